Context: an optimization exercise on an open-source flow, tuned for small area. The choices shown serve that exercise and are no tape-out recipe.
Function was checked by simulation only, so behaviour that the tests miss may differ from the original.
Runs are listed by start time; runs that overlapped did not see each other's results, and the first one shown may already differ from the original design.
Not every run is shown, and edits may drop behaviour that the tests do not exercise.
Power figures rest on the tool's default switching activity, not on a simulated workload.

**flow/design.v**
```verilog
module up_processor_set_pipelinemult1 #(
  parameter int z        = 32,
  parameter int fi       = 16,
  parameter int width    = 10,
  parameter int int_bits = 2
) (
  input  logic                                      clk,
  input  logic                                      reset,
  input  logic [$clog2(width-int_bits+1)-1:0]       etapos,
  input  logic [width*z/fi-1:0]                     del_in_package,
  input  logic [width*z-1:0]                        wt_package,
  input  logic [width*z/fi-1:0]                     bias_package,
  input  logic [width*z-1:0]                        act_in_package,
  output logic [width*z-1:0]                        wt_UP_package,
  output logic [width*z/fi-1:0]                     bias_UP_package
);
  localparam int frac_bits = width - int_bits - 1;
  localparam int N         = z / fi;
  localparam int EW        = $clog2(frac_bits + 2);
  localparam int PW        = 2 * width;
  localparam int XW        = 2 * width + 1;
  localparam logic signed [XW-1:0] MAX_V = {{(XW-width+1){1'b0}}, {(width-1){1'b1}}};
  localparam logic signed [XW-1:0] MIN_V = ~MAX_V;
  function automatic logic [width-1:0] sat(input logic signed [XW-1:0] v);
    if (v > MAX_V)      sat = MAX_V[width-1:0];
    else if (v < MIN_V) sat = MIN_V[width-1:0];
    else                sat = v[width-1:0];
  endfunction
  logic [EW-1:0] eta_q;
  logic [7:0]    wsh;
  logic [7:0]    bsh;
  logic          eta_zero;
  always_ff @(posedge clk) begin
    if (reset) eta_q <= '0;
    else       eta_q <= etapos;
  end
  assign wsh      = 8'(frac_bits) + 8'(eta_q) - 8'd1;
  assign bsh      = 8'(eta_q) - 8'd1;
  assign eta_zero = (eta_q == '0);
  genvar gi;
  generate
    for (gi = 0; gi < z; gi++) begin : g_wt
      logic signed [PW-1:0]    prod_d;
      logic signed [PW-1:0]    prod_q;
      logic        [width-1:0] wt_q;
      logic signed [PW-1:0]    scaled;
      logic signed [XW-1:0]    term;
      logic signed [XW-1:0]    diff;
      logic        [width-1:0] wt_up_d;
      logic        [width-1:0] wt_up_q;
      assign prod_d = $signed(act_in_package[width*gi +: width])
                    * $signed(del_in_package[width*(gi/fi) +: width]);
      always_ff @(posedge clk) begin
        if (reset) begin
          prod_q  <= '0;
          wt_q    <= '0;
          wt_up_q <= '0;
        end else begin
          prod_q  <= prod_d;
          wt_q    <= wt_package[width*gi +: width];
          wt_up_q <= wt_up_d;
        end
      end
      assign scaled  = prod_q >>> wsh;
      assign term    = eta_zero ? '0 : {scaled[PW-1], scaled};
      assign diff    = {{(XW-width){wt_q[width-1]}}, wt_q} - term;
      assign wt_up_d = sat(diff);
      assign wt_UP_package[width*gi +: width] = wt_up_q;
    end
    for (gi = 0; gi < N; gi++) begin : g_bias
      logic signed [width-1:0] del_q;
      logic        [width-1:0] bias_q;
      logic signed [width-1:0] scaled;
      logic signed [XW-1:0]    term;
      logic signed [XW-1:0]    diff;
      logic        [width-1:0] bias_up_d;
      logic        [width-1:0] bias_up_q;
      always_ff @(posedge clk) begin
        if (reset) begin
          del_q     <= '0;
          bias_q    <= '0;
          bias_up_q <= '0;
        end else begin
          del_q     <= del_in_package[width*gi +: width];
          bias_q    <= bias_package[width*gi +: width];
          bias_up_q <= bias_up_d;
        end
      end
      assign scaled    = del_q >>> bsh;
      assign term      = eta_zero ? '0 : {{(XW-width){scaled[width-1]}}, scaled};
      assign diff      = {{(XW-width){bias_q[width-1]}}, bias_q} - term;
      assign bias_up_d = sat(diff);
      assign bias_UP_package[width*gi +: width] = bias_up_q;
    end
  endgenerate
endmodule
```
**flow/run.sh**
```bash
#!/bin/bash
# synth_recipe.tcl (not shown) runs the flow's synth.tcl, then flattens the netlist and writes it again
# the make line also repeats each setting of config.mk as NAME=value (left out here)
make -C /OpenROAD-flow-scripts/flow DESIGN_CONFIG=/design/flow/config.mk WORK_HOME=/design/flow/orfs CLKGATE_MAP_FILE= SYNTH_SCRIPT=/design/flow/synth_recipe.tcl finish
```
**flow/constraint.sdc**
```tcl
create_clock -name core_clock -period 14.0 [get_ports {clk}]
set_input_delay 2.8000 -clock core_clock [delete_from_list [all_inputs] [get_ports {clk}]]
set_output_delay 2.8000 -clock core_clock [all_outputs]
set_load 0.01 [all_outputs]
```
**flow/config.mk**
```make
export PLATFORM = sky130hd
export DESIGN_NAME = up_processor_set_pipelinemult1
export DESIGN_NICKNAME = up_processor_set_pipelinemult1
export VERILOG_FILES = /design/flow/design.v
export SDC_FILE = /design/flow/constraint.sdc
export NUM_CORES = 4
export LEC_CHECK = 0
export CAP_MARGIN = 20
export CORE_MARGIN = 2
export CORE_UTILIZATION = 30
export PLACE_DENSITY = 0.4
export SLEW_MARGIN = 20
```
==> metrics.yaml, run 1 <==
drc_errors: 0
tritoncts: "built"
cts-root-buf: "clkbuf_16"
dr.pass1.iters: 8
core.rowCount: 315
h-tree-depth: 4
maxCapViolCount: 0
p_per_area_nw_per_um2: 232
gp_congestion: 0.941
vias: 186000
hold_path.class: "reg -> reg"
drive_above_1_share_pct: 3.82
area_growth_syn_to_layout_pct: 11.8
start_kind: "flip-flop"
synth-seq-cells: 1344
cts_resized: 0
rsz0062_at_grt: "no"
seq_area_frac_synth_pct: 12.1
grt_pass1_wl_um: 1330000
grt_max_degree: 143
regArea_sq_um: 26900
clk_pin_slew_ps: 60
fin_nets: 31800
cts_setup_buffers: 0
syn-cell-area_sq_um: 222000
wire_per_inst_um: 25.5
synth_area_per_cell_sq_um: 8.55
cp_max_fo: 41
worst_slew_pin_slew_ps: 1250
dp_cells: 35600
hold_violations: 0
status: "no timing/DRC/antenna violations"
grt_use_total_pct: 24.0
antenna_found_initial: 265
p_leak_nw: 112
routed_via_density: 5.16
cts_sinks: 1344
insertion_delay_ps: 1000
initial_core_util_pct: 30.1
synth_ff_type: "dfxtp_1"
crit_arrival_ps: 9640
path_class: "reg -> reg"
die-area_sq_um: 746000
drtAntennaViolNets: 0
multi_input_area_sq_um: 178000
cts_made_buffers: 187
wl_um: 920000
endpoint_kind: "flip-flop"
clock_skew_ps: 103
report.final.slew_viol_count: 0
vdd_drop_max_uv: 343
post-dp-hpwl_um: 750000
cts_hold_buffers: 0
place.port_buffers: 1025
slew-limit-headroom_pct: 15.7
ioPinCount: 1026
grt-ovfl-total: 0
ys_warn_count: 1
async_flop_share_pct: 0
n_fill_cell: 77500
fin_crit_sh_pct: 63.5
fp.dieW_um: 864
finalNonFillerCells: 36000
cts_buffer_depth: 4
tns_ps: 0
grt_pass1_vias: 182000
synth_edf_count: 0
synth_cell_type_count: 117
core_area_sq_um: 736000
crit_required_ps: 14750
fin_crit_ps: 8880
finalSetupViolCount: 0
die_y_um: 864
fmaxAchievable_mhz: 113
synthCells: 26000
initialDrtViolationCount: 17000
state kept, by name, summed over array words and instances, names as in the netlist:
register          cells
eta_q                 4
g_bias.bias_q        20
g_bias.bias_up_q     20
g_bias.del_q         20
g_wt.prod_q         640
g_wt.wt_q           320
g_wt.wt_up_q        320
power by group:
group | leakage, nW | switching (mW) | internal [mW]
registers | 11.2 | 1.77 | 5.18
logic | 97.5 | 28.0 | 17.0
clock network | 3.24 | 2.26 | 3.17
Yosys cell counts, drive strengths merged (33+ instances only):
| cell | n | share of area, % |
|---|---|---|
| inv | 3138 | 5.3 |
| fa | 2946 | 27 |
| nand2 | 2919 | 4.9 |
| ha | 2233 | 13 |
| and2 | 1554 | 4.4 |
| nor2 | 1375 | 2.3 |
| dfxtp | 1344 | 12 |
| a21oi | 1296 | 2.9 |
| o21ai | 1056 | 2.4 |
| clkbuf | 1018 | 1.7 |
| xnor2 | 774 | 3.1 |
| mux2i | 745 | 3.4 |
| nor2b | 719 | 2.0 |
| a21o | 380 | 1.3 |
| buf | 375 | 0.65 |
| nand2b | 374 | 1.1 |
| xor2 | 363 | 1.4 |
| nor3 | 303 | 0.69 |
| nand3 | 273 | 0.62 |
| a211oi | 244 | 0.83 |
| and3 | 239 | 0.68 |
| o22ai | 215 | 0.61 |
| o21a | 185 | 0.63 |
| a31oi | 155 | 0.44 |
| o21bai | 144 | 0.49 |
| mux4 | 129 | 1.3 |
| nand4 | 110 | 0.31 |
| mux2 | 101 | 0.51 |
| o211ai | 100 | 0.34 |
| o31ai | 100 | 0.36 |
| or2 | 77 | 0.22 |
| nor4 | 72 | 0.20 |
| or3 | 72 | 0.20 |
| o221ai | 68 | 0.27 |
| o41ai | 57 | 0.28 |
| a211o | 50 | 0.20 |
| nor3b | 49 | 0.17 |
| o311ai | 37 | 0.16 |
| o31a | 37 | 0.15 |
| a2111oi | 33 | 0.15 |
| a31o | 33 | 0.13 |
per-stage QoR:
stage                     power, mW  util, %  setup slack [ps]  area (sq um)  hold WS, ps
final                          57.4     33.7              5120        248000          561
after global routing           62.7     33.7              4820        248000          606
after CTS                      56.8     33.7              5330        248000          565
after detailed placement       51.0     32.7              4430        241000          557
after global placement         50.9     32.7              4350        241000          565
after floorplan                35.1        -              5530        222000          533
placed cells by master, fill, tap and decap left out, drive strengths merged, types with 144 or more instances in the layout:
master,count
nand2b,374
mux2i,745
nor2b,719
a211oi,244
dfxtp,1344
xor2,363
xnor2,774
o21a,185
and3,239
o21ai,1056
and2,1554
a21o,380
a31oi,155
clkbuf,227
ha,2233
nor2,1375
nor3,303
clkdlybuf4s50,1004
nand2,2919
nand3,273
inv,3162
o22ai,215
buf,213
fa,2946
o21bai,144
a21oi,1296
per-layer routing:
layer | routed length, um | GRT usage (%) | share of wire, %
met4 | 11500 | 2.93 | 1.3
met3 | 92400 | 7.93 | 10
met1 | 485000 | 39.2 | 53
met5 | 489 | 0 | 0.053
met2 | 331000 | 30.3 | 36
logic make-up after synthesis:
group | share of synthesized area (%)
multiplexers | 5.18
XOR/XNOR | 4.49
adder cells (fa/ha/maj) | 39.2
buffers and inverters | 7.71
flip-flops | 12.1
AND/OR/NAND/NOR | 18.4
AO/OA/AOI/OAI | 12.9
path summary, 6_finish.rpt:
check	to	cells after the start	startpoint	slack, ps
worst min register to register	g_wt[12].wt_up_q[0]	3	g_wt[12].wt_q[0]	560
worst max register to register	g_wt[19].wt_up_q[2]	20	eta_q[1]	5120
worst max-delay path	g_wt[19].wt_up_q[2]	20	eta_q[1]	5120
worst min-delay path	g_wt[12].wt_up_q[0]	3	g_wt[12].wt_q[0]	560
cell type report:
cell class | instances | share of cell area, %
Inverter | 3138 | 4.76
Clock inverter | 120 | 0.678
Timing Repair Buffer | 1219 | 4.83
Antenna cell | 79 | 0.0797
Sequential cell | 1344 | 10.8
Multi-Input combinational cell | 20100 | 71.8
Tap cell | 9827 | 4.96
Clock buffer | 225 | 2.03
worst max-delay path: stages (launching register included):
cell,delay (ps)
dfxtp_4,480
inv_2,140
buf_4,360
ha_1,470
xnor2_2,210
nand2_4,420
buf_4,590
buf_4,570
o22ai_1,180
o21ai_0,920
ha_1,390
nor2b_1,140
o31a_1,280
o31ai_1,490
a2111oi_0,300
o211ai_1,390
a21boi_0,210
o21ai_0,250
o311a_1,250
a41oi_2,400
o31ai_1,1120
==> inputs of run 2 (changes only) <==
==> flow/design.v (replaced) <==
module up_processor_set_pipelinemult1 (
  input  logic         clk,
  input  logic         reset,
  input  logic [3:0]   etapos,
  input  logic [19:0]  del_in_package,
  input  logic [319:0] wt_package,
  input  logic [19:0]  bias_package,
  input  logic [319:0] act_in_package,
  output logic [319:0] wt_UP_package,
  output logic [19:0]  bias_UP_package
);
  logic [3:0] sh;
  logic       nz, is0, is1;
  assign sh  = etapos - 4'd1;
  assign nz  = |etapos;
  assign is0 = (etapos == 4'd1);
  assign is1 = (etapos == 4'd2);
  logic rst_q, kill;
  always_ff @(posedge clk) rst_q <= reset;
  assign kill = reset | rst_q;
  genvar gi;
  generate
    for (gi = 0; gi < 32; gi++) begin : g_wt
      logic [4-1:0] rlo, rlo_q;
      logic [10:4]  tnh, tnh_q;
      logic [9:4]   wh_q;
      logic         cm, cm_q, ovf, ovf_q, tneg, tneg_q;
      logic [9:0]   y, q2;
      wlane1 u_s1 (
        .a    (act_in_package[10*gi +: 10]),
        .d    (del_in_package[10*(gi/16) +: 10]),
        .w    (wt_package[10*gi +: 10]),
        .sh   (sh),
        .nz   (nz),
        .is0  (is0),
        .is1  (is1),
        .rlo  (rlo),
        .cm   (cm),
        .tnh  (tnh),
        .ovf  (ovf),
        .tneg (tneg)
      );
      always_ff @(posedge clk) begin
        rlo_q  <= rlo;
        cm_q   <= cm;
        tnh_q  <= tnh;
        wh_q   <= wt_package[10*gi+4 +: 10-4];
        ovf_q  <= ovf;
        tneg_q <= tneg;
      end
      wlane2 u_s2 (
        .rlo  (rlo_q),
        .cm   (cm_q),
        .tnh  (tnh_q),
        .wh   (wh_q),
        .ovf  (ovf_q),
        .tneg (tneg_q),
        .kill (kill),
        .y    (y)
      );
      always_ff @(posedge clk) q2 <= y;
      assign wt_UP_package[10*gi +: 10] = q2;
    end
    for (gi = 0; gi < 2; gi++) begin : g_bias
      logic signed [9:0]  dd, t;
      logic signed [11:0] r;
      logic [9:0] y, q1, q2;
      assign dd = del_in_package[10*gi +: 10];
      assign t  = nz ? (dd >>> sh) : 10'sd0;
      assign r  = $signed({{2{bias_package[10*gi+9]}}, bias_package[10*gi +: 10]}) - t;
      always_comb begin
        if (r > 12'sd511)       y = 10'h1FF;
        else if (r < -12'sd512) y = 10'h200;
        else                    y = r[9:0];
      end
      always_ff @(posedge clk) begin
        if (reset) begin q1 <= '0; q2 <= '0; end
        else begin q1 <= y; q2 <= q1; end
      end
      assign bias_UP_package[10*gi +: 10] = q2;
    end
  endgenerate
endmodule
module wlane1 (
  input  wire [9:0]  a,
  input  wire [9:0]  d,
  input  wire [9:0]  w,
  input  wire [3:0]  sh,
  input  wire        nz,
  input  wire        is0,
  input  wire        is1,
  output wire [4-1:0] rlo,
  output wire        cm,
  output wire [10:4] tnh,
  output wire        ovf,
  output wire        tneg
);
  wire K = 1'b0;
  wire p0 = ~(a[0] & d[0]);
  wire p1 = ~(a[0] & d[1]);
  wire p2 = ~(a[0] & d[2]);
  wire p3 = ~(a[0] & d[3]);
  wire p4 = ~(a[0] & d[4]);
  wire p5 = ~(a[0] & d[5]);
  wire p6 = ~(a[0] & d[6]);
  wire p7 = ~(a[0] & d[7]);
  wire p8 = ~(a[0] & d[8]);
  wire p9 = a[0] & d[9];
  wire p10 = ~(a[1] & d[0]);
  wire p11 = ~(a[1] & d[1]);
  wire p12 = ~(a[1] & d[2]);
  wire p13 = ~(a[1] & d[3]);
  wire p14 = ~(a[1] & d[4]);
  wire p15 = ~(a[1] & d[5]);
  wire p16 = ~(a[1] & d[6]);
  wire p17 = ~(a[1] & d[7]);
  wire p18 = ~(a[1] & d[8]);
  wire p19 = a[1] & d[9];
  wire p20 = ~(a[2] & d[0]);
  wire p21 = ~(a[2] & d[1]);
  wire p22 = ~(a[2] & d[2]);
  wire p23 = ~(a[2] & d[3]);
  wire p24 = ~(a[2] & d[4]);
  wire p25 = ~(a[2] & d[5]);
  wire p26 = ~(a[2] & d[6]);
  wire p27 = ~(a[2] & d[7]);
  wire p28 = ~(a[2] & d[8]);
  wire p29 = a[2] & d[9];
  wire p30 = ~(a[3] & d[0]);
  wire p31 = ~(a[3] & d[1]);
  wire p32 = ~(a[3] & d[2]);
  wire p33 = ~(a[3] & d[3]);
  wire p34 = ~(a[3] & d[4]);
  wire p35 = ~(a[3] & d[5]);
  wire p36 = ~(a[3] & d[6]);
  wire p37 = ~(a[3] & d[7]);
  wire p38 = ~(a[3] & d[8]);
  wire p39 = a[3] & d[9];
  wire p40 = ~(a[4] & d[0]);
  wire p41 = ~(a[4] & d[1]);
  wire p42 = ~(a[4] & d[2]);
  wire p43 = ~(a[4] & d[3]);
  wire p44 = ~(a[4] & d[4]);
  wire p45 = ~(a[4] & d[5]);
  wire p46 = ~(a[4] & d[6]);
  wire p47 = ~(a[4] & d[7]);
  wire p48 = ~(a[4] & d[8]);
  wire p49 = a[4] & d[9];
  wire p50 = ~(a[5] & d[0]);
  wire p51 = ~(a[5] & d[1]);
  wire p52 = ~(a[5] & d[2]);
  wire p53 = ~(a[5] & d[3]);
  wire p54 = ~(a[5] & d[4]);
  wire p55 = ~(a[5] & d[5]);
  wire p56 = ~(a[5] & d[6]);
  wire p57 = ~(a[5] & d[7]);
  wire p58 = ~(a[5] & d[8]);
  wire p59 = a[5] & d[9];
  wire p60 = ~(a[6] & d[0]);
  wire p61 = ~(a[6] & d[1]);
  wire p62 = ~(a[6] & d[2]);
  wire p63 = ~(a[6] & d[3]);
  wire p64 = ~(a[6] & d[4]);
  wire p65 = ~(a[6] & d[5]);
  wire p66 = ~(a[6] & d[6]);
  wire p67 = ~(a[6] & d[7]);
  wire p68 = ~(a[6] & d[8]);
  wire p69 = a[6] & d[9];
  wire p70 = ~(a[7] & d[0]);
  wire p71 = ~(a[7] & d[1]);
  wire p72 = ~(a[7] & d[2]);
  wire p73 = ~(a[7] & d[3]);
  wire p74 = ~(a[7] & d[4]);
  wire p75 = ~(a[7] & d[5]);
  wire p76 = ~(a[7] & d[6]);
  wire p77 = ~(a[7] & d[7]);
  wire p78 = ~(a[7] & d[8]);
  wire p79 = a[7] & d[9];
  wire p80 = ~(a[8] & d[0]);
  wire p81 = ~(a[8] & d[1]);
  wire p82 = ~(a[8] & d[2]);
  wire p83 = ~(a[8] & d[3]);
  wire p84 = ~(a[8] & d[4]);
  wire p85 = ~(a[8] & d[5]);
  wire p86 = ~(a[8] & d[6]);
  wire p87 = ~(a[8] & d[7]);
  wire p88 = ~(a[8] & d[8]);
  wire p89 = a[8] & d[9];
  wire p90 = a[9] & d[0];
  wire p91 = a[9] & d[1];
  wire p92 = a[9] & d[2];
  wire p93 = a[9] & d[3];
  wire p94 = a[9] & d[4];
  wire p95 = a[9] & d[5];
  wire p96 = a[9] & d[6];
  wire p97 = a[9] & d[7];
  wire p98 = a[9] & d[8];
  wire p99 = ~(a[9] & d[9]);
  wire s100 = ~(p1 ^ p10);
  wire c101 = p1 | p10;
  wire s102, c102;
  fa3 u_s102 (p2, p11, p20, s102, c102);
  wire s103 = ~(c101 ^ s102);
  wire c104 = c101 | s102;
  wire s105, c105;
  fa3 u_s105 (p3, p12, p21, s105, c105);
  wire s106, c106;
  fa3 u_s106 (p30, c102, s105, s106, c106);
  wire s107 = ~(c104 ^ s106);
  wire c108 = c104 | s106;
  wire s109, c109;
  fa3 u_s109 (p4, p13, p22, s109, c109);
  wire s110, c110;
  fa3 u_s110 (p31, p40, c105, s110, c110);
  wire s111, c111;
  fa3 u_s111 (s109, s110, c106, s111, c111);
  wire s112 = ~(c108 ^ s111);
  wire c113 = c108 | s111;
  wire s114, c114;
  fa3 u_s114 (p5, p14, p23, s114, c114);
  wire s115, c115;
  fa3 u_s115 (p32, p41, p50, s115, c115);
  wire s116, c116;
  fa3 u_s116 (c109, s114, s115, s116, c116);
  wire s117, c117;
  fa3 u_s117 (c110, s116, c111, s117, c117);
  wire s118 = ~(c113 ^ s117);
  wire c119 = c113 | s117;
  wire s120, c120;
  fa3 u_s120 (p6, p15, p24, s120, c120);
  wire s121, c121;
  fa3 u_s121 (p33, p42, p51, s121, c121);
  wire s122, c122;
  fa3 u_s122 (p60, c114, c115, s122, c122);
  wire s123, c123;
  fa3 u_s123 (s120, s121, s122, s123, c123);
  wire s124, c124;
  fa3 u_s124 (c116, s123, c117, s124, c124);
  wire s125 = ~(c119 ^ s124);
  wire c126 = c119 | s124;
  wire s127, c127;
  fa3 u_s127 (p7, p16, p25, s127, c127);
  wire s128, c128;
  fa3 u_s128 (p34, p43, p52, s128, c128);
  wire s129, c129;
  fa3 u_s129 (p61, p70, c120, s129, c129);
  wire s130, c130;
  fa3 u_s130 (c121, s127, s128, s130, c130);
  wire s131, c131;
  fa3 u_s131 (c122, s129, s130, s131, c131);
  wire s132, c132;
  fa3 u_s132 (c123, s131, c124, s132, c132);
  wire s133 = ~(c126 ^ s132);
  wire c134 = c126 | s132;
  wire s135, c135;
  fa3 u_s135 (p8, p17, p26, s135, c135);
  wire s136, c136;
  fa3 u_s136 (p35, p44, p53, s136, c136);
  wire s137, c137;
  fa3 u_s137 (p62, p71, p80, s137, c137);
  wire s138, c138;
  fa3 u_s138 (c127, c128, s135, s138, c138);
  wire s139, c139;
  fa3 u_s139 (s136, s137, c129, s139, c139);
  wire s140, c140;
  fa3 u_s140 (c130, s138, s139, s140, c140);
  wire s141, c141;
  fa3 u_s141 (c131, s140, c132, s141, c141);
  wire s142 = ~(c134 ^ s141);
  wire c143 = c134 | s141;
  wire s144, c144;
  fa3 u_s144 (p9, p18, p27, s144, c144);
  wire s145, c145;
  fa3 u_s145 (p36, p45, p54, s145, c145);
  wire s146, c146;
  fa3 u_s146 (p63, p72, p81, s146, c146);
  wire s147, c147;
  fa3 u_s147 (p90, c135, c136, s147, c147);
  wire s148, c148;
  fa3 u_s148 (c137, s144, s145, s148, c148);
  wire s149, c149;
  fa3 u_s149 (s146, s147, c138, s149, c149);
  wire s150, c150;
  fa3 u_s150 (s148, c139, s149, s150, c150);
  wire s151, c151;
  fa3 u_s151 (c140, s150, c141, s151, c151);
  wire s152 = ~(c143 ^ s151);
  wire c153 = c143 | s151;
  wire s154, c154;
  hax u_s154 (p19, p28, s154, c154);
  wire s155, c155;
  fa3 u_s155 (p37, p46, p55, s155, c155);
  wire s156, c156;
  fa3 u_s156 (p64, p73, p82, s156, c156);
  wire s157, c157;
  fa3 u_s157 (p91, s154, c144, s157, c157);
  wire s158, c158;
  fa3 u_s158 (c145, c146, s155, s158, c158);
  wire s159, c159;
  fa3 u_s159 (s156, c147, s157, s159, c159);
  wire s160, c160;
  fa3 u_s160 (c148, s158, c149, s160, c160);
  wire s161, c161;
  fa3 u_s161 (s159, s160, c150, s161, c161);
  wire s162, c162;
  fa3 u_s162 (s161, c151, c153, s162, c162);
  wire s163, c163;
  fa3 u_s163 (p29, p38, p47, s163, c163);
  wire s164, c164;
  fa3 u_s164 (p56, p65, p74, s164, c164);
  wire s165, c165;
  fa3 u_s165 (p83, p92, c154, s165, c165);
  wire s166, c166;
  fa3 u_s166 (c155, c156, s163, s166, c166);
  wire s167, c167;
  fa3 u_s167 (s164, s165, c157, s167, c167);
  wire s168, c168;
  fa3 u_s168 (c158, s166, c159, s168, c168);
  wire s169, c169;
  fa3 u_s169 (s167, c160, s168, s169, c169);
  wire s170, c170;
  fa3 u_s170 (c161, s169, c162, s170, c170);
  wire s171, c171;
  fa3 u_s171 (p39, p48, p57, s171, c171);
  wire s172, c172;
  fa3 u_s172 (p66, p75, p84, s172, c172);
  wire s173, c173;
  fa3 u_s173 (p93, c163, c164, s173, c173);
  wire s174, c174;
  fa3 u_s174 (s171, s172, c165, s174, c174);
  wire s175, c175;
  fa3 u_s175 (s173, c166, s174, s175, c175);
  wire s176, c176;
  fa3 u_s176 (c167, s175, c168, s176, c176);
  wire s177, c177;
  fa3 u_s177 (c169, s176, c170, s177, c177);
  wire s178, c178;
  fa3 u_s178 (p49, p58, p67, s178, c178);
  wire s179, c179;
  fa3 u_s179 (p76, p85, p94, s179, c179);
  wire s180, c180;
  fa3 u_s180 (c171, c172, s178, s180, c180);
  wire s181, c181;
  fa3 u_s181 (s179, c173, s180, s181, c181);
  wire s182, c182;
  fa3 u_s182 (c174, s181, c175, s182, c182);
  wire s183, c183;
  fa3 u_s183 (s182, c176, c177, s183, c183);
  wire s184, c184;
  fa3 u_s184 (p59, p68, p77, s184, c184);
  wire s185, c185;
  fa3 u_s185 (p86, p95, c178, s185, c185);
  wire s186, c186;
  fa3 u_s186 (c179, s184, s185, s186, c186);
  wire s187, c187;
  fa3 u_s187 (c180, c181, s186, s187, c187);
  wire s188, c188;
  fa3 u_s188 (s187, c182, c183, s188, c188);
  wire s189, c189;
  fa3 u_s189 (p69, p78, p87, s189, c189);
  wire s190, c190;
  fa3 u_s190 (p96, c184, s189, s190, c190);
  wire s191, c191;
  fa3 u_s191 (c185, s190, c186, s191, c191);
  wire s192, c192;
  fa3 u_s192 (c187, s191, c188, s192, c192);
  wire s193, c193;
  fa3 u_s193 (p79, p88, p97, s193, c193);
  wire s194, c194;
  fa3 u_s194 (c189, s193, c190, s194, c194);
  wire s195, c195;
  fa3 u_s195 (s194, c191, c192, s195, c195);
  wire s196, c196;
  fa3 u_s196 (p89, p98, c193, s196, c196);
  wire s197, c197;
  fa3 u_s197 (s196, c194, c195, s197, c197);
  wire s198, c198;
  fa3 u_s198 (p99, c196, c197, s198, c198);
  wire s199 = ~c198;
  wire [12:0] xsn = {s199, s198, s197, s195, s192, s188, s183, s177, s170, s162, s152, s142, s133};
  wire fn = xsn[12] | ~nz;
  wire [12:0] s8 = sh[3] ? {{8{fn}}, xsn[12:8]} : xsn;
  wire [12:0] s4 = sh[2] ? {{4{fn}}, s8[12:4]} : s8;
  wire [11:0] s2 = sh[1] ? {{2{fn}}, s4[12:2]} : s4[11:0];
  wire [10:0] tn = sh[0] ? s2[11:1] : s2[10:0];
  assign ovf  = (is0 & ~((xsn[12] == xsn[11]) & (xsn[11] == xsn[10])))
              | (is1 & (xsn[12] != xsn[11]));
  assign tneg = ~xsn[12];
  wire s200 = ~(w[0] ^ tn[0]);
  wire c201 = w[0] | tn[0];
  wire s202, c202;
  fa3 u_s202 (w[1], tn[1], c201, s202, c202);
  wire s203, c203;
  fa3 u_s203 (w[2], tn[2], c202, s203, c203);
  wire s204, c204;
  fa3 u_s204 (w[3], tn[3], c203, s204, c204);
  assign rlo = {s204, s203, s202, s200};
  assign cm  = c204;
  assign tnh = tn[10:4];
endmodule
module wlane2 (
  input  wire [4-1:0] rlo,
  input  wire        cm,
  input  wire [10:4] tnh,
  input  wire [9:4]  wh,
  input  wire        ovf,
  input  wire        tneg,
  input  wire        kill,
  output wire [9:0]  y
);
  wire [10:0] tn;
  wire [9:0]  w;
  assign tn[10:4] = tnh;
  assign w[9:4]   = wh;
  assign tn[3:0] = '0;
  assign w[3:0] = '0;
  wire s205, c205;
  fa3 u_s205 (w[4], tn[4], cm, s205, c205);
  wire s206, c206;
  fa3 u_s206 (w[5], tn[5], c205, s206, c206);
  wire s207, c207;
  fa3 u_s207 (w[6], tn[6], c206, s207, c207);
  wire s208, c208;
  fa3 u_s208 (w[7], tn[7], c207, s208, c208);
  wire s209, c209;
  fa3 u_s209 (w[8], tn[8], c208, s209, c209);
  wire s210, c210;
  fa3 u_s210 (w[9], tn[9], c209, s210, c210);
  wire s211, c211;
  fa3 u_s211 (w[9], tn[10], c210, s211, c211);
  wire s212 = w[9] ^ tn[10] ^ c211;
  wire [11:0] r;
  assign r[11:4] = {s212, s211, s210, s209, s208, s207, s206, s205};
  assign r[3:0] = rlo;
  wire pos = ovf ? tneg : (~r[11] & (r[10] | r[9]));
  wire neg = ovf ? ~tneg : (r[11] & ~(r[10] & r[9]));
  assign y[8:0] = (r[8:0] | {9{pos & ~kill}}) & ~{9{neg | kill}};
  assign y[9]   = (r[9] | (neg & ~kill)) & ~(pos | kill);
endmodule
module fa3 (input wire a, input wire b, input wire c, output wire s, output wire co);
  assign s  = a ^ b ^ c;
  assign co = (a & b) | (a & c) | (b & c);
endmodule
module hax (input wire a, input wire b, output wire s, output wire co);
  assign s  = a ^ b;
  assign co = a & b;
endmodule
--- a/flow/config.mk
+++ b/flow/config.mk
@@ -7,6 +7,7 @@
 export LEC_CHECK = 0
 export CAP_MARGIN = 20
 export CORE_MARGIN = 2
-export CORE_UTILIZATION = 30
-export PLACE_DENSITY = 0.4
+export CORE_UTILIZATION = 55
+export PLACE_DENSITY = 0.65
 export SLEW_MARGIN = 20
+export SYNTH_HIERARCHICAL = 1
==> run 2 against run 1 <==
  * Final area fell by 43%
  * Combinational power decreased by 53%
  * First-iteration DRC count down 58%
  * Clock power fell by 41%
  * Register-to-register slack gained 4300 ps
  * Critical path depth grew 12
  * Clock skew down 31 ps
  * Still clean
  * Critical path type is now in -> reg
  * Synthesized cell count down 53%
  * Global-route usage increased by 6.7 points
  * Setup slack worse by 3900 ps
  * Via count fell by 50%
==> metrics.yaml, run 2 <==
n_fill_cell: 19100  # was 77500
tns_ps: 0  # unchanged
reg2reg_to: "g_wt[8].q2[8]"  # was g_wt[19].wt_up_q[2]
min_path_cells: 1  # was 3
hold_violations: 0  # unchanged
insertion_delay_ps: 810  # was 1000 ps
grt-ovfl-total: 0  # unchanged
largest_reg_flops: 320  # was 640
wire_per_inst_um: 23.2  # was 25.5 um
start_kind: "primary input"  # was flip-flop
cts_resized: 0  # unchanged
slew-limit-headroom_pct: 35.2  # was 15.7%
grt_pass1_wl_um: 566000  # was 1330000 um
fin_nets: 16100  # was 31800
synth_area_leaders: "fa_1, dfxtp_1, nand2_1"  # was fa_1, ha_1, dfxtp_1
synth_edf_count: 0  # unchanged
wl_um: 361000  # was 920000 um
mostFrequentLayoutCells: "fa_1, nand2_1, clkdlybuf4s50_1"  # was inv_1, fa_1, nand2_1
maxCapViolCount: 0  # unchanged
worst_slew_pin_slew_ps: 973  # was 1250 ps
cts-root-buf: "clkbuf_16"  # unchanged
largestRegisters: "g_wt.q2: 320 flops, g_wt.tnh_q: 224 flops, g_wt.wh_q: 192 flops"  # was g_wt.prod_q: 640 flops, g_wt.wt_q: 320 flops, g_wt.wt_up_q: 320 flops
finalNonFillerCells: 15600  # was 36000
ioPinCount: 1026  # unchanged
layout_commonest_cell: "fa_1"  # was inv_1
multi_input_area_sq_um: 99600  # was 178000 sq um
p_per_area_nw_per_um2: 204  # was 232 nW/um^2
initial_core_util_pct: 55.2  # was 30.1%
synth_top_cell_by_area: "fa_1"  # unchanged
h-tree-depth: 3  # was 4
die-area_sq_um: 237000  # was 746000 sq um
core.rowCount: 177  # was 315
tritoncts: "built"  # unchanged
crit_required_ps: 14630  # was 14750 ps
synth_ff_type: "dfxtp_1"  # unchanged
critPathSlowestCell: "fa_1"  # was o31ai_1
async_flop_share_pct: 0  # unchanged
syn-cell-area_sq_um: 128000  # was 222000 sq um
post-dp-hpwl_um: 280000  # was 750000 um
hold_path.class: "reg -> reg"  # unchanged
dr.pass1.iters: 6  # was 8
rsz0062_at_grt: "no"  # unchanged
fmaxAchievable_mhz: 78.2  # was 113 MHz
cts_setup_buffers: 0  # unchanged
grt_max_degree: 143  # unchanged
yosys-top-cells-count: "fa_1, nand2_1, dfxtp_1"  # was inv_1, fa_1, nand2_1
min_to: "g_wt[23].q2[1]"  # was g_wt[12].wt_up_q[0]
regArea_sq_um: 20000  # was 26900 sq um
fin_crit_ps: 12780  # was 8880 ps
vias: 92300  # was 186000
clk_pin_slew_ps: 70  # was 60 ps
grt_pass1_vias: 99800  # was 182000
rr_worst_depth: 10  # was 20
regMostFlops: "g_wt.q2"  # was g_wt.prod_q
synth_area_per_cell_sq_um: 10.5  # was 8.55 sq um
vdd_drop_max_uv: 160  # was 343 uV
final_core_util_pct: 61.2  # was 33.7%
routed_via_density: 5.93  # was 5.16
cts_hold_buffers: 0  # unchanged
ys_warn_count: 7  # was 1
dp_cells: 15300  # was 35600
seq_area_frac_synth_pct: 15.7  # was 12.1%
crit_top_cell: "fa_1"  # was buf_4
die_y_um: 486  # was 864 um
report.final.slew_viol_count: 0  # unchanged
cts_sinks: 1001  # was 1344
drtAntennaViolNets: 0  # unchanged
cp_max_fo: 44  # was 41
synthCells: 12200  # was 26000
antenna_found_initial: 148  # was 265
cts_made_buffers: 110  # was 187
synth_cell_type_count: 66  # was 117
fp.dieW_um: 486  # was 864 um
endpoint_kind: "flip-flop"  # unchanged
whs_ps: 390  # was 561 ps
place.port_buffers: 1025  # unchanged
finalSetupViolCount: 0  # unchanged
synth-seq-cells: 1001  # was 1344
path_class: "in -> reg"  # was reg -> reg
drive_above_1_share_pct: 8.95  # was 3.82%
fin_crit_sh_pct: 91.3  # was 63.5%
drc_errors: 0  # unchanged
initialDrtViolationCount: 7089  # was 17000
yosysMostFrequentCell: "fa_1"  # was inv_1
p_leak_nw: 54.1  # was 112 nW
r2r_slack_ps: 9390  # was 5120 ps
hold_path.startpoint: "g_wt[23].rlo_q[1]"  # was g_wt[12].wt_q[0]
finalPower_mw: 29.0  # was 57.4 mW
area_growth_syn_to_layout_pct: 10.9  # was 11.8%
cts_buffer_depth: 3  # was 4
slowest_delay_ps: 560  # was 1120 ps
core_area_sq_um: 232000  # was 736000 sq um
status: "no timing/DRC/antenna violations"  # unchanged
grt_use_total_pct: 30.8  # was 24.0%
r2r_start: "g_wt[8].tnh_q[4]"  # was eta_q[1]
gp_congestion: 0.921  # was 0.941
clock_skew_ps: 71.8  # was 103 ps
synthDominantCellAreaShare_pct: 45.1  # was 26.6%
crit_arrival_ps: 13420  # was 9640 ps
## run 2: cell count changes after synthesis, sizes merged, moves of 766 or more
cell / before / now
a21oi: 1296 / 157
and2: 1554 / 614
ha: 2233 / 184
inv: 3138 / 429
nor2: 1375 / 366
o21ai: 1056 / 211
xnor2: 774 / 8
## run 2: per-stage QoR
step,instance area (sq um),setup WS (ps)
floorplan,128000,1210
global placement,138000,681
detailed placement,138000,452
CTS,142000,1340
global route,142000,853
finish,142000,1220
## run 2: logic make-up after synthesis
kind of cell	after synthesis	synth area share [%]
muxes	626	6.20
AOI/OAI and AO/OA	1462	9.04
buffers and inverters	1663	6.48
xor gates and xnor gates	47	0.729
DFF	1001	15.7
adders and majority gates	3070	46.9
and+or+nand+nor	4312	15.0
## run 2: layout make-up
type,count,area share [%]
flip-flops and latches,1001,14.1
repair buffers,1293,8.90
multi-input cells,9517,70.2
clock inverters,61,0.650
clock buffers,145,2.17
diodes,73,0.129
inverters,432,1.16
well taps,3043,2.68
## run 2: how the worst max path moves through the flow
stage,start,end,slack [ps],cells past startpoint
5_1_grt,del_in_package[3],g_wt[7].rlo_q[3],850,32
6_report,del_in_package[2],g_wt[0].rlo_q[3],1220,32
4_1_cts,del_in_package[2],g_wt[0].rlo_q[3],1340,32
3_5_place_dp,del_in_package[2],g_wt[12].rlo_q[3],450,32
3_3_place_gp,del_in_package[12],g_wt[25].rlo_q[3],680,32
2_1_floorplan,etapos[0],g_wt[0].rlo_q[3],1210,16
## run 2: routing by layer
metal / wire [um] / track usage (%)
met4: 16000 / 13.3
met5: 826 / 0
met3: 32400 / 7.72
met2: 173000 / 49.8
met1: 138000 / 39.4
## run 2: Yosys stat by module, one instance, submodules excluded
| module | cells | flops+latches |
|---|---|---|
| up_processor_set_pipelinemult1 | 1333 | 1001 |
| wlane1 | 231 | 0 |
| wlane2 | 17 | 0 |
| fa3 | 1 | 0 |
| hax | 1 | 0 |
## run 2: critical path: cells and delay by family
family,cells,cell delay (ps)
muxes,2,500
adders and majority gates,22,8480
buffers and inverters,5,1090
and+or+nand+nor,1,110
AOI/OAI and AO/OA,2,360
## run 2: power breakdown
part | switching (mW) | internal (mW) | total (mW)
combinational | 11.1 | 10.1 | 21.2
sequential | 0.553 | 4.04 | 4.59
clock | 1.32 | 1.87 | 3.19
==> inputs of run 3 (changes only) <==
==> flow/design.v (replaced) <==
module up_processor_set_pipelinemult1 (
  input  logic         clk,
  input  logic         reset,
  input  logic [3:0]   etapos,
  input  logic [19:0]  del_in_package,
  input  logic [319:0] wt_package,
  input  logic [19:0]  bias_package,
  input  logic [319:0] act_in_package,
  output logic [319:0] wt_UP_package,
  output logic [19:0]  bias_UP_package
);
  logic [3:0] sh;
  logic       nz, is0, is1;
  assign sh  = etapos - 4'd1;
  assign nz  = |etapos;
  assign is0 = (etapos == 4'd1);
  assign is1 = (etapos == 4'd2);
  logic signed [11:0] m1 [2], m2 [2], m3 [2], n1 [2], n2 [2];
  for (genvar g = 0; g < 2; g++) begin : g_mult
    assign m1[g] = 12'($signed(del_in_package[10*g +: 10]));
    assign m2[g] = m1[g] <<< 1;
    assign m3[g] = m1[g] + m2[g];
    assign n1[g] = -m1[g];
    assign n2[g] = -m2[g];
  end
  logic rst_q, kill;
  always_ff @(posedge clk) rst_q <= reset;
  assign kill = reset | rst_q;
  genvar gi;
  generate
    for (gi = 0; gi < 32; gi++) begin : g_wt
      logic [4-1:0] rlo, rlo_q;
      logic [10:4]  tnh, tnh_q;
      logic [9:4]   wh_q;
      logic         cm, cm_q, ovf, ovf_q, tneg, tneg_q;
      logic [9:0]   y, q2;
      wlane1 u_s1 (
        .a    (act_in_package[10*gi +: 10]),
        .m1   (m1[gi/16]),
        .m2   (m2[gi/16]),
        .m3   (m3[gi/16]),
        .n1   (n1[gi/16]),
        .n2   (n2[gi/16]),
        .m1n  (~m1[gi/16]),
        .m2n  (~m2[gi/16]),
        .n2n  (~n2[gi/16]),
        .w    (wt_package[10*gi +: 10]),
        .sh   (sh),
        .nz   (nz),
        .is0  (is0),
        .is1  (is1),
        .rlo  (rlo),
        .cm   (cm),
        .tnh  (tnh),
        .ovf  (ovf),
        .tneg (tneg)
      );
      always_ff @(posedge clk) begin
        rlo_q  <= rlo;
        cm_q   <= cm;
        tnh_q  <= tnh;
        wh_q   <= wt_package[10*gi+4 +: 10-4];
        ovf_q  <= ovf;
        tneg_q <= tneg;
      end
      wlane2 u_s2 (
        .rlo  (rlo_q),
        .cm   (cm_q),
        .tnh  (tnh_q),
        .wh   (wh_q),
        .ovf  (ovf_q),
        .tneg (tneg_q),
        .kill (kill),
        .y    (y)
      );
      always_ff @(posedge clk) q2 <= y;
      assign wt_UP_package[10*gi +: 10] = q2;
    end
    for (gi = 0; gi < 2; gi++) begin : g_bias
      logic signed [9:0]  dd, t;
      logic signed [11:0] r;
      logic [9:0] y, q1, q2;
      assign dd = del_in_package[10*gi +: 10];
      assign t  = nz ? (dd >>> sh) : 10'sd0;
      assign r  = $signed({{2{bias_package[10*gi+9]}}, bias_package[10*gi +: 10]}) - t;
      always_comb begin
        if (r > 12'sd511)       y = 10'h1FF;
        else if (r < -12'sd512) y = 10'h200;
        else                    y = r[9:0];
      end
      always_ff @(posedge clk) begin
        if (reset) begin q1 <= '0; q2 <= '0; end
        else begin q1 <= y; q2 <= q1; end
      end
      assign bias_UP_package[10*gi +: 10] = q2;
    end
  endgenerate
endmodule
module wlane1 (
  input  wire [9:0]  a,
  input  wire [11:0] m1, m2, m3, n1, n2,
  input  wire [11:0] m1n, m2n, n2n,
  input  wire [9:0]  w,
  input  wire [3:0]  sh,
  input  wire        nz,
  input  wire        is0,
  input  wire        is1,
  output wire [4-1:0] rlo,
  output wire        cm,
  output wire [10:4] tnh,
  output wire        ovf,
  output wire        tneg
);
  wire K = 1'b0;
  wire e0 = a[0] & ~a[1];
  wire e1 = ~a[0] & a[1];
  wire e2 = a[0] & a[1];
  wire e0n = ~a[0] | a[1];
  wire e1n = a[0] | ~a[1];
  wire p3h;
  oai22 u_p3h (e0n, m1n[0], e1n, m2n[0], p3h);
  wire p3 = ~((e2 & m3[0]) | p3h);
  wire p4h;
  oai22 u_p4h (e0n, m1n[1], e1n, m2n[1], p4h);
  wire p4 = ~((e2 & m3[1]) | p4h);
  wire p5h;
  oai22 u_p5h (e0n, m1n[2], e1n, m2n[2], p5h);
  wire p5 = ~((e2 & m3[2]) | p5h);
  wire p6h;
  oai22 u_p6h (e0n, m1n[3], e1n, m2n[3], p6h);
  wire p6 = ~((e2 & m3[3]) | p6h);
  wire p7h;
  oai22 u_p7h (e0n, m1n[4], e1n, m2n[4], p7h);
  wire p7 = ~((e2 & m3[4]) | p7h);
  wire p8h;
  oai22 u_p8h (e0n, m1n[5], e1n, m2n[5], p8h);
  wire p8 = ~((e2 & m3[5]) | p8h);
  wire p9h;
  oai22 u_p9h (e0n, m1n[6], e1n, m2n[6], p9h);
  wire p9 = ~((e2 & m3[6]) | p9h);
  wire p10h;
  oai22 u_p10h (e0n, m1n[7], e1n, m2n[7], p10h);
  wire p10 = ~((e2 & m3[7]) | p10h);
  wire p11h;
  oai22 u_p11h (e0n, m1n[8], e1n, m2n[8], p11h);
  wire p11 = ~((e2 & m3[8]) | p11h);
  wire p12h;
  oai22 u_p12h (e0n, m1n[9], e1n, m2n[9], p12h);
  wire p12 = ~((e2 & m3[9]) | p12h);
  wire p13h;
  oai22 u_p13h (e0n, m1n[10], e1n, m2n[10], p13h);
  wire p13 = ~((e2 & m3[10]) | p13h);
  wire p14h;
  oai22 u_p14h (e0n, m1n[11], e1n, m2n[11], p14h);
  wire p14 = ~((e2 & m3[11]) | p14h);
  wire p15 = ~p14;
  wire e16 = a[2] & ~a[3];
  wire e17 = ~a[2] & a[3];
  wire e18 = a[2] & a[3];
  wire e16n = ~a[2] | a[3];
  wire e17n = a[2] | ~a[3];
  wire p19h;
  oai22 u_p19h (e16n, m1n[0], e17n, m2n[0], p19h);
  wire p19 = ~((e18 & m3[0]) | p19h);
  wire p20h;
  oai22 u_p20h (e16n, m1n[1], e17n, m2n[1], p20h);
  wire p20 = ~((e18 & m3[1]) | p20h);
  wire p21h;
  oai22 u_p21h (e16n, m1n[2], e17n, m2n[2], p21h);
  wire p21 = ~((e18 & m3[2]) | p21h);
  wire p22h;
  oai22 u_p22h (e16n, m1n[3], e17n, m2n[3], p22h);
  wire p22 = ~((e18 & m3[3]) | p22h);
  wire p23h;
  oai22 u_p23h (e16n, m1n[4], e17n, m2n[4], p23h);
  wire p23 = ~((e18 & m3[4]) | p23h);
  wire p24h;
  oai22 u_p24h (e16n, m1n[5], e17n, m2n[5], p24h);
  wire p24 = ~((e18 & m3[5]) | p24h);
  wire p25h;
  oai22 u_p25h (e16n, m1n[6], e17n, m2n[6], p25h);
  wire p25 = ~((e18 & m3[6]) | p25h);
  wire p26h;
  oai22 u_p26h (e16n, m1n[7], e17n, m2n[7], p26h);
  wire p26 = ~((e18 & m3[7]) | p26h);
  wire p27h;
  oai22 u_p27h (e16n, m1n[8], e17n, m2n[8], p27h);
  wire p27 = ~((e18 & m3[8]) | p27h);
  wire p28h;
  oai22 u_p28h (e16n, m1n[9], e17n, m2n[9], p28h);
  wire p28 = ~((e18 & m3[9]) | p28h);
  wire p29h;
  oai22 u_p29h (e16n, m1n[10], e17n, m2n[10], p29h);
  wire p29 = ~((e18 & m3[10]) | p29h);
  wire p30h;
  oai22 u_p30h (e16n, m1n[11], e17n, m2n[11], p30h);
  wire p30 = ~((e18 & m3[11]) | p30h);
  wire p31 = ~p30;
  wire e32 = a[4] & ~a[5];
  wire e33 = ~a[4] & a[5];
  wire e34 = a[4] & a[5];
  wire e32n = ~a[4] | a[5];
  wire e33n = a[4] | ~a[5];
  wire p35h;
  oai22 u_p35h (e32n, m1n[0], e33n, m2n[0], p35h);
  wire p35 = ~((e34 & m3[0]) | p35h);
  wire p36h;
  oai22 u_p36h (e32n, m1n[1], e33n, m2n[1], p36h);
  wire p36 = ~((e34 & m3[1]) | p36h);
  wire p37h;
  oai22 u_p37h (e32n, m1n[2], e33n, m2n[2], p37h);
  wire p37 = ~((e34 & m3[2]) | p37h);
  wire p38h;
  oai22 u_p38h (e32n, m1n[3], e33n, m2n[3], p38h);
  wire p38 = ~((e34 & m3[3]) | p38h);
  wire p39h;
  oai22 u_p39h (e32n, m1n[4], e33n, m2n[4], p39h);
  wire p39 = ~((e34 & m3[4]) | p39h);
  wire p40h;
  oai22 u_p40h (e32n, m1n[5], e33n, m2n[5], p40h);
  wire p40 = ~((e34 & m3[5]) | p40h);
  wire p41h;
  oai22 u_p41h (e32n, m1n[6], e33n, m2n[6], p41h);
  wire p41 = ~((e34 & m3[6]) | p41h);
  wire p42h;
  oai22 u_p42h (e32n, m1n[7], e33n, m2n[7], p42h);
  wire p42 = ~((e34 & m3[7]) | p42h);
  wire p43h;
  oai22 u_p43h (e32n, m1n[8], e33n, m2n[8], p43h);
  wire p43 = ~((e34 & m3[8]) | p43h);
  wire p44h;
  oai22 u_p44h (e32n, m1n[9], e33n, m2n[9], p44h);
  wire p44 = ~((e34 & m3[9]) | p44h);
  wire p45h;
  oai22 u_p45h (e32n, m1n[10], e33n, m2n[10], p45h);
  wire p45 = ~((e34 & m3[10]) | p45h);
  wire p46h;
  oai22 u_p46h (e32n, m1n[11], e33n, m2n[11], p46h);
  wire p46 = ~((e34 & m3[11]) | p46h);
  wire p47 = ~p46;
  wire e48 = a[6] & ~a[7];
  wire e49 = ~a[6] & a[7];
  wire e50 = a[6] & a[7];
  wire e48n = ~a[6] | a[7];
  wire e49n = a[6] | ~a[7];
  wire p51h;
  oai22 u_p51h (e48n, m1n[0], e49n, m2n[0], p51h);
  wire p51 = ~((e50 & m3[0]) | p51h);
  wire p52h;
  oai22 u_p52h (e48n, m1n[1], e49n, m2n[1], p52h);
  wire p52 = ~((e50 & m3[1]) | p52h);
  wire p53h;
  oai22 u_p53h (e48n, m1n[2], e49n, m2n[2], p53h);
  wire p53 = ~((e50 & m3[2]) | p53h);
  wire p54h;
  oai22 u_p54h (e48n, m1n[3], e49n, m2n[3], p54h);
  wire p54 = ~((e50 & m3[3]) | p54h);
  wire p55h;
  oai22 u_p55h (e48n, m1n[4], e49n, m2n[4], p55h);
  wire p55 = ~((e50 & m3[4]) | p55h);
  wire p56h;
  oai22 u_p56h (e48n, m1n[5], e49n, m2n[5], p56h);
  wire p56 = ~((e50 & m3[5]) | p56h);
  wire p57h;
  oai22 u_p57h (e48n, m1n[6], e49n, m2n[6], p57h);
  wire p57 = ~((e50 & m3[6]) | p57h);
  wire p58h;
  oai22 u_p58h (e48n, m1n[7], e49n, m2n[7], p58h);
  wire p58 = ~((e50 & m3[7]) | p58h);
  wire p59h;
  oai22 u_p59h (e48n, m1n[8], e49n, m2n[8], p59h);
  wire p59 = ~((e50 & m3[8]) | p59h);
  wire p60h;
  oai22 u_p60h (e48n, m1n[9], e49n, m2n[9], p60h);
  wire p60 = ~((e50 & m3[9]) | p60h);
  wire p61h;
  oai22 u_p61h (e48n, m1n[10], e49n, m2n[10], p61h);
  wire p61 = ~((e50 & m3[10]) | p61h);
  wire p62h;
  oai22 u_p62h (e48n, m1n[11], e49n, m2n[11], p62h);
  wire p62 = ~((e50 & m3[11]) | p62h);
  wire p63 = ~p62;
  wire e64 = a[8] & ~a[9];
  wire e65 = ~a[8] & a[9];
  wire e66 = a[8] & a[9];
  wire e64n = ~a[8] | a[9];
  wire e65n = a[8] | ~a[9];
  wire p67h;
  oai22 u_p67h (e64n, m1n[0], e65n, n2n[0], p67h);
  wire p67 = ~((e66 & n1[0]) | p67h);
  wire p68h;
  oai22 u_p68h (e64n, m1n[1], e65n, n2n[1], p68h);
  wire p68 = ~((e66 & n1[1]) | p68h);
  wire p69h;
  oai22 u_p69h (e64n, m1n[2], e65n, n2n[2], p69h);
  wire p69 = ~((e66 & n1[2]) | p69h);
  wire p70h;
  oai22 u_p70h (e64n, m1n[3], e65n, n2n[3], p70h);
  wire p70 = ~((e66 & n1[3]) | p70h);
  wire p71h;
  oai22 u_p71h (e64n, m1n[4], e65n, n2n[4], p71h);
  wire p71 = ~((e66 & n1[4]) | p71h);
  wire p72h;
  oai22 u_p72h (e64n, m1n[5], e65n, n2n[5], p72h);
  wire p72 = ~((e66 & n1[5]) | p72h);
  wire p73h;
  oai22 u_p73h (e64n, m1n[6], e65n, n2n[6], p73h);
  wire p73 = ~((e66 & n1[6]) | p73h);
  wire p74h;
  oai22 u_p74h (e64n, m1n[7], e65n, n2n[7], p74h);
  wire p74 = ~((e66 & n1[7]) | p74h);
  wire p75h;
  oai22 u_p75h (e64n, m1n[8], e65n, n2n[8], p75h);
  wire p75 = ~((e66 & n1[8]) | p75h);
  wire p76h;
  oai22 u_p76h (e64n, m1n[9], e65n, n2n[9], p76h);
  wire p76 = ~((e66 & n1[9]) | p76h);
  wire p77h;
  oai22 u_p77h (e64n, m1n[10], e65n, n2n[10], p77h);
  wire p77 = ~((e66 & n1[10]) | p77h);
  wire p78h;
  oai22 u_p78h (e64n, m1n[11], e65n, n2n[11], p78h);
  wire p78 = ~((e66 & n1[11]) | p78h);
  wire p79 = ~p78;
  wire c80 = p5 | p19;
  wire c81 = (p6 & p20) | (p6 & c80) | (p20 & c80);
  wire s82, c82;
  fa3 u_s82 (p7, p21, p35, s82, c82);
  wire c83 = s82 | c81;
  wire s84, c84;
  fa3 u_s84 (p8, p22, p36, s84, c84);
  wire c85 = (c82 & s84) | (c82 & c83) | (s84 & c83);
  wire s86, c86;
  fa3 u_s86 (p9, p23, p37, s86, c86);
  wire s87, c87;
  fa3 u_s87 (p51, c84, s86, s87, c87);
  wire c88 = s87 | c85;
  wire s89, c89;
  fa3 u_s89 (p10, p24, p38, s89, c89);
  wire s90, c90;
  fa3 u_s90 (p52, c86, s89, s90, c90);
  wire s91, c91;
  fa3 u_s91 (c87, s90, c88, s91, c91);
  wire s92, c92;
  fa3 u_s92 (p11, p25, p39, s92, c92);
  wire s93, c93;
  fa3 u_s93 (p53, p67, c89, s93, c93);
  wire s94, c94;
  fa3 u_s94 (s92, s93, c90, s94, c94);
  wire s95, c95;
  xnr2 u_s95 (s94, c91, s95);
  orx2 u_c95 (s94, c91, c95);
  wire s96, c96;
  fa3 u_s96 (p12, p26, p40, s96, c96);
  wire s97, c97;
  fa3 u_s97 (p54, p68, c92, s97, c97);
  wire s98, c98;
  fa3 u_s98 (s96, c93, s97, s98, c98);
  wire s99, c99;
  fa3 u_s99 (c94, s98, c95, s99, c99);
  wire s100, c100;
  fa3 u_s100 (p13, p27, p41, s100, c100);
  wire s101, c101;
  fa3 u_s101 (p55, p69, c96, s101, c101);
  wire s102, c102;
  fa3 u_s102 (s100, c97, s101, s102, c102);
  wire s103, c103;
  fa3 u_s103 (c98, s102, c99, s103, c103);
  wire s104, c104;
  hax u_s104 (p15, p28, s104, c104);
  wire s105, c105;
  fa3 u_s105 (p42, p56, p70, s105, c105);
  wire s106, c106;
  fa3 u_s106 (s104, c100, s105, s106, c106);
  wire s107, c107;
  fa3 u_s107 (c101, s106, c102, s107, c107);
  wire s108, c108;
  xnr2 u_s108 (s107, c103, s108);
  orx2 u_c108 (s107, c103, c108);
  wire s109, c109;
  hax u_s109 (p29, p43, s109, c109);
  wire s110, c110;
  fa3 u_s110 (p57, p71, c104, s110, c110);
  wire s111, c111;
  fa3 u_s111 (s109, c105, s110, s111, c111);
  wire s112, c112;
  fa3 u_s112 (c106, s111, c107, s112, c112);
  wire s113, c113;
  xnr2 u_s113 (s112, c108, s113);
  orx2 u_c113 (s112, c108, c113);
  wire s114, c114;
  fa3 u_s114 (p31, p44, p58, s114, c114);
  wire s115, c115;
  fa3 u_s115 (p72, c109, s114, s115, c115);
  wire s116, c116;
  fa3 u_s116 (c110, s115, c111, s116, c116);
  wire s117, c117;
  fa3 u_s117 (s116, c112, c113, s117, c117);
  wire s118, c118;
  hax u_s118 (p45, p59, s118, c118);
  wire s119, c119;
  fa3 u_s119 (p73, s118, c114, s119, c119);
  wire s120, c120;
  fa3 u_s120 (s119, c115, c116, s120, c120);
  wire s121, c121;
  xnr2 u_s121 (s120, c117, s121);
  orx2 u_c121 (s120, c117, c121);
  wire s122, c122;
  fa3 u_s122 (p47, p60, p74, s122, c122);
  wire s123, c123;
  fa3 u_s123 (c118, s122, c119, s123, c123);
  wire s124, c124;
  fa3 u_s124 (s123, c120, c121, s124, c124);
  wire s125, c125;
  hax u_s125 (p61, p75, s125, c125);
  wire s126, c126;
  fa3 u_s126 (s125, c122, c123, s126, c126);
  wire s127, c127;
  xnr2 u_s127 (s126, c124, s127);
  orx2 u_c127 (s126, c124, c127);
  wire s128, c128;
  fa3 u_s128 (p63, p76, c125, s128, c128);
  wire s129, c129;
  fa3 u_s129 (s128, c126, c127, s129, c129);
  wire s130, c130;
  hax u_s130 (p77, c128, s130, c130);
  wire s131, c131;
  xnr2 u_s131 (s130, c129, s131);
  orx2 u_c131 (s130, c129, c131);
  wire s132, c132;
  fa3 u_s132 (p79, c130, c131, s132, c132);
  wire [12:0] xsn = {s132, s131, s129, s127, s124, s121, s117, s113, s108, s103, s99, s95, s91};
  wire fn = xsn[12] | ~nz;
  wire [12:0] s8 = sh[3] ? {{8{fn}}, xsn[12:8]} : xsn;
  wire [12:0] s4 = sh[2] ? {{4{fn}}, s8[12:4]} : s8;
  wire [11:0] s2 = sh[1] ? {{2{fn}}, s4[12:2]} : s4[11:0];
  wire [10:0] tn = sh[0] ? s2[11:1] : s2[10:0];
  assign ovf  = (is0 & ~((xsn[12] == xsn[11]) & (xsn[11] == xsn[10])))
              | (is1 & (xsn[12] != xsn[11]));
  assign tneg = ~xsn[12];
  wire s133, c133;
  xnr2 u_s133 (w[0], tn[0], s133);
  orx2 u_c133 (w[0], tn[0], c133);
  wire s134, c134;
  fa3 u_s134 (w[1], tn[1], c133, s134, c134);
  wire s135, c135;
  fa3 u_s135 (w[2], tn[2], c134, s135, c135);
  wire s136, c136;
  fa3 u_s136 (w[3], tn[3], c135, s136, c136);
  assign rlo = {s136, s135, s134, s133};
  assign cm  = c136;
  assign tnh = tn[10:4];
endmodule
module wlane2 (
  input  wire [4-1:0] rlo,
  input  wire        cm,
  input  wire [10:4] tnh,
  input  wire [9:4]  wh,
  input  wire        ovf,
  input  wire        tneg,
  input  wire        kill,
  output wire [9:0]  y
);
  wire [10:0] tn;
  wire [9:0]  w;
  assign tn[10:4] = tnh;
  assign w[9:4]   = wh;
  assign tn[3:0] = '0;
  assign w[3:0] = '0;
  wire s137, c137;
  fa3 u_s137 (w[4], tn[4], cm, s137, c137);
  wire s138, c138;
  fa3 u_s138 (w[5], tn[5], c137, s138, c138);
  wire s139, c139;
  fa3 u_s139 (w[6], tn[6], c138, s139, c139);
  wire s140, c140;
  fa3 u_s140 (w[7], tn[7], c139, s140, c140);
  wire s141, c141;
  fa3 u_s141 (w[8], tn[8], c140, s141, c141);
  wire s142, c142;
  fa3 u_s142 (w[9], tn[9], c141, s142, c142);
  wire s143, c143;
  fa3 u_s143 (w[9], tn[10], c142, s143, c143);
  wire s144 = w[9] ^ tn[10] ^ c143;
  wire [11:0] r;
  assign r[11:4] = {s144, s143, s142, s141, s140, s139, s138, s137};
  assign r[3:0] = rlo;
  wire pos = ovf ? tneg : (~r[11] & (r[10] | r[9]));
  wire neg = ovf ? ~tneg : (r[11] & ~(r[10] & r[9]));
  assign y[8:0] = (r[8:0] | {9{pos & ~kill}}) & ~{9{neg | kill}};
  assign y[9]   = (r[9] | (neg & ~kill)) & ~(pos | kill);
endmodule
module fa3 (input wire a, input wire b, input wire c, output wire s, output wire co);
  assign s  = a ^ b ^ c;
  assign co = (a & b) | (a & c) | (b & c);
endmodule
module aoi222 (input wire a1, input wire a2, input wire b1, input wire b2,
               input wire c1, input wire c2, output wire y);
  assign y = ~((a1 & a2) | (b1 & b2) | (c1 & c2));
endmodule
module xnr2 (input wire a, input wire b, output wire y);
  assign y = ~(a ^ b);
endmodule
module orx2 (input wire a, input wire b, output wire y);
  assign y = a | b;
endmodule
module hax (input wire a, input wire b, output wire s, output wire co);
  assign s  = a ^ b;
  assign co = a & b;
endmodule
module oai22 (input wire a1, input wire a2, input wire b1, input wire b2, output wire y);
  assign y = ~((a1 | a2) & (b1 | b2));
endmodule
module aoi21 (input wire a1, input wire a2, input wire b1, output wire y);
  assign y = ~((a1 & a2) | b1);
endmodule
==> flow/flow/run.sh (new file) <==
#!/bin/bash
# The standard layout, except that the port buffers placed before global
# placement are sky130_fd_sc_hd__buf_1 cells, and clock tree synthesis uses
# sky130_fd_sc_hd__clkbuf_8 buffers without dummy loads.
set -euo pipefail
export BUFFER_PORTS_ARGS="-buffer_cell sky130_fd_sc_hd__buf_1"
export CTS_ARGS="-sink_clustering_enable -repair_clock_nets -buf_list sky130_fd_sc_hd__clkbuf_8 -dont_use_dummy_load"
bash standard.sh finish > standard_flow.log 2>&1
==> flow/standard.sh (new file) <==
#!/bin/bash
# synth_recipe.tcl (not shown) runs the flow's synth.tcl, then flattens the netlist and writes it again
# the make line also repeats each setting of config.mk as NAME=value (left out here)
make -C /OpenROAD-flow-scripts/flow DESIGN_CONFIG=/design/flow/config.mk WORK_HOME=/design/flow/orfs CLKGATE_MAP_FILE= SYNTH_SCRIPT=/design/flow/synth_recipe.tcl "${@:-finish}"
--- a/flow/config.mk
+++ b/flow/config.mk
@@ -7,7 +7,7 @@
 export LEC_CHECK = 0
 export CAP_MARGIN = 20
 export CORE_MARGIN = 2
-export CORE_UTILIZATION = 55
-export PLACE_DENSITY = 0.65
+export CORE_UTILIZATION = 45
+export PLACE_DENSITY = 0.55
 export SLEW_MARGIN = 20
 export SYNTH_HIERARCHICAL = 1
removed: flow/run.sh
==> run 3 against run 2 <==
  * Sequential power increased by 2%
  * Sequential share of layout area is 2.2 points higher
  * Non-clock buffer count fell by 66
  * Hold slack improved by 31 ps
  * Core utilization decreased by 12 points
  * Clock power is about 30% lower
  * Power decreased by 7.4%
  * Flip-flop and latch count stayed put
  * Register-to-register slack better by 320 ps
  * Via count grew 10%
  * Synthesized area decreased by 11%
==> metrics.yaml, run 3 <==
status: "no timing/DRC/antenna violations"  # unchanged
grt_use_total_pct: 33.1  # was 30.8%
cts_resized: 0  # unchanged
hold_path.class: "reg -> reg"  # unchanged
fin_nets: 14500  # was 16100
r2r_slack_ps: 9710  # was 9390 ps
synthCells: 11300  # was 12200
dpl_worst_slack_ps: 223  # was 452 ps
die-area_sq_um: 256000  # was 237000 sq um
rsz0062_at_grt: "no"  # unchanged
hold_violations: 0  # unchanged
fin_crit_sh_pct: 92.4  # was 91.3%
whs_ps: 422  # was 390 ps
cts_sinks: 1001  # unchanged
p_per_area_nw_per_um2: 218  # was 204 nW/um^2
core_area_sq_um: 251000  # was 232000 sq um
finalNonFillerCells: 15500  # was 15600
vdd_drop_max_uv: 125  # was 160 uV
cts-root-buf: "clkbuf_8"  # was clkbuf_16
clk_pin_slew_ps: 60  # was 70 ps
h-tree-depth: 4  # was 3
cts_setup_buffers: 0  # unchanged
min_to: "g_bias[1].q2[6]"  # was g_wt[23].q2[1]
layout_commonest_cell: "o22ai_1"  # was fa_1
path_class: "in -> reg"  # unchanged
wl_met3_um: 45400  # was 32400 um
mostFrequentLayoutCells: "o22ai_1, a21oi_1, fa_1"  # was fa_1, nand2_1, clkdlybuf4s50_1
area_growth_syn_to_layout_pct: 8.61  # was 10.9%
grt_pass1_wl_um: 649000  # was 566000 um
drtAntennaViolNets: 0  # unchanged
grt-ovfl-total: 0  # unchanged
fmaxAchievable_mhz: 77.3  # was 78.2 MHz
route.met2.wl_um: 201000  # was 173000 um
drc_errors: 0  # unchanged
initial_core_util_pct: 45.2  # was 55.2%
post-route-worst-setup-slack_ps: 1070  # was 1220 ps
crit_top_cell: "fa_1"  # unchanged
insertion_delay_ps: 920  # was 810 ps
crit_arrival_ps: 13650  # was 13420 ps
worst_slew_pin_slew_ps: 1060  # was 973 ps
dp_cells: 15200  # was 15300
maxCapViolCount: 0  # unchanged
r2r_start: "g_wt[15].wh_q[4]"  # was g_wt[8].tnh_q[4]
cts_buffer_depth: 3  # unchanged
place.port_buffers: 1025  # unchanged
initialDrtViolationCount: 10300  # was 7089
wl_um: 436000  # was 361000 um
largestRegisters: "g_wt.q2: 320 flops, g_wt.tnh_q: 224 flops, g_wt.wh_q: 192 flops"  # unchanged
endpoint_kind: "flip-flop"  # unchanged
report.final.slew_viol_count: 0  # unchanged
die_y_um: 506  # was 486 um
dr.pass1.iters: 9  # was 6
fin_crit_ps: 12930  # was 12780 ps
grt_max_degree: 182  # was 143
routed_via_density: 6.57  # was 5.93
reg2reg_to: "g_wt[15].q2[6]"  # was g_wt[8].q2[8]
drive_above_1_share_pct: 12.0  # was 8.95%
critPathSlowestCell: "fa_1"  # unchanged
syn-cell-area_sq_um: 113000  # was 128000 sq um
ioPinCount: 1026  # unchanged
gp_congestion: 0.935  # was 0.921
cp_max_fo: 48  # was 44
final_core_util_pct: 49.1  # was 61.2%
min_path_cells: 1  # unchanged
p_leak_nw: 41.7  # was 54.1 nW
grt_pass1_vias: 103000  # was 99800
clock_skew_ps: 89.0  # was 71.8 ps
cts_made_buffers: 175  # was 110
wire_per_inst_um: 28.2  # was 23.2 um
vias: 102000  # was 92300
largest_reg_flops: 320  # unchanged
core.rowCount: 184  # was 177
start_kind: "primary input"  # unchanged
rr_worst_depth: 10  # unchanged
slowest_delay_ps: 590  # was 560 ps
synth_area_per_cell_sq_um: 10.1  # was 10.5 sq um
routed.top_layer: "met5"  # unchanged
finalSetupViolCount: 0  # unchanged
cts_hold_buffers: 0  # unchanged
fp.dieW_um: 506  # was 486 um
regMostFlops: "g_wt.q2"  # unchanged
hold_path.startpoint: "g_bias[1].q1[6]"  # was g_wt[23].rlo_q[1]
wl_met1_um: 161000  # was 138000 um
crit_required_ps: 14710  # was 14630 ps
post-dp-hpwl_um: 303000  # was 280000 um
tritoncts: "built"  # unchanged
antenna_found_initial: 163  # was 148
ys_warn_count: 17  # was 7
slew-limit-headroom_pct: 28.7  # was 35.2%
## run 3: worst max-delay path, delay by kind of cell
kind	cells	cell delay, ps
buffers and inverters	3	670
AO/OA/AOI/OAI	5	970
adder cells (fa/ha/maj)	14	5910
AND/OR/NAND/NOR	10	2390
multiplexers	2	680
XOR/XNOR	1	160
## run 3: metrics by stage
step	cell area (sq um)	setup TNS, ps	power (mW)
final	123000	0	26.9
after global routing	123000	0	29.2
after CTS	123000	0	26.9
after detailed placement	121000	0	24.5
after global placement	121000	0	24.1
after floorplan	115000	-327890	20.9
## run 3: layout make-up
class | count | area [sq um]
fill | 23600 | 128000
multi-input combinational | 9481 | 89700
sequential | 1001 | 20000
timing repair buffer | 1227 | 5970
tap | 3348 | 4190
clock buffer | 175 | 2410
inverter | 160 | 691
antenna | 69 | 173
## run 3: per-layer routing
metal	vias to the layer above	GRT usage, %
met5	-	0.241
met4	154	20.1
met3	1480	9.65
met2	5852	52.6
met1	50000	39.7
li1	44000	-
## run 3: worst max path at each step
stage	startpoint	endpoint	slack (ps)	cells past startpoint
2_1_floorplan	del_in_package[9]	g_wt[0].rlo_q[3]	-2270	28
3_3_place_gp	del_in_package[1]	g_wt[4].rlo_q[3]	370	35
3_5_place_dp	del_in_package[1]	g_wt[6].rlo_q[3]	220	35
4_1_cts	del_in_package[1]	g_wt[6].rlo_q[3]	1180	35
5_1_grt	del_in_package[1]	g_wt[6].rlo_q[3]	550	35
6_report	del_in_package[1]	g_wt[6].rlo_q[3]	1070	35
## run 3: power breakdown
group / switching (mW) / internal, mW / leakage, nW
combinational: 10.6 / 9.40 / 32.1
clock: 1.13 / 1.09 / 1.26
sequential: 0.577 / 4.09 / 8.36
total: 12.3 / 14.6 / 41.7
==> inputs of run 4 (changes only) <==
--- a/flow/design.v
+++ b/flow/design.v
@@ -89,8 +89,8 @@
         else                    y = r[9:0];
       end
       always_ff @(posedge clk) begin
-        if (reset) begin q1 <= '0; q2 <= '0; end
-        else begin q1 <= y; q2 <= q1; end
+        q1 <= y;
+        q2 <= kill ? '0 : q1;
       end
       assign bias_UP_package[10*gi +: 10] = q2;
     end
@@ -117,8 +117,7 @@
   wire e2 = a[0] & a[1];
   wire e0n = ~a[0] | a[1];
   wire e1n = a[0] | ~a[1];
-  wire p3h;
-  oai22 u_p3h (e0n, m1n[0], e1n, m2n[0], p3h);
+  wire p3h = ~(e0n | m1n[0]);
   wire p3 = ~((e2 & m3[0]) | p3h);
   wire p4h;
   oai22 u_p4h (e0n, m1n[1], e1n, m2n[1], p4h);
@@ -159,8 +158,7 @@
   wire e18 = a[2] & a[3];
   wire e16n = ~a[2] | a[3];
   wire e17n = a[2] | ~a[3];
-  wire p19h;
-  oai22 u_p19h (e16n, m1n[0], e17n, m2n[0], p19h);
+  wire p19h = ~(e16n | m1n[0]);
   wire p19 = ~((e18 & m3[0]) | p19h);
   wire p20h;
   oai22 u_p20h (e16n, m1n[1], e17n, m2n[1], p20h);
@@ -201,8 +199,7 @@
   wire e34 = a[4] & a[5];
   wire e32n = ~a[4] | a[5];
   wire e33n = a[4] | ~a[5];
-  wire p35h;
-  oai22 u_p35h (e32n, m1n[0], e33n, m2n[0], p35h);
+  wire p35h = ~(e32n | m1n[0]);
   wire p35 = ~((e34 & m3[0]) | p35h);
   wire p36h;
   oai22 u_p36h (e32n, m1n[1], e33n, m2n[1], p36h);
@@ -243,8 +240,7 @@
   wire e50 = a[6] & a[7];
   wire e48n = ~a[6] | a[7];
   wire e49n = a[6] | ~a[7];
-  wire p51h;
-  oai22 u_p51h (e48n, m1n[0], e49n, m2n[0], p51h);
+  wire p51h = ~(e48n | m1n[0]);
   wire p51 = ~((e50 & m3[0]) | p51h);
   wire p52h;
   oai22 u_p52h (e48n, m1n[1], e49n, m2n[1], p52h);
@@ -285,8 +281,7 @@
   wire e66 = a[8] & a[9];
   wire e64n = ~a[8] | a[9];
   wire e65n = a[8] | ~a[9];
-  wire p67h;
-  oai22 u_p67h (e64n, m1n[0], e65n, n2n[0], p67h);
+  wire p67h = ~(e64n | m1n[0]);
   wire p67 = ~((e66 & n1[0]) | p67h);
   wire p68h;
   oai22 u_p68h (e64n, m1n[1], e65n, n2n[1], p68h);
==> run 4 against run 3 <==
  * Count of clock-buffer cells in the layout shrank 4
  * Largest cell class unchanged
  * Clock skew rose by 29 ps
  * Hold slack worse by 50 ps
  * Critical path type unchanged
  * Via count up 0.55%
  * Final cell count up 1.9%
  * Critical endpoint is now g_wt[29].rlo_q[3]
  * Global-route usage grew 1.1 points
==> metrics.yaml, run 4 <==
endpoint_kind: "flip-flop"  # unchanged
status: "no timing/DRC/antenna violations"  # unchanged
synth_area_per_cell_sq_um: 9.62  # was 10.1 sq um
fin_nets: 14800  # was 14500
min_to: "g_bias[0].q2[2]"  # was g_bias[1].q2[6]
vdd_drop_max_uv: 124  # was 125 uV
hold_path.class: "reg -> reg"  # unchanged
fin_crit_sh_pct: 93.6  # was 92.4%
stdcell_area_sq_um: 121000  # was 123000 sq um
hold_violations: 0  # unchanged
r2r_slack_ps: 9320  # was 9710 ps
wire_per_inst_um: 28.3  # was 28.2 um
grt_pass1_vias: 101000  # was 103000
drc_errors: 0  # unchanged
ys_warn_count: 17  # unchanged
cts_resized: 0  # unchanged
fin_crit_ps: 13100  # was 12930 ps
layout_commonest_cell: "o22ai_1"  # unchanged
insertion_delay_ps: 1060  # was 920 ps
cts-root-buf: "clkbuf_8"  # unchanged
clock_skew_ps: 118  # was 89.0 ps
grt_pass1_wl_um: 658000  # was 649000 um
slowest_delay_ps: 610  # was 590 ps
core_area_sq_um: 248000  # was 251000 sq um
drive_above_1_share_pct: 9.23  # was 12.0%
p_clk_share_pct: 8.5  # was 8.2%
largest_reg_flops: 320  # unchanged
finalNonFillerCells: 15800  # was 15500
regMostFlops: "g_wt.q2"  # unchanged
h-tree-depth: 4  # unchanged
grt_max_degree: 181  # was 182
gp_congestion: 0.960  # was 0.935
place.port_buffers: 1025  # unchanged
die_y_um: 503  # was 506 um
cpLargestDelayFamily: "adder cells"  # unchanged
syn-cell-area_sq_um: 112000  # was 113000 sq um
seq_power_share_pct: 18.0  # was 17.4%
report.final.slew_viol_count: 0  # unchanged
crit_required_ps: 14780  # was 14710 ps
initial_core_util_pct: 45.2  # about the same
routed_via_density: 6.48  # was 6.57
fmaxAchievable_mhz: 76.3  # was 77.3 MHz
grt_use_total_pct: 34.3  # was 33.1%
cts_made_buffers: 171  # was 175
maxCapViolCount: 0  # unchanged
largestRegisters: "g_wt.q2: 320 flops, g_wt.tnh_q: 224 flops, g_wt.wh_q: 192 flops"  # unchanged
p_leak_nw: 42.2  # was 41.7 nW
cts_setup_buffers: 0  # unchanged
reg2reg_to: "g_wt[16].q2[1]"  # was g_wt[15].q2[6]
post-dp-hpwl_um: 315000  # was 303000 um
start_kind: "primary input"  # unchanged
cts_hold_buffers: 0  # unchanged
pwr-share-comb_pct: 73.4  # was 74.4%
cts_buffer_depth: 3  # unchanged
die-area_sq_um: 253000  # was 256000 sq um
rr_worst_depth: 10  # unchanged
mostFrequentLayoutCells: "o22ai_1, a21oi_1, fa_1"  # unchanged
whs_ps: 371  # was 422 ps
fp.dieW_um: 503  # was 506 um
cp_max_fo: 23  # was 48
crit_top_cell: "fa_1"  # unchanged
path_class: "in -> reg"  # unchanged
min_path_cells: 1  # unchanged
synthCells: 11600  # was 11300
p_per_area_nw_per_um2: 213  # was 218 nW/um^2
place_area_sq_um: 119000  # was 121000 sq um
antenna_found_initial: 180  # was 163
internal-power_mw: 13.5  # was 14.6 mW
area_growth_syn_to_layout_pct: 8.34  # was 8.61%
dr.pass1.iters: 7  # was 9
critPathSlowestCell: "fa_1"  # unchanged
p_switching_mw: 12.3  # about the same
dp_cells: 15500  # was 15200
rsz0062_at_grt: "no"  # unchanged
slew-limit-headroom_pct: 22.7  # was 28.7%
finalSetupViolCount: 0  # unchanged
drtAntennaViolNets: 0  # unchanged
initialDrtViolationCount: 11300  # was 10300
tritoncts: "built"  # unchanged
netSwitchingFraction_pct: 47.8  # was 45.7%
vias: 102000  # about the same
path_buf_inv: 4  # was 3
crit_arrival_ps: 13880  # was 13650 ps
clk_pin_slew_ps: 60  # about the same
hold_path.startpoint: "g_bias[0].q1[2]"  # was g_bias[1].q1[6]
ioPinCount: 1026  # unchanged
cts_sinks: 1001  # unchanged
core.rowCount: 183  # was 184
r2r_start: "g_wt[16].tnh_q[4]"  # was g_wt[15].wh_q[4]
wl_um: 446000  # was 436000 um
worst_slew_pin_slew_ps: 1160  # was 1060 ps
grt-ovfl-total: 0  # unchanged
-- run 4: power groups by stage --
stage | clock, mW | sequential (mW) | combinational (mW)
final | 2.20 | 4.65 | 18.9
after global routing | 2.39 | 4.77 | 20.8
after CTS | 2.29 | 4.67 | 18.8
after detailed placement | 0 | 4.70 | 18.6
after global placement | 0 | 4.70 | 18.3
after floorplan | 0 | 4.75 | 14.6
-- run 4: layout make-up --
type	count	area [sq um]
timing repair buffer	1270	6330
inverter	227	986
antenna	96	240
sequential	1001	20000
tap	3330	4170
multi-input combinational	9667	87200
fill	23600	127000
clock buffer	171	2350
-- run 4: worst register-to-register path, cell delays in order (launching register included) --
cell and delay [ps]:
dfxtp_1 390, fa_1 440, fa_1 400, fa_1 400, fa_1 410, fa_1 510, fa_1 440, fa_1 390
xor3_2 300, a221oi_4 540, o21a_1 310
-- run 4: routing by layer --
layer,part of all wire (%),global-route usage (%),vias up
met4,5.6,19.3,126
met5,0.19,0,-
met3,11,9.89,1253
met2,43,49.5,5940
li1,-,-,44600
met1,41,45.8,50200
-- run 4: worst max-delay path by stage --
| stage | from | cells after the start | end |
|---|---|---|---|
| 2_1_floorplan | del_in_package[12] | 34 | g_wt[16].rlo_q[3] |
| 3_3_place_gp | del_in_package[11] | 37 | g_wt[27].rlo_q[3] |
| 3_5_place_dp | del_in_package[11] | 37 | g_wt[29].rlo_q[3] |
| 4_1_cts | del_in_package[11] | 37 | g_wt[29].rlo_q[3] |
| 5_1_grt | del_in_package[12] | 32 | g_wt[29].rlo_q[3] |
| 6_report | del_in_package[11] | 37 | g_wt[29].rlo_q[3] |
-- run 4: metrics by stage --
step	total power, mW	setup slack (ps)	setup TNS, ps	utilization (%)
3_3_place_gp	23.0	281	0	47.9
3_5_place_dp	23.3	74.3	0	47.9
5_1_grt	27.9	567	0	48.9
6_report	25.8	895	0	48.9
2_1_floorplan	19.3	-922	-75310	-
4_1_cts	25.7	1070	0	48.8
==> inputs of run 5 (changes only) <==
--- a/flow/design.v
+++ b/flow/design.v
@@ -29,9 +29,9 @@
   genvar gi;
   generate
     for (gi = 0; gi < 32; gi++) begin : g_wt
-      logic [4-1:0] rlo, rlo_q;
-      logic [10:4]  tnh, tnh_q;
-      logic [9:4]   wh_q;
+      logic [5-1:0] rlo, rlo_q;
+      logic [10:5]  tnh, tnh_q;
+      logic [9:5]   wh_q;
       logic         cm, cm_q, ovf, ovf_q, tneg, tneg_q;
       logic [9:0]   y, q2;
       wlane1 u_s1 (
@@ -59,7 +59,7 @@
         rlo_q  <= rlo;
         cm_q   <= cm;
         tnh_q  <= tnh;
-        wh_q   <= wt_package[10*gi+4 +: 10-4];
+        wh_q   <= wt_package[10*gi+5 +: 10-5];
         ovf_q  <= ovf;
         tneg_q <= tneg;
       end
@@ -105,9 +105,9 @@
   input  wire        nz,
   input  wire        is0,
   input  wire        is1,
-  output wire [4-1:0] rlo,
+  output wire [5-1:0] rlo,
   output wire        cm,
-  output wire [10:4] tnh,
+  output wire [10:5] tnh,
   output wire        ovf,
   output wire        tneg
 );
@@ -442,15 +442,17 @@
   fa3 u_s135 (w[2], tn[2], c134, s135, c135);
   wire s136, c136;
   fa3 u_s136 (w[3], tn[3], c135, s136, c136);
-  assign rlo = {s136, s135, s134, s133};
-  assign cm  = c136;
-  assign tnh = tn[10:4];
+  wire s137, c137;
+  fa3 u_s137 (w[4], tn[4], c136, s137, c137);
+  assign rlo = {s137, s136, s135, s134, s133};
+  assign cm  = c137;
+  assign tnh = tn[10:5];
 endmodule
 module wlane2 (
-  input  wire [4-1:0] rlo,
+  input  wire [5-1:0] rlo,
   input  wire        cm,
-  input  wire [10:4] tnh,
-  input  wire [9:4]  wh,
+  input  wire [10:5] tnh,
+  input  wire [9:5]  wh,
   input  wire        ovf,
   input  wire        tneg,
   input  wire        kill,
@@ -458,14 +460,12 @@
 );
   wire [10:0] tn;
   wire [9:0]  w;
-  assign tn[10:4] = tnh;
-  assign w[9:4]   = wh;
-  assign tn[3:0] = '0;
-  assign w[3:0] = '0;
-  wire s137, c137;
-  fa3 u_s137 (w[4], tn[4], cm, s137, c137);
+  assign tn[10:5] = tnh;
+  assign w[9:5]   = wh;
+  assign tn[4:0] = '0;
+  assign w[4:0] = '0;
   wire s138, c138;
-  fa3 u_s138 (w[5], tn[5], c137, s138, c138);
+  fa3 u_s138 (w[5], tn[5], cm, s138, c138);
   wire s139, c139;
   fa3 u_s139 (w[6], tn[6], c138, s139, c139);
   wire s140, c140;
@@ -478,8 +478,8 @@
   fa3 u_s143 (w[9], tn[10], c142, s143, c143);
   wire s144 = w[9] ^ tn[10] ^ c143;
   wire [11:0] r;
-  assign r[11:4] = {s144, s143, s142, s141, s140, s139, s138, s137};
-  assign r[3:0] = rlo;
+  assign r[11:5] = {s144, s143, s142, s141, s140, s139, s138};
+  assign r[4:0] = rlo;
   wire pos = ovf ? tneg : (~r[11] & (r[10] | r[9]));
   wire neg = ovf ? ~tneg : (r[11] & ~(r[10] & r[9]));
   assign y[8:0] = (r[8:0] | {9{pos & ~kill}}) & ~{9{neg | kill}};
--- a/flow/config.mk
+++ b/flow/config.mk
@@ -7,7 +7,7 @@
 export LEC_CHECK = 0
 export CAP_MARGIN = 20
 export CORE_MARGIN = 2
-export CORE_UTILIZATION = 45
-export PLACE_DENSITY = 0.55
+export CORE_UTILIZATION = 50
+export PLACE_DENSITY = 0.6
 export SLEW_MARGIN = 20
 export SYNTH_HIERARCHICAL = 1
==> run 5 against run 4 <==
  * Routed wire length is 1.8% lower
  * Maximum frequency is 0.74% lower
  * Critical path depth is 1 lower
  * Power is 0.61% lower
  * Synthesized cell count is 0.27% lower
  * Via count hardly changed
  * Clock power is 3% lower
  * Largest power group unchanged
  * Highest routed layer unchanged
==> metrics.yaml, run 5 <==
post-dp-hpwl_um: 311000  # was 315000 um
initial_core_util_pct: 50.2  # was 45.2%
cts_resized: 0  # unchanged
h-tree-depth: 4  # unchanged
hold_path.class: "reg -> reg"  # unchanged
cp_max_fo: 18  # was 23
path_class: "in -> reg"  # unchanged
wire_per_inst_um: 28.4  # was 28.3 um
vdd_drop_max_uv: 160  # was 124 uV
cp.depth: 36  # was 37
post-route-worst-setup-slack_ps: 797  # was 895 ps
status: "no timing/DRC/antenna violations"  # unchanged
ioPinCount: 1026  # unchanged
cts-root-buf: "clkbuf_8"  # unchanged
mostFrequentLayoutCells: "o22ai_1, a21oi_1, fa_1"  # unchanged
largestRegisters: "g_wt.q2: 320 flops, g_wt.tnh_q: 192 flops"  # was g_wt.q2: 320 flops, g_wt.tnh_q: 224 flops, g_wt.wh_q: 192 flops
wl_um: 437000  # was 446000 um
rsz0062_at_grt: "no"  # unchanged
die-area_sq_um: 226000  # was 253000 sq um
whs_ps: 381  # was 371 ps
internal-power_mw: 13.4  # was 13.5 mW
gp_congestion: 0.963  # was 0.960
reg2reg_to: "g_wt[9].q2[1]"  # was g_wt[16].q2[1]
hold_violations: 0  # unchanged
drc_errors: 0  # unchanged
slowest_delay_ps: 570  # was 610 ps
ys_warn_count: 17  # unchanged
synth_area_per_cell_sq_um: 9.59  # was 9.62 sq um
grt_max_degree: 198  # was 181
core_area_sq_um: 222000  # was 248000 sq um
fp.dieW_um: 476  # was 503 um
pwr-share-comb_pct: 74.0  # was 73.4%
p_leak_nw: 42.1  # was 42.2 nW
fin_crit_sh_pct: 94.3  # was 93.6%
report.final.slew_viol_count: 0  # unchanged
cts_hold_buffers: 0  # unchanged
endpoint_kind: "flip-flop"  # unchanged
critical_path.startpoint: "del_in_package[0]"  # was del_in_package[11]
fmaxAchievable_mhz: 75.7  # was 76.3 MHz
largest_reg_flops: 320  # unchanged
n_fill_cell: 20300  # was 23600
dr.pass1.iters: 10  # was 7
cts_buffer_depth: 3  # unchanged
area_growth_syn_to_layout_pct: 8.18  # was 8.34%
finalSetupViolCount: 0  # unchanged
p_switching_mw: 12.2  # was 12.3 mW
vias: 102000  # about the same
worst_slew_pin_slew_ps: 1260  # was 1160 ps
crit_arrival_ps: 14000  # was 13880 ps
final_core_util_pct: 54.3  # was 48.9%
grt-ovfl-total: 0  # unchanged
netSwitchingFraction_pct: 47.7  # was 47.8%
syn-cell-area_sq_um: 111000  # was 112000 sq um
clk_pin_slew_ps: 60  # about the same
slew-limit-headroom_pct: 16.2  # was 22.7%
r2r_slack_ps: 9690  # was 9320 ps
cpLargestDelayFamily: "adder cells"  # unchanged
tritoncts: "built"  # unchanged
cts_sinks: 969  # was 1001
r2r_start: "g_wt[9].wh_q[5]"  # was g_wt[16].tnh_q[4]
grt_pass1_vias: 101000  # about the same
critPathSlowestCell: "fa_1"  # unchanged
seq_power_share_pct: 17.7  # was 18.0%
synthCells: 11600  # about the same
cts_setup_buffers: 0  # unchanged
grt_use_total_pct: 37.6  # was 34.3%
fin_nets: 14800  # about the same
routed_via_density: 6.64  # was 6.48
core.rowCount: 173  # was 183
regMostFlops: "g_wt.q2"  # unchanged
cts_made_buffers: 168  # was 171
cp-endpoint: "g_wt[9].rlo_q[4]"  # was g_wt[29].rlo_q[3]
dpl_worst_slack_ps: -50.6  # was 74.3 ps
crit_required_ps: 14800  # was 14780 ps
grt_pass1_wl_um: 645000  # was 658000 um
path_buf_inv: 3  # was 4
p_clk_share_pct: 8.3  # was 8.5%
die_y_um: 476  # was 503 um
crit_top_cell: "fa_1"  # unchanged
start_kind: "primary input"  # unchanged
layout_commonest_cell: "o22ai_1"  # unchanged
rr_worst_depth: 9  # was 10
p_per_area_nw_per_um2: 213  # about the same
drtAntennaViolNets: 0  # unchanged
maxCapViolCount: 0  # unchanged
insertion_delay_ps: 980  # was 1060 ps
initialDrtViolationCount: 11200  # was 11300
place.port_buffers: 1025  # unchanged
drive_above_1_share_pct: 9.49  # was 9.23%
fin_crit_ps: 13200  # was 13100 ps
clock_skew_ps: 112  # was 118 ps
antenna_found_initial: 154  # was 180
==> run 5: layer usage <==
layer	vias up	global-route usage [%]	share of wire, %
met5	-	0	0.16
met2	6342	55.3	43
met3	1391	12.4	12
met4	118	21.7	6.1
met1	49800	48.4	39
li1	44500	-	-
==> run 5: final cells by class <==
| type | instances | area, sq um | area share (%) |
|---|---|---|---|
| Inverter | 227 | 978 | 0.812 |
| Timing Repair Buffer | 1303 | 6630 | 5.50 |
| Antenna cell | 81 | 203 | 0.168 |
| Tap cell | 2975 | 3720 | 3.09 |
| Multi-Input combinational cell | 9667 | 87200 | 72.4 |
| Sequential cell | 969 | 19400 | 16.1 |
| Clock buffer | 168 | 2310 | 1.92 |
==> run 5: metrics by stage <==
step	cells	area [sq um]	total power, mW	TNS [ps]
after detailed placement	15100	118000	23.2	-88.1
after CTS	15300	120000	25.5	0
final	15400	120000	25.6	0
after floorplan	11600	112000	19.4	-129060
after global routing	15400	120000	27.8	0
after global placement	15100	118000	22.8	0
==> run 5: worst min path at each step <==
stage	from	endpoint	slack, ps	cells after the start
floorplan	g_bias[0].q1[0]	g_bias[0].q2[0]	410	1
global placement	g_wt[27].rlo_q[3]	g_wt[27].q2[3]	420	1
detailed placement	g_bias[1].q1[1]	g_bias[1].q2[1]	420	1
CTS	g_wt[27].rlo_q[4]	g_wt[27].q2[4]	390	1
global route	g_bias[0].q1[8]	g_bias[0].q2[8]	410	1
finish	g_wt[27].rlo_q[4]	g_wt[27].q2[4]	380	1
==> run 5: power groups by stage <==
stage / clock (mW) / sequential [mW] / combinational (mW)
2_1_floorplan: 0 / 4.64 / 14.8
3_3_place_gp: 0 / 4.57 / 18.3
3_5_place_dp: 0 / 4.59 / 18.6
4_1_cts: 2.20 / 4.55 / 18.8
5_1_grt: 2.30 / 4.65 / 20.8
6_report: 2.14 / 4.53 / 19.0
==> inputs of run 6 (changes only) <==
--- a/flow/design.v
+++ b/flow/design.v
@@ -482,7 +482,12 @@
   assign r[4:0] = rlo;
   wire pos = ovf ? tneg : (~r[11] & (r[10] | r[9]));
   wire neg = ovf ? ~tneg : (r[11] & ~(r[10] & r[9]));
-  assign y[8:0] = (r[8:0] | {9{pos & ~kill}}) & ~{9{neg | kill}};
+  wire pk = pos & ~kill;
+  wire nk = ~(neg | kill);
+  genvar jj;
+  for (jj = 0; jj < 9; jj++) begin : g_sat
+    o21am u_sat (r[jj], pk, nk, y[jj]);
+  end
   assign y[9]   = (r[9] | (neg & ~kill)) & ~(pos | kill);
 endmodule
 module fa3 (input wire a, input wire b, input wire c, output wire s, output wire co);
@@ -509,3 +514,6 @@
 module aoi21 (input wire a1, input wire a2, input wire b1, output wire y);
   assign y = ~((a1 & a2) | b1);
 endmodule
+module o21am (input wire a1, input wire a2, input wire b1, output wire x);
+  assign x = (a1 | a2) & b1;
+endmodule
==> run 6 against run 5 <==
  * Count of clock-buffer cells in the layout decreased by 5
  * Largest power group unchanged
  * Synthesized area decreased by 0.74%
  * Via count decreased by 0.74%
  * Still clean on timing, DRC and antenna
  * Die area decreased by 0.73%
  * Critical endpoint is now g_wt[18].rlo_q[4]
==> metrics.yaml, run 6 <==
finalSetupViolCount: 0  # unchanged
start_kind: "primary input"  # unchanged
clk_pin_slew_ps: 50  # was 60 ps
place.port_buffers: 1025  # unchanged
wl_um: 421000  # was 437000 um
p_leak_nw: 41.8  # was 42.1 nW
die_y_um: 474  # was 476 um
drtAntennaViolNets: 0  # unchanged
n_fill_cell: 20100  # was 20300
dr.pass1.iters: 8  # was 10
h-tree-depth: 4  # unchanged
synth_area_per_cell_sq_um: 9.57  # was 9.59 sq um
crit_required_ps: 14810  # was 14800 ps
slowest_delay_ps: 770  # was 570 ps
core_area_sq_um: 220000  # was 222000 sq um
post-dp-hpwl_um: 299000  # was 311000 um
drive_above_1_share_pct: 8.63  # was 9.49%
path_buf_inv: 5  # was 3
rr_worst_depth: 10  # was 9
min_path_cells: 1  # unchanged
layout_commonest_cell: "o22ai_1"  # unchanged
regMostFlops: "g_wt.q2"  # unchanged
hold_violations: 0  # unchanged
hold_path.class: "reg -> reg"  # unchanged
path_class: "in -> reg"  # unchanged
vias: 101000  # was 102000
largest_reg_flops: 320  # unchanged
final_core_util_pct: 54.3  # about the same
post-route-worst-setup-slack_ps: 901  # was 797 ps
p_per_area_nw_per_um2: 205  # was 213 nW/um^2
dpl_worst_slack_ps: 50.5  # was -50.6 ps
status: "no timing/DRC/antenna violations"  # unchanged
clock_skew_ps: 121  # was 112 ps
fin_crit_sh_pct: 93.6  # was 94.3%
drc_errors: 0  # unchanged
cts_buffer_depth: 3  # unchanged
critPathSlowestCell: "xnor2_4"  # was fa_1
regArea_sq_um: 19400  # unchanged
r2r_start: "g_wt[15].wh_q[5]"  # was g_wt[9].wh_q[5]
cts-root-buf: "clkbuf_8"  # unchanged
initialDrtViolationCount: 11200  # unchanged
synthCells: 11600  # about the same
tritoncts: "built"  # unchanged
hold_path.startpoint: "g_wt[0].rlo_q[0]"  # was g_wt[27].rlo_q[4]
grt_pass1_vias: 100000  # was 101000
grt_pass1_wl_um: 628000  # was 645000 um
vdd_drop_max_uv: 126  # was 160 uV
cp_max_fo: 18  # unchanged
ys_warn_count: 17  # unchanged
min_to: "g_wt[0].q2[0]"  # was g_wt[27].q2[4]
die-area_sq_um: 225000  # was 226000 sq um
routed_via_density: 6.62  # was 6.64
multi_input_area_sq_um: 86300  # was 87200 sq um
cts_hold_buffers: 0  # unchanged
grt-ovfl-total: 0  # unchanged
area_growth_syn_to_layout_pct: 7.88  # was 8.18%
core.rowCount: 172  # was 173
grt_max_degree: 192  # was 198
slew-limit-headroom_pct: 19.8  # was 16.2%
antenna_found_initial: 165  # was 154
cts_sinks: 969  # unchanged
finalNonFillerCells: 15300  # was 15400
syn-cell-area_sq_um: 111000  # about the same
cts_resized: 0  # unchanged
crit_arrival_ps: 13900  # was 14000 ps
maxCapViolCount: 0  # unchanged
cts_made_buffers: 163  # was 168
worst_slew_pin_slew_ps: 1200  # was 1260 ps
crit_top_cell: "fa_1"  # unchanged
mostFrequentLayoutCells: "o22ai_1, a21oi_1, fa_1"  # unchanged
largestRegisters: "g_wt.q2: 320 flops, g_wt.tnh_q: 192 flops"  # unchanged
cpLargestDelayFamily: "adder cells"  # unchanged
stdcell_area_sq_um: 119000  # was 120000 sq um
reg2reg_to: "g_wt[15].q2[4]"  # was g_wt[9].q2[1]
ioPinCount: 1026  # unchanged
fin_crit_ps: 13100  # was 13200 ps
fmaxAchievable_mhz: 76.3  # was 75.7 MHz
cts_setup_buffers: 0  # unchanged
r2r_slack_ps: 9190  # was 9690 ps
place_area_sq_um: 117000  # was 118000 sq um
rsz0062_at_grt: "no"  # unchanged
report.final.slew_viol_count: 0  # unchanged
wire_per_inst_um: 27.5  # was 28.4 um
fp.dieW_um: 474  # was 476 um
insertion_delay_ps: 1000  # was 980 ps
fin_nets: 14700  # was 14800
gp_congestion: 0.957  # was 0.963
dp_cells: 15000  # was 15100
initial_core_util_pct: 50.3  # was 50.2%
endpoint_kind: "flip-flop"  # unchanged
grt_use_total_pct: 36.4  # was 37.6%
[run 6: worst register-to-register path, delay by kind of cell (launching register included)]
| kind | cells | cell delay (ps) |
|---|---|---|
| fa+ha+maj | 6 | 2460 |
| xor+xnor | 1 | 230 |
| simple gates | 1 | 60 |
| compound gates | 2 | 1490 |
| flops | 1 | 380 |
[run 6: final cells by class]
cell class,count,share of cell area [%]
Sequential cell,969,16.3
Tap cell,2958,3.10
Antenna cell,103,0.216
Clock buffer,163,1.88
Timing Repair Buffer,1286,5.45
Inverter,191,0.702
Multi-Input combinational cell,9646,72.4
[run 6: layer usage]
metal	GRT usage, %	share of wire [%]
met1	47.4	39
met4	20.0	5.7
met5	0	0.17
met2	54.0	44
met3	11.2	12
[run 6: through the flow]
| step | hold WS, ps | total power, mW | setup TNS, ps |
|---|---|---|---|
| after floorplan | 405 | 18.7 | -354950 |
| after global routing | 359 | 26.6 | 0 |
| after CTS | 341 | 24.3 | 0 |
| after global placement | 411 | 21.7 | 0 |
| final | 350 | 24.4 | 0 |
| after detailed placement | 411 | 22.1 | 0 |
[run 6: worst max path at each step]
stage / from / slack (ps) / end / depth (start not counted)
6_report: del_in_package[13] / 900 / g_wt[18].rlo_q[4] / 35
3_5_place_dp: del_in_package[1] / 50 / g_wt[9].rlo_q[4] / 36
5_1_grt: del_in_package[1] / 470 / g_wt[0].rlo_q[4] / 38
2_1_floorplan: del_in_package[9] / -2320 / g_wt[0].rlo_q[4] / 28
3_3_place_gp: del_in_package[1] / 190 / g_wt[9].rlo_q[4] / 36
4_1_cts: del_in_package[1] / 1060 / g_wt[9].rlo_q[4] / 36
[run 6: power breakdown]
part           leakage (nW)  internal (mW)  switching [mW]
clock network          1.17           1.02            1.07
registers              8.08           3.90           0.497
logic                  32.6           8.09            9.88
==> inputs of run 7 (changes only) <==
--- a/flow/config.mk
+++ b/flow/config.mk
@@ -5,9 +5,9 @@
 export SDC_FILE = /design/flow/constraint.sdc
 export NUM_CORES = 4
 export LEC_CHECK = 0
-export CAP_MARGIN = 20
+export CAP_MARGIN = 10
 export CORE_MARGIN = 2
 export CORE_UTILIZATION = 50
 export PLACE_DENSITY = 0.6
-export SLEW_MARGIN = 20
+export SLEW_MARGIN = 10
 export SYNTH_HIERARCHICAL = 1
==> run 7 against run 6 <==
  * Final cell count barely moved
  * Routed wire length fell by 0.22%
  * Critical path depth rose by 1
  * Synthesized cell count did not move
  * Register-to-register slack improved by 40 ps
  * Setup slack got worse by 43 ps
  * Sequential share of layout area barely moved
  * Clock skew fell by 14 ps
  * Final area barely moved
  * Sequential power barely moved
  * Flip-flop and latch count did not move
  * Count of clock-buffer cells in the layout did not move
  * Critical path type unchanged
  * Largest cell class unchanged
==> metrics.yaml, run 7 <==
finalSetupViolCount: 0  # unchanged
cts-root-buf: "clkbuf_8"  # unchanged
largestRegisters: "g_wt.q2: 320 flops, g_wt.tnh_q: 192 flops"  # unchanged
grt_max_degree: 192  # unchanged
syn-cell-area_sq_um: 111000  # unchanged
slew-limit-headroom_pct: 8.53  # was 19.8%
hold_violations: 0  # unchanged
post-dp-hpwl_um: 298000  # was 299000 um
tns_ps: 0  # unchanged
cts_hold_buffers: 0  # unchanged
n_fill_cell: 20200  # was 20100
crit_required_ps: 14770  # was 14810 ps
r2r_start: "g_wt[15].wh_q[5]"  # unchanged
clock_skew_ps: 107  # was 121 ps
die_y_um: 474  # unchanged
rsz0062_at_grt: "no"  # unchanged
wire_per_inst_um: 27.4  # was 27.5 um
grt_use_met1_pct: 47.2  # was 47.4%
start_kind: "primary input"  # unchanged
largest_reg_flops: 320  # unchanged
core_area_sq_um: 220000  # unchanged
h-tree-depth: 4  # unchanged
regMostFlops: "g_wt.q2"  # unchanged
vias: 101000  # about the same
gp_congestion: 0.957  # unchanged
cp_max_fo: 16  # was 18
cts_setup_buffers: 0  # unchanged
grt_use_total_pct: 36.4  # about the same
routed_via_density: 6.62  # about the same
wl_um: 420000  # was 421000 um
r2r_slack_ps: 9230  # was 9190 ps
fp.dieW_um: 474  # unchanged
hold_path.class: "reg -> reg"  # unchanged
initialDrtViolationCount: 11600  # was 11200
crit_arrival_ps: 13910  # was 13900 ps
synth_area_per_cell_sq_um: 9.57  # unchanged
clk_pin_slew_ps: 70  # was 50 ps
fmaxAchievable_mhz: 76.1  # was 76.3 MHz
drtAntennaViolNets: 0  # unchanged
grt_pass1_wl_um: 626000  # was 628000 um
min_to: "g_wt[16].q2[4]"  # was g_wt[0].q2[0]
use_met3_pct: 11.3  # was 11.2%
met2_usage_pct: 53.8  # was 54.0%
initial_core_util_pct: 50.3  # unchanged
report.final.slew_viol_count: 0  # unchanged
area_growth_syn_to_layout_pct: 7.78  # was 7.88%
finalNonFillerCells: 15300  # about the same
fin_crit_sh_pct: 93.9  # was 93.6%
grt-ovfl-total: 0  # unchanged
insertion_delay_ps: 950  # was 1000 ps
dpl_worst_slack_ps: 49.6  # was 50.5 ps
cts_buffer_depth: 3  # unchanged
status: "no timing/DRC/antenna violations"  # unchanged
p_leak_nw: 41.8  # about the same
core.rowCount: 172  # unchanged
critPathSlowestCell: "fa_1"  # was xnor2_4
cts_sinks: 969  # unchanged
slowest_delay_ps: 570  # was 770 ps
p_per_area_nw_per_um2: 205  # about the same
ys_warn_count: 17  # unchanged
cts_made_buffers: 163  # unchanged
worst_slew_pin_slew_ps: 1370  # was 1200 ps
maxCapViolCount: 0  # unchanged
cts_resized: 0  # unchanged
drc_errors: 0  # unchanged
die-area_sq_um: 225000  # unchanged
grt_pass1_vias: 100000  # about the same
vdd_drop_max_uv: 127  # was 126 uV
ioPinCount: 1026  # unchanged
dp_cells: 15000  # about the same
fin_nets: 14700  # about the same
reg2reg_to: "g_wt[15].q2[4]"  # unchanged
min_path_cells: 1  # unchanged
place.port_buffers: 1025  # unchanged
fin_crit_ps: 13140  # was 13100 ps
top_usage_layer: "met2"  # unchanged
crit_top_cell: "fa_1"  # unchanged
drive_above_1_share_pct: 8.52  # was 8.63%
path_class: "in -> reg"  # unchanged
post-route-worst-setup-slack_ps: 858  # was 901 ps
final_core_util_pct: 54.2  # was 54.3%
hold_path.startpoint: "g_wt[16].rlo_q[4]"  # was g_wt[0].rlo_q[0]
mostFrequentLayoutCells: "o22ai_1, a21oi_1, fa_1"  # unchanged
rr_worst_depth: 10  # unchanged
endpoint_kind: "flip-flop"  # unchanged
dr.pass1.iters: 8  # unchanged
layout_commonest_cell: "o22ai_1"  # unchanged
antenna_found_initial: 168  # was 165
tritoncts: "built"  # unchanged
synthCells: 11600  # unchanged
==> run 7: layer usage <==
metal	wire length, um	share of wire [%]	vias up
met5	759	0.18	-
met4	23700	5.7	126
met3	48600	12	1299
met2	183000	43	6112
met1	164000	39	49600
li1	-	-	44200
==> run 7: how the worst max path moves through the flow <==
stage                      start                 to  slack (ps)  cells after the start
5_1_grt        del_in_package[1]  g_wt[14].rlo_q[4]         470                     36
6_report       del_in_package[1]  g_wt[14].rlo_q[4]         860                     36
4_1_cts        del_in_package[1]  g_wt[14].rlo_q[4]        1010                     36
2_1_floorplan  del_in_package[9]   g_wt[0].rlo_q[4]       -2320                     28
3_5_place_dp   del_in_package[1]  g_wt[14].rlo_q[4]          50                     36
3_3_place_gp   del_in_package[1]   g_wt[9].rlo_q[4]         190                     36
==> run 7: critical path: cells and delay by family <==
| family | cells | cell delay [ps] |
|---|---|---|
| fa+ha+maj | 15 | 6170 |
| mux | 2 | 670 |
| compound gates | 5 | 1000 |
| xor+xnor | 1 | 210 |
| simple gates | 10 | 2400 |
| buf+inv | 3 | 650 |
==> run 7: where the power goes <==
part / switching (mW) / internal [mW] / total [mW] / leakage [nW]
Sequential: 0.500 / 3.90 / 4.40 / 8.08
Combinational: 9.84 / 8.09 / 17.9 / 32.5
Clock: 1.06 / 1.02 / 2.07 / 1.17
==> run 7: stage by stage <==
| stage | power (mW) | instance area [sq um] | hold slack (ps) |
|---|---|---|---|
| final | 24.4 | 119000 | 380 |
| after global routing | 26.5 | 119000 | 395 |
| after CTS | 24.3 | 119000 | 391 |
| after detailed placement | 22.1 | 117000 | 412 |
| after global placement | 21.7 | 117000 | 411 |
| after floorplan | 18.7 | 111000 | 405 |
==> run 7: layout make-up <==
class | count | area [sq um] | area share [%]
tap | 2958 | 3700 | 3.11
timing repair buffer | 1282 | 6430 | 5.40
clock buffer | 163 | 2240 | 1.88
inverter | 191 | 837 | 0.703
antenna | 101 | 253 | 0.212
multi-input combinational | 9646 | 86200 | 72.4
sequential | 969 | 19400 | 16.3
==> inputs of run 8 (changes only) <==
--- a/flow/config.mk
+++ b/flow/config.mk
@@ -7,7 +7,7 @@
 export LEC_CHECK = 0
 export CAP_MARGIN = 10
 export CORE_MARGIN = 2
-export CORE_UTILIZATION = 50
-export PLACE_DENSITY = 0.6
+export CORE_UTILIZATION = 55
+export PLACE_DENSITY = 0.65
 export SLEW_MARGIN = 10
 export SYNTH_HIERARCHICAL = 1
==> run 8 against run 7 <==
  * Setup slack got worse by 58 ps
  * Register-to-register slack got worse by 220 ps
  * Synthesized area unchanged
  * First-iteration DRC count increased by 1.2%
  * Combinational power about the same
  * Final cell count decreased by 1.4%
  * Die area decreased by 9.0%
  * Routed wire length about the same
==> metrics.yaml, run 8 <==
insertion_delay_ps: 1020  # was 950 ps
cp_max_fo: 21  # was 16
grt_max_degree: 191  # was 192
finalPower_mw: 24.7  # was 24.4 mW
critPathSlowestCell: "fa_1"  # unchanged
n_fill_cell: 17500  # was 20200
vdd_drop_max_uv: 140  # was 127 uV
die_y_um: 452  # was 474 um
min_to: "g_wt[18].q2[4]"  # was g_wt[16].q2[4]
cts-root-buf: "clkbuf_8"  # unchanged
critical_path.startpoint: "del_in_package[2]"  # was del_in_package[1]
clock_skew_ps: 120  # was 107 ps
gp_congestion: 0.980  # was 0.957
ys_warn_count: 17  # unchanged
tns_ps: 0  # unchanged
maxCapViolCount: 0  # unchanged
grt-ovfl-total: 0  # unchanged
rr_worst_depth: 10  # unchanged
p_leak_nw: 42.2  # was 41.8 nW
dr.pass1.iters: 8  # unchanged
cts_made_buffers: 162  # was 163
cts_resized: 0  # unchanged
die-area_sq_um: 205000  # was 225000 sq um
hold_path.class: "reg -> reg"  # unchanged
crit_required_ps: 14820  # was 14770 ps
fin_nets: 14700  # about the same
hold_violations: 0  # unchanged
regMostFlops: "g_wt.q2"  # unchanged
core.rowCount: 164  # was 172
fin_crit_sh_pct: 94.3  # was 93.9%
r2r_start: "g_wt[26].tnh_q[5]"  # was g_wt[15].wh_q[5]
initial_core_util_pct: 55.3  # was 50.3%
fmaxAchievable_mhz: 75.8  # was 76.1 MHz
rsz0062_at_grt: "no"  # unchanged
clk_pin_slew_ps: 70  # about the same
p_per_area_nw_per_um2: 206  # was 205 nW/um^2
largestRegisters: "g_wt.q2: 320 flops, g_wt.tnh_q: 192 flops"  # unchanged
syn-cell-area_sq_um: 111000  # unchanged
internal-power_mw: 13.2  # was 13.0 mW
crit_arrival_ps: 14020  # was 13910 ps
layout_commonest_cell: "o22ai_1"  # unchanged
fin_crit_ps: 13200  # was 13140 ps
initialDrtViolationCount: 11700  # was 11600
netSwitchingFraction_pct: 46.5  # was 46.7%
whs_ps: 403  # was 380 ps
post-dp-hpwl_um: 295000  # was 298000 um
wire_per_inst_um: 27.8  # was 27.4 um
report.final.slew_viol_count: 0  # unchanged
synth_area_per_cell_sq_um: 9.57  # unchanged
crit_top_cell: "fa_1"  # unchanged
cts_hold_buffers: 0  # unchanged
wl_um: 420000  # about the same
p_switching_mw: 11.5  # was 11.4 mW
grt_pass1_wl_um: 628000  # was 626000 um
largest_reg_flops: 320  # unchanged
grt_use_total_pct: 40.0  # was 36.4%
cts_buffer_depth: 3  # unchanged
worst_slew_pin_slew_ps: 1390  # was 1370 ps
drive_above_1_share_pct: 9.09  # was 8.52%
slowest_delay_ps: 570  # about the same
drtAntennaViolNets: 0  # unchanged
status: "no timing/DRC/antenna violations"  # unchanged
mostFrequentLayoutCells: "o22ai_1, a21oi_1, fa_1"  # unchanged
cts_setup_buffers: 0  # unchanged
synthCells: 11600  # unchanged
cts_sinks: 969  # unchanged
vias: 102000  # was 101000
area_growth_syn_to_layout_pct: 8.19  # was 7.78%
grt_pass1_vias: 103000  # was 100000
seq_power_share_pct: 17.8  # was 18.0%
p_clk_share_pct: 8.4  # was 8.5%
slew-limit-headroom_pct: 6.99  # was 8.53%
fp.dieW_um: 452  # was 474 um
regArea_sq_um: 19400  # unchanged
pwr-share-comb_pct: 73.8  # was 73.5%
r2r_slack_ps: 9010  # was 9230 ps
reg2reg_to: "g_wt[26].q2[6]"  # was g_wt[15].q2[4]
h-tree-depth: 4  # unchanged
tritoncts: "built"  # unchanged
routed_via_density: 6.78  # was 6.62
start_kind: "primary input"  # unchanged
antenna_found_initial: 156  # was 168
ioPinCount: 1026  # unchanged
drc_errors: 0  # unchanged
finalSetupViolCount: 0  # unchanged
final_core_util_pct: 59.9  # was 54.2%
hold_path.startpoint: "g_wt[18].rlo_q[4]"  # was g_wt[16].rlo_q[4]
multi_input_area_sq_um: 86200  # about the same
path_class: "in -> reg"  # unchanged
min_path_cells: 1  # unchanged
core_area_sq_um: 200000  # was 220000 sq um
endpoint_kind: "flip-flop"  # unchanged
place.port_buffers: 1025  # unchanged
## run 8: worst max-delay path, delay by kind of cell
kind                     cells  cell delay [ps]
adder cells (fa/ha/maj)     14             5810
AND/OR/NAND/NOR             11             2690
AO/OA/AOI/OAI                6              950
buffers and inverters        3              860
multiplexers                 2              680
XOR/XNOR                     1              180
## run 8: layer usage
metal / global-route usage, % / up-vias / routed length [um]
met5: 0 / - / 349
met4: 29.0 / 58 / 32600
met3: 11.7 / 1618 / 47800
met2: 59.7 / 6595 / 184000
met1: 49.5 / 49600 / 156000
li1: - / 44400 / -
## run 8: through the flow
step / worst slack, ps / instances / cell area, sq um
finish: 800 / 15100 / 120000
global route: 374 / 15100 / 120000
CTS: 915 / 15000 / 119000
detailed placement: -85.3 / 14800 / 117000
global placement: 171 / 14800 / 117000
floorplan: -2320 / 11600 / 111000
## run 8: area by class of cell
class                           count  area share [%]
Sequential cell                   969            16.2
Antenna cell                      108           0.226
Multi-Input combinational cell   9646            72.1
Inverter                          191           0.681
Tap cell                         2656            2.78
Timing Repair Buffer             1361            6.08
Clock buffer                      162            1.87
## run 8: worst max-delay path by stage
stage	slack (ps)	depth (start not counted)	to
after floorplan	-2320	28	g_wt[0].rlo_q[4]
after global placement	170	35	g_wt[3].rlo_q[4]
after detailed placement	-90	35	g_wt[3].rlo_q[4]
after CTS	920	35	g_wt[3].rlo_q[4]
after global routing	370	35	g_wt[3].rlo_q[4]
final	800	37	g_wt[3].rlo_q[4]
## run 8: power by group through the flow
stage | Sequential, mW | Combinational, mW | Clock (mW)
2_1_floorplan | 4.47 | 14.2 | 0
3_3_place_gp | 4.42 | 17.4 | 0
3_5_place_dp | 4.43 | 17.9 | 0
4_1_cts | 4.39 | 18.0 | 2.14
5_1_grt | 4.48 | 20.0 | 2.24
6_report | 4.38 | 18.2 | 2.08
==> inputs of run 9 (changes only) <==
==> flow/flow/run.sh (replaced) <==
#!/bin/bash
# The standard layout, except that the port buffers placed before global
# placement are sky130_fd_sc_hd__buf_1 cells, and clock tree synthesis uses
# sky130_fd_sc_hd__clkbuf_4 buffers without dummy loads.
set -euo pipefail
export BUFFER_PORTS_ARGS="-buffer_cell sky130_fd_sc_hd__buf_1"
export CTS_ARGS="-sink_clustering_enable -repair_clock_nets -buf_list sky130_fd_sc_hd__clkbuf_4 -dont_use_dummy_load"
bash standard.sh finish > standard_flow.log 2>&1
--- a/flow/config.mk
+++ b/flow/config.mk
@@ -7,7 +7,7 @@
 export LEC_CHECK = 0
 export CAP_MARGIN = 10
 export CORE_MARGIN = 2
-export CORE_UTILIZATION = 55
-export PLACE_DENSITY = 0.65
+export CORE_UTILIZATION = 50
+export PLACE_DENSITY = 0.6
 export SLEW_MARGIN = 10
 export SYNTH_HIERARCHICAL = 1
==> run 9 against run 8 <==
  * Critical endpoint is now g_wt[14].rlo_q[4]
  * Non-clock buffer count shrank 79
  * Combinational power about the same
  * Via count barely moved
  * Largest power group unchanged
  * Synthesized area unchanged
  * Count of clock-buffer cells in the layout is 115 higher
  * Critical path type unchanged
  * Clock power fell by 3%
  * Register-to-register slack better by 220 ps
  * First-iteration DRC count decreased by 4.3%
  * Flip-flop and latch count unchanged
  * Hold slack lost 32 ps
==> metrics.yaml, run 9 <==
die_y_um: 474  # was 452 um
initial_core_util_pct: 50.3  # was 55.3%
rr_worst_depth: 10  # unchanged
p_switching_mw: 11.4  # was 11.5 mW
fp.dieW_um: 474  # was 452 um
cts_setup_buffers: 0  # unchanged
h-tree-depth: 5  # was 4
critPathSlowestCell: "fa_1"  # unchanged
vias: 102000  # about the same
slowest_delay_ps: 570  # about the same
synthCells: 11600  # unchanged
cts_sinks: 969  # unchanged
dr.pass1.iters: 6  # was 8
largest_reg_flops: 320  # unchanged
crit_required_ps: 15130  # was 14820 ps
cpLargestDelayFamily: "adder cells"  # unchanged
ys_warn_count: 17  # unchanged
dpl_worst_slack_ps: 49.6  # was -85.3 ps
crit_top_cell: "fa_1"  # unchanged
mostFrequentLayoutCells: "o22ai_1, a21oi_1, fa_1"  # unchanged
area_growth_syn_to_layout_pct: 7.62  # was 8.19%
p_clk_share_pct: 8.3  # was 8.4%
fin_nets: 14800  # was 14700
wl_um: 422000  # was 420000 um
pwr-share-comb_pct: 73.7  # was 73.8%
netSwitchingFraction_pct: 47.1  # was 46.5%
drc_errors: 0  # unchanged
tns_ps: 0  # unchanged
routed_via_density: 6.63  # was 6.78
p_leak_nw: 41.9  # was 42.2 nW
slew-limit-headroom_pct: 8.71  # was 6.99%
layout_commonest_cell: "o22ai_1"  # unchanged
rsz0062_at_grt: "no"  # unchanged
hold_path.startpoint: "g_wt[11].rlo_q[4]"  # was g_wt[18].rlo_q[4]
grt_pass1_vias: 101000  # was 103000
cp_max_fo: 16  # was 21
internal-power_mw: 12.9  # was 13.2 mW
fmaxAchievable_mhz: 78.2  # was 75.8 MHz
fin_crit_sh_pct: 91.4  # was 94.3%
syn-cell-area_sq_um: 111000  # unchanged
cp.depth: 36  # was 37
start_kind: "primary input"  # unchanged
status: "no timing/DRC/antenna violations"  # unchanged
regMostFlops: "g_wt.q2"  # unchanged
gp_congestion: 0.957  # was 0.980
final_core_util_pct: 54.1  # was 59.9%
p_per_area_nw_per_um2: 205  # was 206 nW/um^2
insertion_delay_ps: 1380  # was 1020 ps
vdd_drop_max_uv: 121  # was 140 uV
die-area_sq_um: 225000  # was 205000 sq um
post-route-worst-setup-slack_ps: 1210  # was 800 ps
min_path_cells: 1  # unchanged
clk_pin_slew_ps: 60  # was 70 ps
finalSetupViolCount: 0  # unchanged
post-dp-hpwl_um: 298000  # was 295000 um
ioPinCount: 1026  # unchanged
r2r_start: "g_wt[15].wh_q[5]"  # was g_wt[26].tnh_q[5]
critical_path.startpoint: "del_in_package[1]"  # was del_in_package[2]
hold_path.class: "reg -> reg"  # unchanged
report.final.slew_viol_count: 0  # unchanged
worst_slew_pin_slew_ps: 1370  # was 1390 ps
maxCapViolCount: 0  # unchanged
drive_above_1_share_pct: 9.37  # was 9.09%
place.port_buffers: 1025  # unchanged
cts_hold_buffers: 0  # unchanged
initialDrtViolationCount: 11200  # was 11700
crit_arrival_ps: 13920  # was 14020 ps
fin_crit_ps: 12790  # was 13200 ps
grt-ovfl-total: 0  # unchanged
endpoint_kind: "flip-flop"  # unchanged
antenna_found_initial: 166  # was 156
core.rowCount: 172  # was 164
grt_pass1_wl_um: 629000  # was 628000 um
drtAntennaViolNets: 0  # unchanged
cts_resized: 0  # unchanged
tritoncts: "built"  # unchanged
cts_made_buffers: 277  # was 162
largestRegisters: "g_wt.q2: 320 flops, g_wt.tnh_q: 192 flops"  # unchanged
wire_per_inst_um: 27.4  # was 27.8 um
clock_skew_ps: 140  # was 120 ps
seq_power_share_pct: 18.1  # was 17.8%
cts-root-buf: "clkbuf_4"  # was clkbuf_8
cts_buffer_depth: 4  # was 3
path_class: "in -> reg"  # unchanged
core_area_sq_um: 220000  # was 200000 sq um
hold_violations: 0  # unchanged
grt_max_degree: 192  # was 191
grt_use_total_pct: 36.6  # was 40.0%
synth_area_per_cell_sq_um: 9.57  # unchanged
path_buf_inv: 3  # unchanged
whs_ps: 371  # was 403 ps
-- run 9: final cells by class --
cell class              count  area (sq um)
diodes                     96           240
clock buffers             277          2080
fillers                 20300        101000
inverters                 191           837
multi-input cells        9646         86200
flip-flops and latches    969         19400
well taps                2958          3700
repair buffers           1282          6430
-- run 9: final timing paths --
path / to / slack [ps]
setup / recovery: g_wt[14].rlo_q[4] / 1210
hold / removal: g_wt[11].q2[4] / 370
hold reg to reg: g_wt[11].q2[4] / 370
setup reg to reg: g_wt[15].q2[4] / 9230
-- run 9: power by group through the flow --
| stage | clock (mW) | sequential (mW) | combinational [mW] |
|---|---|---|---|
| 2_1_floorplan | 0 | 4.47 | 14.2 |
| 3_3_place_gp | 0 | 4.44 | 17.3 |
| 3_5_place_dp | 0 | 4.45 | 17.7 |
| 4_1_cts | 2.10 | 4.41 | 17.8 |
| 5_1_grt | 2.22 | 4.49 | 19.8 |
| 6_report | 2.01 | 4.39 | 17.9 |
-- run 9: per-stage QoR --
step / area [sq um] / power, mW / std cells
6_report: 119000 / 24.3 / 15400
5_1_grt: 119000 / 26.5 / 15400
4_1_cts: 119000 / 24.3 / 15300
3_5_place_dp: 117000 / 22.1 / 15000
3_3_place_gp: 117000 / 21.7 / 15000
2_1_floorplan: 111000 / 18.7 / 11600
-- run 9: per-layer routing --
| metal | track usage [%] | up-vias | wire length, um |
|---|---|---|---|
| li1 | - | 44500 | - |
| met1 | 47.1 | 49700 | 163000 |
| met2 | 54.2 | 6464 | 184000 |
| met3 | 11.8 | 1357 | 50300 |
| met4 | 20.4 | 138 | 24000 |
| met5 | 0 | - | 850 |

## port drivers added, routing unchanged
In the flow no input, the clock included, has a driving cell. The finished layouts below were timed again as built, in two steps. Step 1: set_driving_cell puts a clkbuf_16 on clk and a buf_2 on each other input, an assumption about the parent block. Step 2 moves the port delays by t, midway between the first and last clock arrival at a register: inputs arrive t later, outputs are due t later. That takes back most of the time a late clock gives input paths. Three values: ideal, step 1, step 2; two values: the first two.
| run | t (ns) | setup slack, ns | hold slack, ns | worst slew at a driven data input, ns | pins driven straight from the clock port |
|---|---|---|---|---|---|
| run 1 | 1.098 | 5.117 / 5.117 / 4.283 | 0.561 / 0.561 / 0.561 | 0.29 | 1 |
| run 2 | 0.875 | 1.219 / 1.250 / 0.375 | 0.390 / 0.390 / 0.390 | 0.26 | 1 |
| run 3 | 0.981 | 1.068 / 1.094 / 0.113 | 0.422 / 0.422 / 0.422 | 0.26 | 1 |
| run 4 | 1.078 | 0.895 / 0.866 / -0.212 | 0.371 / 0.371 / 0.371 | 0.26 | 1 |
| run 5 | 1.018 | 0.797 / 0.803 / -0.215 | 0.381 / 0.381 / 0.381 | 0.23 | 1 |
| run 6 | 1.032 | 0.901 / 0.813 / -0.219 | 0.350 / 0.350 / 0.350 | 0.27 | 1 |
| run 7 | 0.998 | 0.858 / 0.852 / -0.146 | 0.380 / 0.380 / 0.380 | 0.28 | 1 |
| run 8 | 1.048 | 0.800 / 0.836 / -0.212 | 0.403 / 0.403 / 0.403 | 0.30 | 1 |
| run 9 | 1.399 | 1.210 / 1.203 / -0.197 | 0.371 / 0.371 / 0.371 | 0.26 | 1 |
With both steps, setup timing fails in 6 of these runs, where it was met with ideal ports. The setup slack of run 9, which loses most, moves by -0.007 ns with the drivers and by -1.407 ns with both steps.
